Background: an optimization exercise with open tools, aiming at small area, a short achievable clock period and few clock cycles. Do not read the settings as production practice.
In this exercise RTL edits were held to simulation tests only and were not proved equivalent to the original.
Runs are listed by start time; runs that overlapped did not see each other's results, and the first one shown may already differ from the original design.
The series may have gaps, and a smaller design here may also do less where the tests do not look.
Power and IR drop assume default switching activity.

<file path="flow/run.sh">
#!/bin/bash
# synth_recipe.tcl (not shown) runs the flow's synth.tcl, then flattens the netlist and writes it again
# the make line also repeats each setting of config.mk as NAME=value (left out here)
make -C /OpenROAD-flow-scripts/flow DESIGN_CONFIG=/design/flow/config.mk WORK_HOME=/design/flow/orfs CLKGATE_MAP_FILE= SYNTH_SCRIPT=/design/flow/synth_recipe.tcl finish
</file>
<file path="flow/config.mk">
export PLATFORM = sky130hd
export DESIGN_NAME = infix_to_prefix_converter
export DESIGN_NICKNAME = infix_to_prefix_converter
export VERILOG_FILES = /design/flow/design.v
export SDC_FILE = /design/flow/constraint.sdc
export NUM_CORES = 4
export LEC_CHECK = 0
export CAP_MARGIN = 20
export CORE_MARGIN = 2
export CORE_UTILIZATION = 40
export SLEW_MARGIN = 20
</file>
<file path="flow/constraint.sdc">
create_clock -name core_clock -period 10.0 [get_ports {i_clk}]
set_input_delay 2.0000 -clock core_clock [delete_from_list [all_inputs] [get_ports {i_clk}]]
set_output_delay 2.0000 -clock core_clock [all_outputs]
set_load 0.01 [all_outputs]
</file>
<file path="flow/design.v">
`default_nettype none
package i2p_pkg;
    localparam int P_MAX_TOKENS = 64;
    localparam int Q_DEPTH      = 4;
    localparam int QAW          = $clog2(Q_DEPTH);
    localparam int QCW          = $clog2(Q_DEPTH + 1);
    localparam logic [2:0] KIND_NUM   = 3'd0;
    localparam logic [2:0] KIND_FUNC  = 3'd1;
    localparam logic [2:0] KIND_OP    = 3'd2;
    localparam logic [2:0] KIND_LPAR  = 3'd3;
    localparam logic [2:0] KIND_RPAR  = 3'd4;
    localparam logic [2:0] CLS_NUM  = 3'd0;
    localparam logic [2:0] CLS_FUNC = 3'd1;
    localparam logic [2:0] CLS_OP   = 3'd2;
    localparam logic [2:0] CLS_LPAR = 3'd3;
    localparam logic [2:0] CLS_RPAR = 3'd4;
    localparam logic [2:0] CLS_DROP = 3'd5;
    localparam logic [1:0] OKIND_NUM  = 2'd0;
    localparam logic [1:0] OKIND_FUNC = 2'd1;
    localparam logic [1:0] OKIND_OP   = 2'd2;
    localparam logic [1:0] ST_OK    = 2'd0;
    localparam logic [1:0] ST_PAREN = 2'd1;
    localparam logic [1:0] ST_OVF   = 2'd2;
    typedef struct packed {
        logic [2:0]  cls;
        logic [1:0]  op;
        logic [15:0] payload;
    } t_ent;
    typedef struct packed {
        t_ent ent;
        logic last;
    } t_qent;
    typedef struct packed {
        logic full;
        logic empty;
    } t_qstat;
    function automatic logic [2:0] f_classify(input logic [2:0] kind);
        logic [2:0] cls;
        case (kind)
            KIND_NUM:  cls = CLS_NUM;
            KIND_FUNC: cls = CLS_FUNC;
            KIND_OP:   cls = CLS_OP;
            KIND_LPAR: cls = CLS_LPAR;
            KIND_RPAR: cls = CLS_RPAR;
            default:   cls = CLS_DROP;
        endcase
        f_classify = cls;
    endfunction
    function automatic logic [1:0] f_out_kind(input logic [2:0] cls);
        logic [1:0] k;
        case (cls)
            CLS_FUNC: k = OKIND_FUNC;
            CLS_OP:   k = OKIND_OP;
            default:  k = OKIND_NUM;
        endcase
        f_out_kind = k;
    endfunction
endpackage
`default_nettype wire
`default_nettype none
module i2p_front
(
    input  wire logic        i_clk,
    input  wire logic        i_rst_n,
    input  wire logic        i_in_valid,
    output      logic        o_in_stall,
    input  wire logic [2:0]  i_token_kind,
    input  wire logic [1:0]  i_op_code,
    input  wire logic [15:0] i_payload,
    input  wire logic        i_last,
    input  wire i2p_pkg::t_qstat      i_qstat,
    output      logic        o_push,
    output      i2p_pkg::t_qent       o_push_data
);
    logic  r_valid;
    i2p_pkg::t_qent r_data;
    logic  n_valid;
    logic  take;
    assign o_in_stall  = r_valid && i_qstat.full;
    assign o_push      = r_valid && !i_qstat.full;
    assign o_push_data = r_data;
    assign take        = i_in_valid && !o_in_stall;
    always_comb begin
        n_valid = r_valid;
        if (take) begin
            n_valid = 1'b1;
        end else if (o_push) begin
            n_valid = 1'b0;
        end
    end
    always_ff @(posedge i_clk) begin
        if (!i_rst_n) begin
            r_valid <= 1'b0;
        end else begin
            r_valid <= n_valid;
        end
    end
    always_ff @(posedge i_clk) begin
        if (take) begin
            r_data.ent.cls     <= i2p_pkg::f_classify(i_token_kind);
            r_data.ent.op      <= i_op_code;
            r_data.ent.payload <= i_payload;
            r_data.last        <= i_last;
        end
    end
endmodule
`default_nettype wire
`default_nettype none
module i2p_queue
(
    input  wire logic   i_clk,
    input  wire logic   i_rst_n,
    input  wire logic   i_push,
    input  wire i2p_pkg::t_qent  i_push_data,
    input  wire logic   i_pop,
    output      i2p_pkg::t_qent  o_head,
    output      i2p_pkg::t_qstat o_qstat
);
    logic [21:0] r_mem [0:i2p_pkg::Q_DEPTH-1];
    logic [i2p_pkg::QAW-1:0]   r_wr;
    logic [i2p_pkg::QAW-1:0]   r_rd;
    logic [i2p_pkg::QCW-1:0]   r_cnt;
    assign o_head        = r_mem[r_rd];
    assign o_qstat.full  = (r_cnt == i2p_pkg::QCW'(i2p_pkg::Q_DEPTH));
    assign o_qstat.empty = (r_cnt == '0);
    always_ff @(posedge i_clk) begin
        if (!i_rst_n) begin
            r_wr  <= '0;
            r_rd  <= '0;
            r_cnt <= '0;
        end else begin
            if (i_push) begin
                r_wr <= (r_wr == i2p_pkg::QAW'(i2p_pkg::Q_DEPTH - 1)) ? '0 : r_wr + 1'b1;
            end
            if (i_pop) begin
                r_rd <= (r_rd == i2p_pkg::QAW'(i2p_pkg::Q_DEPTH - 1)) ? '0 : r_rd + 1'b1;
            end
            if (i_push && !i_pop) begin
                r_cnt <= r_cnt + 1'b1;
            end else if (i_pop && !i_push) begin
                r_cnt <= r_cnt - 1'b1;
            end
        end
    end
    always_ff @(posedge i_clk) begin
        if (i_push) begin
            r_mem[r_wr] <= i_push_data;
        end
    end
endmodule
`default_nettype wire
`default_nettype none
module i2p_back
#(
    parameter int MAX_TOKENS = i2p_pkg::P_MAX_TOKENS
) (
    input  wire logic        i_clk,
    input  wire logic        i_rst_n,
    input  wire i2p_pkg::t_qent       i_head,
    input  wire i2p_pkg::t_qstat      i_qstat,
    output      logic        o_pop,
    output      logic        o_out_valid,
    input  wire logic        i_out_stall,
    output      logic [1:0]  o_out_kind,
    output      logic [1:0]  o_out_op,
    output      logic [15:0] o_out_payload,
    output      logic [1:0]  o_status,
    output      logic        o_end_of_run
);
    localparam int AW = $clog2(MAX_TOKENS);
    localparam int CW = $clog2(MAX_TOKENS + 1);
    localparam logic [2:0] S_LOAD  = 3'd0;
    localparam logic [2:0] S_RD    = 3'd1;
    localparam logic [2:0] S_TOK   = 3'd2;
    localparam logic [2:0] S_POP   = 3'd3;
    localparam logic [2:0] S_FLUSH = 3'd4;
    localparam logic [2:0] S_EMIT  = 3'd5;
    localparam logic [2:0] S_OUT   = 3'd6;
    localparam logic [2:0] S_ERR   = 3'd7;
    logic [20:0] r_tok_mem [0:MAX_TOKENS-1];
    logic [20:0] r_stk_mem [0:MAX_TOKENS-1];
    logic [20:0] r_pre_mem [0:MAX_TOKENS-1];
    logic [2:0]    r_state, n_state;
    logic [2:0]    r_ret, n_ret;
    logic [CW-1:0] r_count, n_count;
    logic          r_ovf, n_ovf;
    logic [CW-1:0] r_idx, n_idx;
    logic [CW-1:0] r_sp, n_sp;
    logic [CW-1:0] r_n, n_n;
    logic [1:0]    r_err, n_err;
    i2p_pkg::t_ent          r_tos, n_tos;
    i2p_pkg::t_ent          r_cur;
    i2p_pkg::t_ent          r_stk_rd;
    i2p_pkg::t_ent          r_pre_rd;
    logic          tok_we, tok_re, stk_we, stk_re, pre_we, pre_re;
    i2p_pkg::t_ent          stk_wd, pre_wd;
    logic          out_free, out_ld;
    logic [1:0]    out_kind, out_op, out_status;
    logic [15:0]   out_payload;
    logic          out_end;
    logic          full_now;
    logic          tos_wins;
    assign out_free = !o_out_valid || !i_out_stall;
    assign full_now = (r_count == CW'(MAX_TOKENS));
    assign tos_wins = (r_sp != '0) && (r_tos.cls == i2p_pkg::CLS_OP) && r_tos.op[1] && !r_cur.op[1];
    always_comb begin
        n_state = r_state;
        n_ret   = r_ret;
        n_count = r_count;
        n_ovf   = r_ovf;
        n_idx   = r_idx;
        n_sp    = r_sp;
        n_n     = r_n;
        n_err   = r_err;
        n_tos   = r_tos;
        o_pop   = 1'b0;
        tok_we  = 1'b0;
        tok_re  = 1'b0;
        stk_we  = 1'b0;
        stk_re  = 1'b0;
        pre_we  = 1'b0;
        pre_re  = 1'b0;
        stk_wd  = r_cur;
        pre_wd  = r_cur;
        out_ld      = 1'b0;
        out_kind    = i2p_pkg::OKIND_NUM;
        out_op      = 2'd0;
        out_payload = 16'd0;
        out_status  = i2p_pkg::ST_OK;
        out_end     = 1'b0;
        case (r_state)
            S_LOAD: begin
                if (!i_qstat.empty) begin
                    o_pop = 1'b1;
                    if (full_now) begin
                        n_ovf = 1'b1;
                    end else begin
                        tok_we  = 1'b1;
                        n_count = r_count + 1'b1;
                    end
                    if (i_head.last) begin
                        n_count = '0;
                        n_ovf   = 1'b0;
                        n_sp    = '0;
                        n_n     = '0;
                        n_idx   = full_now ? r_count : r_count + 1'b1;
                        if (r_ovf || full_now) begin
                            n_err   = i2p_pkg::ST_OVF;
                            n_state = S_ERR;
                        end else begin
                            n_state = S_RD;
                        end
                    end
                end
            end
            S_RD: begin
                if (r_idx == '0) begin
                    n_state = S_FLUSH;
                end else begin
                    tok_re  = 1'b1;
                    n_idx   = r_idx - 1'b1;
                    n_state = S_TOK;
                end
            end
            S_TOK: begin
                case (r_cur.cls)
                    i2p_pkg::CLS_NUM, i2p_pkg::CLS_FUNC: begin
                        pre_we  = 1'b1;
                        n_n     = r_n + 1'b1;
                        n_state = S_RD;
                    end
                    i2p_pkg::CLS_RPAR: begin
                        stk_we  = 1'b1;
                        n_tos   = r_cur;
                        n_sp    = r_sp + 1'b1;
                        n_state = S_RD;
                    end
                    i2p_pkg::CLS_LPAR: begin
                        if (r_sp == '0) begin
                            n_err   = i2p_pkg::ST_PAREN;
                            n_state = S_ERR;
                        end else if (r_tos.cls == i2p_pkg::CLS_RPAR) begin
                            stk_re  = 1'b1;
                            n_sp    = r_sp - 1'b1;
                            n_ret   = S_RD;
                            n_state = S_POP;
                        end else begin
                            pre_we  = 1'b1;
                            pre_wd  = r_tos;
                            n_n     = r_n + 1'b1;
                            stk_re  = 1'b1;
                            n_sp    = r_sp - 1'b1;
                            n_ret   = S_TOK;
                            n_state = S_POP;
                        end
                    end
                    i2p_pkg::CLS_OP: begin
                        if (tos_wins) begin
                            pre_we  = 1'b1;
                            pre_wd  = r_tos;
                            n_n     = r_n + 1'b1;
                            stk_re  = 1'b1;
                            n_sp    = r_sp - 1'b1;
                            n_ret   = S_TOK;
                            n_state = S_POP;
                        end else begin
                            stk_we  = 1'b1;
                            n_tos   = r_cur;
                            n_sp    = r_sp + 1'b1;
                            n_state = S_RD;
                        end
                    end
                    default: begin
                        n_state = S_RD;
                    end
                endcase
            end
            S_POP: begin
                n_tos   = r_stk_rd;
                n_state = r_ret;
            end
            S_FLUSH: begin
                if (r_sp == '0) begin
                    n_state = (r_n == '0) ? S_LOAD : S_EMIT;
                end else if (r_tos.cls == i2p_pkg::CLS_RPAR) begin
                    n_err   = i2p_pkg::ST_PAREN;
                    n_state = S_ERR;
                end else begin
                    pre_we  = 1'b1;
                    pre_wd  = r_tos;
                    n_n     = r_n + 1'b1;
                    stk_re  = 1'b1;
                    n_sp    = r_sp - 1'b1;
                    n_ret   = S_FLUSH;
                    n_state = S_POP;
                end
            end
            S_EMIT: begin
                pre_re  = 1'b1;
                n_n     = r_n - 1'b1;
                n_state = S_OUT;
            end
            S_OUT: begin
                if (out_free) begin
                    out_ld      = 1'b1;
                    out_kind    = i2p_pkg::f_out_kind(r_pre_rd.cls);
                    out_op      = (r_pre_rd.cls == i2p_pkg::CLS_OP) ? r_pre_rd.op : 2'd0;
                    out_payload = r_pre_rd.payload;
                    out_end     = (r_n == '0);
                    n_state     = (r_n == '0) ? S_LOAD : S_EMIT;
                end
            end
            S_ERR: begin
                if (out_free) begin
                    out_ld     = 1'b1;
                    out_status = r_err;
                    out_end    = 1'b1;
                    n_state    = S_LOAD;
                end
            end
            default: begin
                n_state = S_LOAD;
            end
        endcase
    end
    always_ff @(posedge i_clk) begin
        if (!i_rst_n) begin
            r_state     <= S_LOAD;
            r_ret       <= S_RD;
            r_count     <= '0;
            r_ovf       <= 1'b0;
            r_idx       <= '0;
            r_sp        <= '0;
            r_n         <= '0;
            r_err       <= i2p_pkg::ST_OK;
            o_out_valid <= 1'b0;
        end else begin
            r_state <= n_state;
            r_ret   <= n_ret;
            r_count <= n_count;
            r_ovf   <= n_ovf;
            r_idx   <= n_idx;
            r_sp    <= n_sp;
            r_n     <= n_n;
            r_err   <= n_err;
            if (out_ld) begin
                o_out_valid <= 1'b1;
            end else if (!i_out_stall) begin
                o_out_valid <= 1'b0;
            end
        end
    end
    always_ff @(posedge i_clk) begin
        r_tos <= n_tos;
        if (out_ld) begin
            o_out_kind    <= out_kind;
            o_out_op      <= out_op;
            o_out_payload <= out_payload;
            o_status      <= out_status;
            o_end_of_run  <= out_end;
        end
    end
    always_ff @(posedge i_clk) begin
        if (tok_we) begin
            r_tok_mem[r_count[AW-1:0]] <= i_head.ent;
        end
        if (tok_re) begin
            r_cur <= r_tok_mem[n_idx[AW-1:0]];
        end
    end
    always_ff @(posedge i_clk) begin
        if (stk_we) begin
            r_stk_mem[r_sp[AW-1:0]] <= stk_wd;
        end
        if (stk_re) begin
            r_stk_rd <= r_stk_mem[AW'(r_sp - CW'(2))];
        end
    end
    always_ff @(posedge i_clk) begin
        if (pre_we) begin
            r_pre_mem[r_n[AW-1:0]] <= pre_wd;
        end
        if (pre_re) begin
            r_pre_rd <= r_pre_mem[n_n[AW-1:0]];
        end
    end
endmodule
`default_nettype wire
`default_nettype none
module infix_to_prefix_converter
#(
    parameter int MAX_TOKENS = i2p_pkg::P_MAX_TOKENS
) (
    input  wire logic        i_clk,
    input  wire logic        i_rst_n,
    input  wire logic        i_in_valid,
    output      logic        o_in_stall,
    input  wire logic [2:0]  i_token_kind,
    input  wire logic [1:0]  i_op_code,
    input  wire logic [15:0] i_payload,
    input  wire logic        i_last,
    output      logic        o_out_valid,
    input  wire logic        i_out_stall,
    output      logic [1:0]  o_out_kind,
    output      logic [1:0]  o_out_op,
    output      logic [15:0] o_out_payload,
    output      logic [1:0]  o_status,
    output      logic        o_end_of_run
);
    logic   push;
    i2p_pkg::t_qent  push_data;
    logic   pop;
    i2p_pkg::t_qent  head;
    i2p_pkg::t_qstat qstat;
    i2p_front u_front (
        .i_clk        (i_clk),
        .i_rst_n      (i_rst_n),
        .i_in_valid   (i_in_valid),
        .o_in_stall   (o_in_stall),
        .i_token_kind (i_token_kind),
        .i_op_code    (i_op_code),
        .i_payload    (i_payload),
        .i_last       (i_last),
        .i_qstat      (qstat),
        .o_push       (push),
        .o_push_data  (push_data)
    );
    i2p_queue u_queue (
        .i_clk       (i_clk),
        .i_rst_n     (i_rst_n),
        .i_push      (push),
        .i_push_data (push_data),
        .i_pop       (pop),
        .o_head      (head),
        .o_qstat     (qstat)
    );
    i2p_back #(
        .MAX_TOKENS (MAX_TOKENS)
    ) u_back (
        .i_clk         (i_clk),
        .i_rst_n       (i_rst_n),
        .i_head        (head),
        .i_qstat       (qstat),
        .o_pop         (pop),
        .o_out_valid   (o_out_valid),
        .i_out_stall   (i_out_stall),
        .o_out_kind    (o_out_kind),
        .o_out_op      (o_out_op),
        .o_out_payload (o_out_payload),
        .o_status      (o_status),
        .o_end_of_run  (o_end_of_run)
    );
endmodule
`default_nettype wire
</file>
==> results of run 1 <==
## critical path, cell delays in order, from the launching register on
cell      delay [ns]
dfxtp_1         1.06
mux4_2          0.66
nand3_1         0.31
o211ai_1        0.38
buf_12          0.50
and2_4          0.63
buf_12          0.37
buf_4           0.62
nand2_1         0.12
a311oi_1        0.35
a311oi_1        0.12
a31oi_1         0.87
a22oi_1         0.23
nand2_1         0.11
## area by class of cell
type                            instances  area [um^2]
Antenna cell                            8         20.0
Clock buffer                          534        11200
Multi-Input combinational cell       5680        38400
Tap cell                             5520         6910
Sequential cell                      4297       129000
Fill cell                           35700       229000
Timing Repair Buffer                  370         3150
Clock inverter                        252         2450
Inverter                               23         86.3
## per-layer routing
layer | wire length (um) | share of wire (%) | up-vias | global-route usage [%]
li1 | - | - | 41500 | -
met1 | 187000 | 41 | 49500 | 29.5
met2 | 216000 | 47 | 4829 | 33.5
met3 | 41000 | 8.9 | 798 | 3.66
met4 | 16900 | 3.7 | 8 | 7.19
met5 | 54 | 0.012 | - | 0
## worst paths after layout
| kind | cells after the start | slack (ns) | from | to |
|---|---|---|---|---|
| worst max-delay path | 13 | 3.10 | flop | u_back.r_cur[3]$_DFFE_PP_ |
| worst max register to register | 13 | 3.10 | flop | u_back.r_cur[3]$_DFFE_PP_ |
| worst min register to register | 0 | 0.49 | u_front.r_data[16]$_DFFE_PP_ | u_queue.r_mem[2][16]$_DFFE_PP_ |
| worst min-delay path | 0 | 0.49 | u_front.r_data[16]$_DFFE_PP_ | u_queue.r_mem[2][16]$_DFFE_PP_ |
## power breakdown
part	total [uW]	internal [uW]	switching [uW]
sequential	23200	22900	302
clock	15700	8790	6870
combinational	21600	5660	16000
## cells by family (layout without fill, tap and decap cells)
group,after synthesis,after routing,synth area share (%)
xor gates and xnor gates,15,15,0.0779
muxes,633,633,7.05
AOI/OAI and AO/OA,958,958,4.28
buffers and inverters,710,1179,1.73
and+or+nand+nor,4052,4052,10.4
adders and majority gates,22,22,0.175
other,0,8,0
DFF,4297,4297,76.3
## cells in the mapped netlist, types with 8 or more instances
cell	count
buf_4	8
a31oi_1	207
a2111oi_2	30
a21boi_0	23
o2111ai_1	23
buf_1	114
mux4_2	443
a32oi_1	47
ha_1	18
o211ai_1	8
o21ai_0	75
a2111oi_1	10
nand4_1	169
dfxtp_1	48
a21oi_1	106
nor2_1	268
a211oi_1	108
a21o_1	27
and3_1	98
clkbuf_1	394
nand2_1	2384
a41oi_1	22
or2_2	9
edfxtp_1	4249
nand2b_1	10
nor2b_1	51
inv_1	22
xnor2_1	9
or3_1	9
a22oi_1	44
nor3_1	21
nand3_1	957
a311oi_1	128
and2_1	40
buf_2	169
a32o_1	43
mux2i_1	184
## metrics by stage
stage / util, % / instances / instance area (um^2) / hold slack [ns]
after detailed placement: 42.2 / 15900 / 177000 / 0.481
after floorplan: - / 10700 / 169000 / 0.459
after CTS: 45.4 / 16700 / 191000 / 0.494
after global routing: 45.4 / 16700 / 191000 / 0.510
final: 45.4 / 16700 / 191000 / 0.495
after global placement: 42.2 / 15900 / 177000 / 0.476
## state kept, by name (all words and copies together) (netlist names), 21 cells and up, named ones only
signal            flops
u_back.r_cur         21
u_back.r_pre_mem   1344
u_back.r_pre_rd      21
u_back.r_stk_mem   1344
u_back.r_stk_rd      21
u_back.r_tok_mem   1344
u_back.r_tos         21
u_front.r_data       22
u_queue.r_mem        88
==> reports/results.ini, run 1 <==
[clock_network]
root_buffer = clkbuf_16
path_clk_slew_ns = 0.06
cts_setup_buffers = 0
cts_sinks = 4297
holdBufCountCts = 0
insertion_delay_ns = 1.05
cts_buffers = 427
cts.htree.levels = 5
cts_tree = done
cts_resized = 0
cts_buffer_depth = 4

[synth]
synth_area_mm2 = 0.169
postSynthCellCount = 10700
synth_fp_nets = 10700
synth_area_leaders = edfxtp_1, mux4_2, nand2_1, nand3_1, mux2i_1
ys_seq_elements = 4297
synth-main-ff-cell = edfxtp_1
ys_warn_count = 3
synth_edf_count = 4249
yosys.cell_types.count = 81
yosys.area.top_type = edfxtp_1
yosysSeqAreaShare_pct = 76.3
syn_area_per_cell_um2 = 15.8
synth_top_area_share_pct = 75.7
synthArstFlopShare_pct = 0

[placed_design]
port_buffers = 50
dp_hpwl_mm = 250
dp_worst_setup_slack_ns = 3.25
gp_congestion = 0.861

[layout]
drive_gt1_share_pct = 15.0
layout_commonest_cell = edfxtp_1
finalNetCount = 10800
area_growth_pct = 13.2
mostFrequentLayoutCells = edfxtp_1, nand2_1, nand3_1, mux4_2, clkbuf_16

[floorplanning]
start_util_pct = 40.1
pin_count = 51
fp.dieArea_mm2 = 0.427
rows = 238
fp.dieH_um = 653
coreArea_mm2 = 0.420
fp.dieW_um = 653

[outcome]
status = finished clean

[grt]
antenna_found_initial = 26
overflow = 0
grt_pass1_wl_mm = 664
grt_max_degree = 198
grtUsageTotal_pct = 21.1
grt_pass1_vias = 93800

[timing]
setup_ws_ns = 3.10
setup_viol = 0
hold_viol = 0
fin_crit_ns = 6.90
fin_skew_ns = 0.134
fmax_ghz = 0.145
tns_ns = 0
fin_crit_sh_pct = 69.0
rsz0062_at_grt = no
drv_slew = 0
relSlewSlack_pct = 20.5
worstMarginPinSlew_ns = 1.19

[routing]
drtIter0Drc = 13100
viasPerCell = 5.79
routed_wl_mm = 461
drtAntennaViolNets = 0
vias = 96600
drc = 0
wire_per_inst_um = 27.6
firstDrtPassIters = 8

[worst_setup_path]
cp_max_fo = 97
start_kind = flop
path_class = flop to flop
worstPathArrival_ns = 7.69
cp-end-kind = flop
worstPathRequired_ns = 10.79

[pwr]
irDropWorstVdd_uv = 490
p_per_area_mw_per_mm2 = 317
p_leak_uw = 0.0608
p_total_uw = 60500

[flow_run]
maxCapViolCount = 0

[min_path]
hold_class = flop to flop

Testbench counts, summed over its fixed seeds: cycles 89,619.
==> inputs of run 2 (changes only) <==
==> flow/design.v (replaced) <==
`default_nettype none
package i2p_pkg;
    localparam int P_MAX_TOKENS = 64;
endpackage
`default_nettype wire
`default_nettype none
module infix_to_prefix_converter
(
    input  wire logic        i_clk,
    input  wire logic        i_rst_n,
    input  wire logic        i_in_valid,
    output      logic        o_in_stall,
    input  wire logic [2:0]  i_token_kind,
    input  wire logic [1:0]  i_op_code,
    input  wire logic [15:0] i_payload,
    input  wire logic        i_last,
    output      logic        o_out_valid,
    input  wire logic        i_out_stall,
    output      logic [1:0]  o_out_kind,
    output      logic [1:0]  o_out_op,
    output      logic [15:0] o_out_payload,
    output      logic [1:0]  o_status,
    output      logic        o_end_of_run
);
    localparam int N  = 64;
    localparam int FD = 4;
    logic        r_iv;
    logic [2:0]  r_ik;
    logic [1:0]  r_iop;
    logic [15:0] r_ipay;
    logic        r_ilast;
    logic        take;
    assign take = i_in_valid && !o_in_stall;
    always_ff @(posedge i_clk) begin
        if (!i_rst_n) begin
            r_iv <= 1'b0;
        end else begin
            r_iv <= take;
        end
    end
    always_ff @(posedge i_clk) begin
        if (take) begin
            r_ik    <= i_token_kind;
            r_iop   <= i_op_code;
            r_ipay  <= i_payload;
            r_ilast <= i_last;
        end
    end
    logic [24:0] mem [0:N-1];
    logic [6:0]  wr;           
    logic [6:0]  cnt;          
    logic        ovf;
    logic        perr;
    logic [6:0]  depth;
    logic        hv;           
    logic [5:0]  head, tail;
    logic [6:0]  predL;        
    logic [6:0]  predLo;       
    logic [5:0]  curLp;
    logic [6:0]  fr;           
    logic [21:0] fq [0:FD-1];
    logic [1:0]  fq_wp, fq_rp;
    logic [2:0]  fq_cnt;
    logic is_opnd, is_op, is_low, is_lp, is_rp;
    logic sok;
    logic alloc;
    assign is_opnd = (r_ik == 3'd0) || (r_ik == 3'd1);
    assign is_op   = (r_ik == 3'd2);
    assign is_low  = !r_iop[1];
    assign is_lp   = (r_ik == 3'd3);
    assign is_rp   = (r_ik == 3'd4);
    assign sok     = !perr && !cnt[6];
    assign alloc   = r_iv && sok && (is_opnd || is_op || is_lp);
    logic [6:0]  P;
    always_comb begin
        if (is_opnd) begin
            P = {hv, tail};
        end else if (is_low || !predLo[6]) begin
            P = predL;
        end else begin
            P = predLo;
        end
    end
    logic [5:0]  raddr;
    logic [24:0] rdat;
    assign raddr = is_rp ? curLp : P[5:0];
    assign rdat  = mem[raddr];
    logic        ins;          
    logic        nxt_we;       
    logic [5:0]  new_nxt;
    logic        tail_mv;
    logic [5:0]  tail_n;
    assign ins     = r_iv && sok && (is_opnd || is_op);
    assign nxt_we  = ins && P[6];
    assign new_nxt = P[6] ? rdat[24:19] : head;
    assign tail_mv = P[6] ? (P[5:0] == tail) : !hv;
    assign tail_n  = tail_mv ? wr[5:0] : tail;
    logic [24:0] wdat;
    always_comb begin
        if (is_lp) begin
            wdat = {predL, predLo, curLp, 5'd0};
        end else begin
            wdat = {new_nxt, is_op, is_op ? r_iop : {1'b0, r_ik[0]}, r_ipay};
        end
    end
    always_ff @(posedge i_clk) begin
        if (alloc) begin
            mem[wr[5:0]] <= wdat;
        end
        if (nxt_we) begin
            mem[P[5:0]][24:19] <= wr[5:0];
        end
    end
    logic [6:0] depth_n;
    logic       perr_n;
    logic [1:0] st_n;
    assign depth_n = is_lp ? depth + 1'b1 : (is_rp && depth != '0) ? depth - 1'b1 : depth;
    assign perr_n  = perr || (is_rp && depth == '0);
    assign st_n    = (ovf || cnt[6]) ? 2'd2 : (perr_n || depth_n != '0) ? 2'd1 : 2'd0;
    logic        push;
    logic [6:0]  wr_n;
    assign push = r_iv && r_ilast;
    assign wr_n = wr + {6'd0, alloc};
    always_ff @(posedge i_clk) begin
        if (!i_rst_n) begin
            wr     <= '0;
            cnt    <= '0;
            ovf    <= 1'b0;
            perr   <= 1'b0;
            depth  <= '0;
            hv     <= 1'b0;
            predL  <= '0;
            predLo <= '0;
        end else if (r_iv) begin
            wr <= wr_n;
            if (r_ilast) begin
                cnt    <= '0;
                ovf    <= 1'b0;
                perr   <= 1'b0;
                depth  <= '0;
                hv     <= 1'b0;
                predL  <= '0;
                predLo <= '0;
            end else begin
                if (cnt[6]) begin
                    ovf <= 1'b1;
                end else begin
                    cnt <= cnt + 1'b1;
                end
                perr  <= perr_n;
                depth <= depth_n;
                if (sok) begin
                    if (ins) begin
                        hv <= 1'b1;
                        if (is_op && is_low) begin
                            predLo <= {1'b1, tail_n};
                        end
                    end
                    if (is_lp) begin
                        predL  <= {hv, tail};
                        predLo <= '0;
                    end
                    if (is_rp && depth != '0) begin
                        predL  <= rdat[24:18];
                        predLo <= rdat[17:11];
                    end
                end
            end
        end
    end
    always_ff @(posedge i_clk) begin
        if (r_iv && sok) begin
            if (ins) begin
                tail <= tail_n;
                if (!P[6]) begin
                    head <= wr[5:0];
                end
            end
            if (is_lp) begin
                curLp <= wr[5:0];
            end
            if (is_rp) begin
                curLp <= rdat[10:5];
            end
        end
    end
    logic        pop;
    logic [21:0] fh;
    logic        fh_hv;
    logic [5:0]  fh_head, fh_tail;
    logic [6:0]  fh_endp;
    logic [1:0]  fh_st;
    assign fh = fq[fq_rp];
    assign {fh_hv, fh_head, fh_tail, fh_endp, fh_st} = fh;
    always_ff @(posedge i_clk) begin
        if (push) begin
            fq[fq_wp] <= {hv || ins, (ins && !P[6]) ? wr[5:0] : head, ins ? tail_n : tail, wr_n, st_n};
        end
    end
    always_ff @(posedge i_clk) begin
        if (!i_rst_n) begin
            fq_wp  <= '0;
            fq_rp  <= '0;
            fq_cnt <= '0;
        end else begin
            if (push) fq_wp <= fq_wp + 1'b1;
            if (pop)  fq_rp <= fq_rp + 1'b1;
            fq_cnt <= fq_cnt + {2'd0, push} - {2'd0, pop};
        end
    end
    logic        act;
    logic [5:0]  ptr;
    logic        out_free;
    logic        out_ld;
    logic [24:0] wd;
    logic        at_end;
    logic [1:0]  ld_kind, ld_op, ld_st;
    logic [15:0] ld_pay;
    logic        ld_end;
    logic        fr_ld_end, fr_ld_op;
    logic [5:0]  fr_d;
    logic [6:0]  fr_op;
    assign out_free = !o_out_valid || !i_out_stall;
    assign wd       = mem[ptr];
    assign at_end   = (ptr == fh_tail);
    assign fr_d     = ptr + 6'd1 - fr[5:0];
    assign fr_op    = fr + ((fr_d == '0) ? 7'd64 : {1'b0, fr_d});
    always_comb begin
        out_ld    = 1'b0;
        pop       = 1'b0;
        fr_ld_end = 1'b0;
        fr_ld_op  = 1'b0;
        ld_kind   = wd[18] ? 2'd2 : {1'b0, wd[16]};
        ld_op     = wd[18] ? wd[17:16] : 2'd0;
        ld_pay    = wd[15:0];
        ld_st     = 2'd0;
        ld_end    = at_end;
        if (act) begin
            if (out_free) begin
                out_ld = 1'b1;
                if (at_end) begin
                    pop       = 1'b1;
                    fr_ld_end = 1'b1;
                end else if (!wd[18]) begin
                    fr_ld_op = 1'b1;
                end
            end
        end else if (fq_cnt != '0) begin
            if (fh_st != 2'd0) begin
                ld_kind = 2'd0;
                ld_op   = 2'd0;
                ld_pay  = 16'd0;
                ld_st   = fh_st;
                ld_end  = 1'b1;
                if (out_free) begin
                    out_ld    = 1'b1;
                    pop       = 1'b1;
                    fr_ld_end = 1'b1;
                end
            end else if (!fh_hv) begin
                pop       = 1'b1;
                fr_ld_end = 1'b1;
            end
        end
    end
    always_ff @(posedge i_clk) begin
        if (!i_rst_n) begin
            act         <= 1'b0;
            fr          <= '0;
            o_out_valid <= 1'b0;
        end else begin
            if (act) begin
                if (out_free) begin
                    if (at_end) begin
                        act <= 1'b0;
                    end
                end
            end else if (fq_cnt != '0 && fh_st == 2'd0 && fh_hv) begin
                act <= 1'b1;
            end
            if (fr_ld_end) begin
                fr <= fh_endp;
            end else if (fr_ld_op) begin
                fr <= fr_op;
            end
            if (out_ld) begin
                o_out_valid <= 1'b1;
            end else if (!i_out_stall) begin
                o_out_valid <= 1'b0;
            end
        end
    end
    always_ff @(posedge i_clk) begin
        if (act) begin
            if (out_free) begin
                ptr <= wd[24:19];
            end
        end else begin
            ptr <= fh_head;
        end
        if (out_ld) begin
            o_out_kind    <= ld_kind;
            o_out_op      <= ld_op;
            o_out_payload <= ld_pay;
            o_status      <= ld_st;
            o_end_of_run  <= ld_end;
        end
    end
    logic [6:0] occ;
    logic [6:0] cnt_n;
    logic [2:0] fcnt_c;
    logic       sp_skip;
    logic       sp_stall, fq_stall;
    assign occ    = wr_n - fr;
    assign cnt_n  = (r_iv && r_ilast) ? 7'd0 : (r_iv && !cnt[6]) ? cnt + 1'b1 : cnt;
    assign fcnt_c = fq_cnt + {2'd0, push};
    assign sp_skip  = take ? (!i_last && cnt_n >= 7'd63) : cnt_n[6];
    assign sp_stall = !sp_skip && (take ? (occ >= 7'd63) : occ[6]);
    assign fq_stall = (take && i_last) ? (fcnt_c >= 3'(FD - 1)) : (fcnt_c >= 3'(FD));
    always_ff @(posedge i_clk) begin
        if (!i_rst_n) begin
            o_in_stall <= 1'b0;
        end else begin
            o_in_stall <= sp_stall || fq_stall;
        end
    end
endmodule
`default_nettype wire
==> run 2 against run 1 <==
Compared with the run above:
- register-to-register slack better by 0.18 ns
- fmax is 2.7% higher
- flip-flop and latch count down 2476
- largest cell class unchanged
- critical endpoint is now mem[45][19]$_DFFE_PP_
- die area is 46% lower
- first-iteration DRC count decreased by 18%
- clock skew is 0.034 ns lower
- largest power group unchanged
- routed wire length down 28%
- worst hold slack got worse by 0.029 ns
==> reports/results.ini, run 2 <==
[routing]
drtIter0Drc = 10700  ; -18%
drc = 0  ; unchanged
drtAntennaViolNets = 0  ; unchanged
routed_wl_mm = 332  ; -28%
firstDrtPassIters = 8  ; unchanged
viasPerCell = 6.69  ; +16%
vias = 64700  ; -33%
wire_per_inst_um = 34.3  ; +24%

[timing]
fmax_ghz = 0.149  ; +2.7%
rsz0062_at_grt = no
worstMarginPinSlew_ns = 1.27  ; +0.0822 ns
fin_crit_sh_pct = 67.2  ; -1.8 points
fin_crit_ns = 6.72  ; -0.179 ns
tns_ns = 0  ; unchanged
setup_viol = 0  ; unchanged
hold_viol = 0  ; unchanged
relSlewSlack_pct = 14.7  ; -5.8 points
drv_slew = 0  ; unchanged
fin_skew_ns = 0.0999  ; -0.0339 ns

[pwr]
irDropWorstVdd_uv = 218  ; -56%
p_leak_uw = 0.0321  ; -47%
p_per_area_mw_per_mm2 = 247  ; -22%
swShare_pct = 34.8  ; -3.4 points
power.clock.fraction_pct = 29.9  ; +4.0 points
p_comb_share_pct = 33.5  ; -2.2 points
switchingPower_uw = 8610  ; -63%
p_seq_share_pct = 36.6  ; -1.8 points
intPower_uw = 16100  ; -57%

[min_path]
hold_end = ovf$_SDFFE_PN0P_
hold_class = flop to flop
min_path_cells = 2  ; +2
hold_start = ovf$_SDFFE_PN0P_

[worst_setup_path]
r2r-start = r_ik[0]$_DFFE_PP_
crit_path_frequent_cell = buf_4
crit_chain = nor4bb_1 > nor2_4 > buf_4 > nand2_8 > buf_4 > nand2_1 > nand3_1 > nand4_1 > a31oi_1 > o32ai_4 > buf_4 > o31ai_1
r2r_setup_slack_ns = 3.28  ; +0.18 ns
r2r_cells = 12  ; -1
path_class = flop to flop
start_kind = flop
cp-end-kind = flop
cp_max_fo = 98  ; +1.0%
worstPathArrival_ns = 7.26  ; -0.43 ns
cp_num_buf_inv = 3  ; unchanged
r2r-end = mem[45][19]$_DFFE_PP_
worstPathRequired_ns = 10.54  ; -0.25 ns
cpPeakStageDelay_ns = 1.02  ; -0.04 ns
crit_slowest_cell = o32ai_4
path_delay_family = simple AND/OR/NAND/NOR gates

[synth]
synth_area_mm2 = 0.0904  ; -46%
synth_fp_nets = 6759  ; -37%
ys_warn_count = 1  ; -2
synth-main-ff-cell = edfxtp_1
yosys.cell_types.count = 91  ; +12%
synth_top_area_share_pct = 58.4  ; -17 points
synth.most_common_cell = edfxtp_1
synth_edf_count = 1757  ; -59%
syn_area_per_cell_um2 = 13.5  ; -14%
synthArstFlopShare_pct = 0  ; unchanged
yosysSeqAreaShare_pct = 59.8  ; -16 points
ys_seq_elements = 1821  ; -58%
synth_area_leaders = edfxtp_1, mux4_2, nand2_1, o31ai_1, a211oi_1
yosys-top-cells-count = edfxtp_1, nand2_1, mux4_2, clkbuf_1, o31ai_1
yosys.area.top_type = edfxtp_1
postSynthCellCount = 6694  ; -37%

[layout]
drive_gt1_share_pct = 17.2  ; +2.3 points
mostFrequentLayoutCells = edfxtp_1, nand2_1, mux4_2, o31ai_1, a211oi_1
largest_reg_flops = 1600
design_area_mm2 = 0.100  ; -47%
area_growth_pct = 11.0
finalNetCount = 6570  ; -39%
fin_util_pct = 44.7  ; -0.78 points
layout_commonest_cell = edfxtp_1
stdcell_count = 9673  ; -42%

[placed_design]
dp_hpwl_mm = 203  ; -19%
place_inst = 9302  ; -41%
gp_congestion = 0.997  ; +16%
placed_area_mm2 = 0.0938  ; -47%
port_buffers = 50  ; unchanged

[clock_network]
cts_buffers = 193  ; -55%
cts_tree = done
insertion_delay_ns = 0.91  ; -0.14 ns
cts_setup_buffers = 0  ; unchanged
cts_buffer_depth = 3  ; -1
cts.htree.levels = 4  ; -1
holdBufCountCts = 0  ; unchanged
cts_resized = 0  ; unchanged
cts_sinks = 1821  ; -58%
root_buffer = clkbuf_16
path_clk_slew_ns = 0.06  ; about the same

[floorplanning]
fp.dieH_um = 479  ; -27%
fp.dieW_um = 479  ; -27%
rows = 174  ; -27%
fp.dieArea_mm2 = 0.230  ; -46%
start_util_pct = 40.2  ; +0.068 points
coreArea_mm2 = 0.225  ; -46%
pin_count = 51  ; unchanged

[grt]
grt_max_degree = 145  ; -27%
overflow = 0  ; unchanged
grtUsageTotal_pct = 28.3  ; +7.2 points
antenna_found_initial = 19  ; -27%
grt_pass1_wl_mm = 465  ; -30%
grt_pass1_vias = 61100  ; -35%

[outcome]
status = finished clean

[flow_run]
maxCapViolCount = 0  ; unchanged

-- run 2: layer usage --
layer  share of wire, %  GRT usage (%)  routed length [um]
met5              0.017              0                  57
met4                6.1           15.0               20300
met3                 12           6.78               40200
met2                 44           42.3              147000
met1                 37           38.2              124000
-- run 2: worst max path at each step --
stage	startpoint	endpoint	slack, ns	depth (start not counted)
floorplan	r_ik[1]$_DFFE_PP_	mem[0][16]$_DFFE_PP_	5.85	4
global placement	r_ik[0]$_DFFE_PP_	mem[43][19]$_DFFE_PP_	3.79	12
detailed placement	r_ik[0]$_DFFE_PP_	mem[39][19]$_DFFE_PP_	3.66	12
CTS	r_ik[0]$_DFFE_PP_	mem[45][19]$_DFFE_PP_	3.59	12
global route	r_ik[0]$_DFFE_PP_	mem[47][22]$_DFFE_PP_	3.25	12
finish	r_ik[0]$_DFFE_PP_	mem[45][19]$_DFFE_PP_	3.28	12
-- run 2: cell families after synthesis --
logic type	after synthesis	share of synthesized area (%)
mux	627	14.6
buf+inv	705	3.22
simple gates	2035	10.0
xor+xnor	49	0.475
fa+ha+maj	39	0.565
compound gates	1418	11.3
flops	1821	59.8
-- run 2: power groups by stage --
stage	combinational (uW)	sequential, uW	clock, uW
after CTS	8160	9060	7450
final	8280	9070	7400
after detailed placement	8130	9220	0
after global placement	8090	9220	0
after floorplan	5230	9040	0
after global routing	8590	9080	7750
-- run 2: worst register-to-register path, stage by stage (launching register included) --
cell      delay (ns)
edfxtp_1        0.83
nor4bb_1        0.23
nor2_4          0.73
buf_4           0.50
nand2_8         0.53
buf_4           0.66
nand2_1         0.17
nand3_1         0.09
nand4_1         0.28
a31oi_1         0.33
o32ai_4         1.02
buf_4           0.74
o31ai_1         0.29
-- run 2: metrics by stage --
step,total power [uW],hold WS (ns),worst slack [ns]
2_1_floorplan,14300,0.406,5.85
3_3_place_gp,17300,0.441,3.79
3_5_place_dp,17300,0.454,3.66
4_1_cts,24700,0.468,3.59
5_1_grt,25400,0.499,3.25
6_report,24800,0.465,3.28
-- run 2: cell type report --
| class | instances | area, um^2 |
|---|---|---|
| Antenna cell | 9 | 22.5 |
| Tap cell | 2992 | 3740 |
| Clock inverter | 127 | 1460 |
| Sequential cell | 1821 | 54100 |
| Clock buffer | 235 | 5040 |
| Inverter | 99 | 372 |
| Timing Repair Buffer | 222 | 1940 |
| Fill cell | 19800 | 124000 |
| Multi-Input combinational cell | 4168 | 33700 |
Testbench counts for the RTL of run 2, summed over its fixed seeds: cycles 17,008.
==> inputs of run 3 (changes only) <==
--- a/flow/design.v
+++ b/flow/design.v
@@ -25,27 +25,34 @@
     localparam int N  = 64;
     localparam int FD = 4;
+    logic r_rst;               
+    always_ff @(posedge i_clk) begin
+        r_rst <= !i_rst_n;
+    end
     logic        r_iv;
-    logic [2:0]  r_ik;
-    logic [1:0]  r_iop;
+    logic        r_opnd, r_op, r_low, r_lp, r_rp;
+    logic [2:0]  r_e3;         
     logic [15:0] r_ipay;
     logic        r_ilast;
     logic        take;
-    assign take = i_in_valid && !o_in_stall;
+    logic        in_opnd, in_low;
+    assign take    = i_in_valid && !o_in_stall;
+    assign in_opnd = (i_token_kind == 3'd0) || (i_token_kind == 3'd1);
+    assign in_low  = !i_op_code[1];
     always_ff @(posedge i_clk) begin
-        if (!i_rst_n) begin
-            r_iv <= 1'b0;
-        end else begin
-            r_iv <= take;
-        end
+        r_iv <= take;
     end
     always_ff @(posedge i_clk) begin
         if (take) begin
-            r_ik    <= i_token_kind;
-            r_iop   <= i_op_code;
+            r_opnd  <= in_opnd;
+            r_op    <= (i_token_kind == 3'd2);
+            r_low   <= in_low;
+            r_lp    <= (i_token_kind == 3'd3);
+            r_rp    <= (i_token_kind == 3'd4);
+            r_e3    <= (i_token_kind == 3'd2) ? {1'b1, i_op_code} : {2'b00, i_token_kind[0]};
             r_ipay  <= i_payload;
             r_ilast <= i_last;
         end
     end
-    logic [24:0] mem [0:N-1];
+    logic [25:0] mem [0:N-1];
     logic [6:0]  wr;           
     logic [6:0]  cnt;          
@@ -58,53 +65,46 @@
     logic [6:0]  predLo;       
     logic [5:0]  curLp;
+    logic [6:0]  c_predL;      
+    logic [6:0]  c_predLo;
+    logic [5:0]  c_curLp;
+    logic [6:0]  P;            
     logic [6:0]  fr;           
     logic [21:0] fq [0:FD-1];
     logic [1:0]  fq_wp, fq_rp;
     logic [2:0]  fq_cnt;
-    logic is_opnd, is_op, is_low, is_lp, is_rp;
     logic sok;
     logic alloc;
-    assign is_opnd = (r_ik == 3'd0) || (r_ik == 3'd1);
-    assign is_op   = (r_ik == 3'd2);
-    assign is_low  = !r_iop[1];
-    assign is_lp   = (r_ik == 3'd3);
-    assign is_rp   = (r_ik == 3'd4);
-    assign sok     = !perr && !cnt[6];
-    assign alloc   = r_iv && sok && (is_opnd || is_op || is_lp);
-    logic [6:0]  P;
-    always_comb begin
-        if (is_opnd) begin
-            P = {hv, tail};
-        end else if (is_low || !predLo[6]) begin
-            P = predL;
-        end else begin
-            P = predLo;
-        end
-    end
-    logic [5:0]  raddr;
-    logic [24:0] rdat;
-    assign raddr = is_rp ? curLp : P[5:0];
-    assign rdat  = mem[raddr];
-    logic        ins;          
+    logic ins;
+    assign sok   = !perr && !cnt[6];
+    assign alloc = r_iv && sok && (r_opnd || r_op || r_lp);
+    assign ins   = r_iv && sok && (r_opnd || r_op);
+    logic        s2_v;
+    logic [5:0]  s2_new, s2_dat;
     logic        nxt_we;       
-    logic [5:0]  new_nxt;
+    logic [5:0]  rd_nxt;
     logic        tail_mv;
     logic [5:0]  tail_n;
-    assign ins     = r_iv && sok && (is_opnd || is_op);
+    logic [19:0] rd_save;
     assign nxt_we  = ins && P[6];
-    assign new_nxt = P[6] ? rdat[24:19] : head;
+    assign rd_nxt  = (s2_v && s2_new == P[5:0]) ? s2_dat : mem[P[5:0]][24:19];
+    assign rd_save = {mem[c_curLp][25], mem[c_curLp][18:0]};
     assign tail_mv = P[6] ? (P[5:0] == tail) : !hv;
     assign tail_n  = tail_mv ? wr[5:0] : tail;
-    logic [24:0] wdat;
-    always_comb begin
-        if (is_lp) begin
-            wdat = {predL, predLo, curLp, 5'd0};
-        end else begin
-            wdat = {new_nxt, is_op, is_op ? r_iop : {1'b0, r_ik[0]}, r_ipay};
-        end
+    logic [19:0] wsave;
+    logic [18:0] wlow;
+    assign wsave = {predL, predLo, curLp};
+    assign wlow  = r_lp ? wsave[18:0] : {r_e3, r_ipay};
+    always_ff @(posedge i_clk) begin
+        s2_v   <= ins && r_op && !r_rst;
+        s2_new <= wr[5:0];
+        s2_dat <= P[6] ? rd_nxt : head;
     end
     always_ff @(posedge i_clk) begin
         if (alloc) begin
-            mem[wr[5:0]] <= wdat;
+            mem[wr[5:0]][25]   <= wsave[19];
+            mem[wr[5:0]][18:0] <= wlow;
+        end
+        if (s2_v) begin
+            mem[s2_new][24:19] <= s2_dat;
         end
         if (nxt_we) begin
@@ -115,6 +115,8 @@
     logic       perr_n;
     logic [1:0] st_n;
-    assign depth_n = is_lp ? depth + 1'b1 : (is_rp && depth != '0) ? depth - 1'b1 : depth;
-    assign perr_n  = perr || (is_rp && depth == '0);
+    logic       pop_lvl;
+    assign pop_lvl = r_rp && depth != '0;
+    assign depth_n = r_lp ? depth + 1'b1 : pop_lvl ? depth - 1'b1 : depth;
+    assign perr_n  = perr || (r_rp && depth == '0);
     assign st_n    = (ovf || cnt[6]) ? 2'd2 : (perr_n || depth_n != '0) ? 2'd1 : 2'd0;
     logic        push;
@@ -122,6 +124,47 @@
     assign push = r_iv && r_ilast;
     assign wr_n = wr + {6'd0, alloc};
+    logic        hv_n;
+    logic [5:0]  tl_n;
+    logic [6:0]  predL_n, predLo_n;
+    always_comb begin
+        hv_n     = hv;
+        tl_n     = tail;
+        predL_n  = predL;
+        predLo_n = predLo;
+        if (r_iv) begin
+            if (r_ilast) begin
+                hv_n     = 1'b0;
+                predL_n  = '0;
+                predLo_n = '0;
+            end else if (sok) begin
+                if (ins) begin
+                    hv_n = 1'b1;
+                    tl_n = tail_n;
+                    if (r_op && r_low) begin
+                        predLo_n = {1'b1, tail_n};
+                    end
+                end
+                if (r_lp) begin
+                    predL_n  = {hv, tail};
+                    predLo_n = '0;
+                end
+                if (pop_lvl) begin
+                    predL_n  = c_predL;
+                    predLo_n = c_predLo;
+                end
+            end
+        end
+    end
     always_ff @(posedge i_clk) begin
-        if (!i_rst_n) begin
+        if (in_opnd) begin
+            P <= {hv_n, tl_n};
+        end else if (in_low || !predLo_n[6]) begin
+            P <= predL_n;
+        end else begin
+            P <= predLo_n;
+        end
+    end
+    always_ff @(posedge i_clk) begin
+        if (r_rst) begin
             wr     <= '0;
             cnt    <= '0;
@@ -132,37 +175,23 @@
             predL  <= '0;
             predLo <= '0;
-        end else if (r_iv) begin
-            wr <= wr_n;
-            if (r_ilast) begin
-                cnt    <= '0;
-                ovf    <= 1'b0;
-                perr   <= 1'b0;
-                depth  <= '0;
-                hv     <= 1'b0;
-                predL  <= '0;
-                predLo <= '0;
-            end else begin
-                if (cnt[6]) begin
-                    ovf <= 1'b1;
+        end else begin
+            hv     <= hv_n;
+            predL  <= predL_n;
+            predLo <= predLo_n;
+            if (r_iv) begin
+                wr <= wr_n;
+                if (r_ilast) begin
+                    cnt   <= '0;
+                    ovf   <= 1'b0;
+                    perr  <= 1'b0;
+                    depth <= '0;
                 end else begin
-                    cnt <= cnt + 1'b1;
-                end
-                perr  <= perr_n;
-                depth <= depth_n;
-                if (sok) begin
-                    if (ins) begin
-                        hv <= 1'b1;
-                        if (is_op && is_low) begin
-                            predLo <= {1'b1, tail_n};
-                        end
-                    end
-                    if (is_lp) begin
-                        predL  <= {hv, tail};
-                        predLo <= '0;
-                    end
-                    if (is_rp && depth != '0) begin
-                        predL  <= rdat[24:18];
-                        predLo <= rdat[17:11];
+                    if (cnt[6]) begin
+                        ovf <= 1'b1;
+                    end else begin
+                        cnt <= cnt + 1'b1;
                     end
+                    perr  <= perr_n;
+                    depth <= depth_n;
                 end
             end
@@ -170,16 +199,18 @@
     end
     always_ff @(posedge i_clk) begin
+        tail <= tl_n;
         if (r_iv && sok) begin
-            if (ins) begin
-                tail <= tail_n;
-                if (!P[6]) begin
-                    head <= wr[5:0];
-                end
+            if (ins && !P[6]) begin
+                head <= wr[5:0];
             end
-            if (is_lp) begin
-                curLp <= wr[5:0];
+            if (r_lp) begin
+                curLp    <= wr[5:0];
+                c_predL  <= predL;
+                c_predLo <= predLo;
+                c_curLp  <= curLp;
             end
-            if (is_rp) begin
-                curLp <= rdat[10:5];
+            if (pop_lvl) begin
+                curLp    <= c_curLp;
+                {c_predL, c_predLo, c_curLp} <= rd_save;
             end
         end
@@ -199,5 +230,5 @@
     end
     always_ff @(posedge i_clk) begin
-        if (!i_rst_n) begin
+        if (r_rst) begin
             fq_wp  <= '0;
             fq_rp  <= '0;
@@ -213,5 +244,5 @@
     logic        out_free;
     logic        out_ld;
-    logic [24:0] wd;
+    logic [25:0] wd;
     logic        at_end;
     logic [1:0]  ld_kind, ld_op, ld_st;
@@ -265,8 +296,7 @@
     end
     always_ff @(posedge i_clk) begin
-        if (!i_rst_n) begin
-            act         <= 1'b0;
-            fr          <= '0;
-            o_out_valid <= 1'b0;
+        if (r_rst) begin
+            act <= 1'b0;
+            fr  <= '0;
         end else begin
             if (act) begin
@@ -284,9 +314,13 @@
                 fr <= fr_op;
             end
-            if (out_ld) begin
-                o_out_valid <= 1'b1;
-            end else if (!i_out_stall) begin
-                o_out_valid <= 1'b0;
-            end
+        end
+    end
+    always_ff @(posedge i_clk) begin
+        if (!i_rst_n) begin
+            o_out_valid <= 1'b0;
+        end else if (out_ld && !r_rst) begin
+            o_out_valid <= 1'b1;
+        end else if (!i_out_stall) begin
+            o_out_valid <= 1'b0;
         end
     end
@@ -312,12 +346,14 @@
     logic       sp_skip;
     logic       sp_stall, fq_stall;
-    assign occ    = wr_n - fr;
+    assign occ    = wr - fr;
     assign cnt_n  = (r_iv && r_ilast) ? 7'd0 : (r_iv && !cnt[6]) ? cnt + 1'b1 : cnt;
     assign fcnt_c = fq_cnt + {2'd0, push};
     assign sp_skip  = take ? (!i_last && cnt_n >= 7'd63) : cnt_n[6];
-    assign sp_stall = !sp_skip && (take ? (occ >= 7'd63) : occ[6]);
+    assign sp_stall = !sp_skip && (take ? (occ >= 7'd62) : (occ >= 7'd63));
     assign fq_stall = (take && i_last) ? (fcnt_c >= 3'(FD - 1)) : (fcnt_c >= 3'(FD));
     always_ff @(posedge i_clk) begin
         if (!i_rst_n) begin
+            o_in_stall <= 1'b1;
+        end else if (r_rst) begin
             o_in_stall <= 1'b0;
         end else begin
==> flow/flow/run.sh (new file) <==
#!/bin/bash
set -o pipefail
export SETUP_SLACK_MARGIN=6.5
bash standard.sh > standard.log 2>&1
==> flow/standard.sh (new file) <==
#!/bin/bash
# synth_recipe.tcl (not shown) runs the flow's synth.tcl, then flattens the netlist and writes it again
# the make line also repeats each setting of config.mk as NAME=value (left out here)
make -C /OpenROAD-flow-scripts/flow DESIGN_CONFIG=/design/flow/config.mk WORK_HOME=/design/flow/orfs CLKGATE_MAP_FILE= SYNTH_SCRIPT=/design/flow/synth_recipe.tcl "${@:-finish}"
removed: flow/run.sh
==> run 3 against run 2 <==
Compared with the run above:
- final area rose by 4.6%
- flip-flop and latch count up 113
- cell count fell by 14%
- combinational power rose by 13%
- sequential power increased by about 10%
- die area is 2.8% higher
- clock power is 0.7% higher
- worst setup slack better by 3.1 ns
- utilization increased by 0.90 points
- routed wire length shrank 7.6%
- sequential share of layout area up 0.63 points
- critical path type is now flop to output port
- largest power group unchanged
==> reports/results.ini, run 3 <==
[layout]
layout_commonest_cell = edfxtp_1
finalNetCount = 5172  ; -21%
area_growth_pct = 13.0
drive_gt1_share_pct = 38.5  ; +21 points
stdcell_count = 8312  ; -14%
mostFrequentLayoutCells = edfxtp_1, mux4_2, mux2_2, nand2_1, clkbuf_16
largest_reg_flops = 1664  ; +4.0%

[synth]
synth_area_mm2 = 0.0929  ; +2.8%
yosysSeqAreaShare_pct = 61.5  ; +1.7 points
postSynthCellCount = 5049  ; -25%
syn_area_per_cell_um2 = 18.4  ; +36%
ys_warn_count = 1  ; unchanged
yosys.cell_types.count = 72  ; -21%
yosys.area.top_type = edfxtp_1
synth_top_area_share_pct = 59.6  ; +1.2 points
synth_edf_count = 1843  ; +4.9%
synth_area_leaders = edfxtp_1, mux4_2, mux2_2, dfxtp_1, a22oi_1
synth_fp_nets = 5114  ; -24%
synth-main-ff-cell = edfxtp_1
synthArstFlopShare_pct = 0  ; unchanged
ys_seq_elements = 1934  ; +6.2%
yosys-top-cells-count = edfxtp_1, mux4_2, mux2_2, clkbuf_1, nand2_1
synth.most_common_cell = edfxtp_1

[routing]
routed_wl_mm = 306  ; -7.6%
vias = 55600  ; -14%
wire_per_inst_um = 36.9  ; +7.5%
met2_length_mm = 140  ; -4.5%
drtIter0Drc = 8439  ; -21%
drc = 0  ; unchanged
top_layer_used = met4
drtAntennaViolNets = 0  ; unchanged
routed-wl-met3_mm = 36.7  ; -8.7%
firstDrtPassIters = 6  ; -2
met1_length_mm = 118  ; -4.7%
viasPerCell = 6.69  ; about the same

[clock_network]
cts_buffers = 203  ; +5.2%
holdBufCountCts = 0  ; unchanged
cts_sinks = 1934  ; +6.2%
cts_tree = done
insertion_delay_ns = 0.88  ; -0.03 ns
cts.htree.levels = 4  ; unchanged
path_clk_slew_ns = 0.06  ; about the same
root_buffer = clkbuf_16
cts_buffer_depth = 3  ; unchanged

[worst_setup_path]
cp-end-kind = output port
path_delay_family = flip-flops
worstPathArrival_ns = 1.65  ; -5.61 ns
cp_num_buf_inv = 1  ; -2
crit_chain = buf_6
critPathLaunch = o_out_payload[11]$_DFFE_PN_
cpPeakStageDelay_ns = 0.57  ; -0.45 ns
worstPathRequired_ns = 8.00  ; -2.54 ns
cp_max_fo = 1  ; -99%
path_class = flop to output port
crit_slowest_cell = edfxtp_1
start_kind = flop

[flow_run]
maxCapViolCount = 0  ; unchanged

[pwr]
p_leak_uw = 0.0329  ; +2.5%
p_per_area_mw_per_mm2 = 255  ; +3.4%
irDropWorstVdd_uv = 224  ; +2.8%

[floorplanning]
rows = 176  ; +1.1%
fp.dieArea_mm2 = 0.236  ; +2.8%
fp.dieH_um = 486  ; +1.4%
start_util_pct = 40.3  ; +0.11 points
coreArea_mm2 = 0.230  ; +2.5%
fp.dieW_um = 486  ; +1.4%
pin_count = 51  ; unchanged

[timing]
rsz0062_at_grt = yes
hold_viol = 0  ; unchanged
tns_ns = 0  ; unchanged
drv_slew = 0  ; unchanged
worstMarginPinSlew_ns = 1.20  ; -0.0657 ns
fin_crit_ns = 3.65  ; -3.07 ns
fin_crit_sh_pct = 36.5  ; -31 points
relSlewSlack_pct = 19.7  ; +5.0 points
setup_viol = 0  ; unchanged
fmax_ghz = 0.274  ; +84%
fin_skew_ns = 0.0802  ; -0.0197 ns
hold_slack_ns = 0.470  ; +0.00454 ns

[outcome]
status = finished clean

[grt]
grt_pass1_vias = 54300  ; -11%
grtUsageTotal_pct = 25.5  ; -2.7 points
antenna_found_initial = 16  ; -3
grt_max_degree = 72  ; -50%
overflow = 0  ; unchanged
grt_pass1_wl_mm = 425  ; -8.5%

[placed_design]
gp_congestion = 0.865  ; -13%
place_inst = 7849  ; -16%
port_buffers = 50  ; unchanged
dp_hpwl_mm = 177  ; -13%

[min_path]
hold_start = ovf$_SDFFE_PP0P_
hold_class = flop to flop

-- run 3: cell count changes in the layout (fill, tap and decap cells not counted), sizes merged, moves of 196 or more --
cell and change:
a211oi -228, and3 -196, mux2 +345, mux4 +411, nand2 -989, o31ai -251
-- run 3: layer usage --
metal / vias to the layer above / track usage, %
li1: 21500 / -
met1: 29700 / 36.1
met2: 3816 / 39.1
met3: 609 / 6.07
met4: 0 / 8.35
met5: - / 0
-- run 3: where the power goes --
part	internal, uW	leakage [uW]	switching [uW]
Clock	4160	0.00316	3290
Combinational	4410	0.0121	4920
Sequential	9560	0.0176	438
Total	18100	0.0329	8640
-- run 3: worst paths after layout --
path                                           endpoint  slack (ns)  cells after the start
worst max-delay path                  o_out_payload[11]        6.35                      1
worst min register to register         ovf$_SDFFE_PP0P_        0.47                      2
worst max register to register  o_out_kind[0]$_DFFE_PN_        6.50                      5
worst min-delay path                   ovf$_SDFFE_PP0P_        0.47                      2
-- run 3: cells by family after synthesis --
group / synth area share, %
flops: 61.5
mux: 28.0
simple gates: 3.27
compound gates: 3.99
buf+inv: 2.13
xor+xnor: 0.481
fa+ha+maj: 0.550
-- run 3: metrics by stage --
stage	power, uW	setup WS, ns	util [%]	area, um^2
6_report	26800	6.35	45.6	105000
5_1_grt	27600	6.29	45.6	105000
4_1_cts	26600	6.26	45.3	104000
3_5_place_dp	19000	5.24	42.2	97200
3_3_place_gp	19000	5.18	42.2	97200
2_1_floorplan	16200	6.18	-	92900
-- run 3: area by class of cell --
type | count | area, um^2
multi-input combinational | 2642 | 34500
timing repair buffer | 281 | 2800
sequential | 1934 | 57200
clock buffer | 254 | 5350
clock inverter | 124 | 1110
fill | 19400 | 125000
antenna | 6 | 15.0
tap | 3026 | 3790
inverter | 45 | 169
-- run 3: repair_timing --
action | in CTS | in global routing
cloned | 6 | 5
endpoints found under the setup margin | 725 | 404
resized for setup | 160 | 40
setup buffers | 51 | 17
hold endpoints to repair | 0 | 0
pin swaps | 34 | 6
-- run 3: tightest hold or removal path: cells and delay by family (launching register included) --
family | cells | cell delay (ns)
simple gates | 1 | 0.07
flops | 1 | 0.33
compound gates | 1 | 0.04
Testbench counts for the RTL of run 3, summed over its fixed seeds: cycles 17,026.
==> inputs of run 4 (changes only) <==
==> flow/flow/run.sh (replaced) <==
#!/bin/bash
set -o pipefail
export SETUP_SLACK_MARGIN=7
bash standard.sh > standard.log 2>&1
==> run 4 against run 3 <==
Compared with the run above:
- non-clock buffer count up 199
- final area up 5.1%
- clock skew down 0.010 ns
- die area unchanged
- flip-flop and latch count unchanged
- synthesized cell count unchanged
- critical endpoint unchanged
==> reports/results.ini, run 4 <==
[pwr]
p_comb_share_pct = 39.4  ; +4.6 points
irDropWorstVdd_uv = 315  ; +41%
p_seq_share_pct = 34.1  ; -3.2 points
swShare_pct = 32.2  ; -0.088 points
intPower_uw = 19800  ; +9.0%
p_leak_uw = 0.0353  ; +7.3%
switchingPower_uw = 9390  ; +8.6%
p_per_area_mw_per_mm2 = 264  ; +3.6%
power.clock.fraction_pct = 26.5  ; -1.3 points
p_total_uw = 29100  ; +8.9%

[timing]
setup_ws_ns = 6.25  ; -0.0993 ns
fin_crit_sh_pct = 37.5  ; +0.99 points
hold_viol = 0  ; unchanged
setup_viol = 0  ; unchanged
rsz0062_at_grt = yes
drv_slew = 0  ; unchanged
fin_skew_ns = 0.0701  ; -0.0101 ns
worstMarginPinSlew_ns = 1.18  ; -0.0258 ns
fin_crit_ns = 3.75  ; +0.0993 ns
relSlewSlack_pct = 21.5  ; +1.7 points
fmax_ghz = 0.267  ; -2.6%
tns_ns = 0  ; unchanged

[synth]
synth_top_area_share_pct = 59.6  ; unchanged
synth_fp_nets = 5114  ; unchanged
synth.most_common_cell = edfxtp_1
synthArstFlopShare_pct = 0  ; unchanged
postSynthCellCount = 5049  ; unchanged
yosys.area.top_type = edfxtp_1
synth_area_mm2 = 0.0929  ; unchanged
yosys-top-cells-count = edfxtp_1, mux4_2, mux2_2, clkbuf_1, nand2_1
ys_warn_count = 1  ; unchanged
synth-main-ff-cell = edfxtp_1
syn_area_per_cell_um2 = 18.4  ; unchanged
yosys.cell_types.count = 72  ; unchanged
synth_area_leaders = edfxtp_1, mux4_2, mux2_2, dfxtp_1, a22oi_1
yosysSeqAreaShare_pct = 61.5  ; unchanged
ys_seq_elements = 1934  ; unchanged
synth_edf_count = 1843  ; unchanged

[min_path]
hold_class = flop to flop
hold_start = ovf$_SDFFE_PP0P_
hold_end = ovf$_SDFFE_PP0P_
min_path_cells = 2  ; unchanged

[worst_setup_path]
path_delay_family = flip-flops
cpPeakStageDelay_ns = 0.64  ; +0.07 ns
crit_slowest_cell = edfxtp_1
r2r_setup_slack_ns = 6.77  ; +0.27 ns
cp_max_fo = 1  ; unchanged
cp_num_buf_inv = 1  ; unchanged
r2r-end = o_out_payload[4]$_DFFE_PN_
cp-end-kind = output port
path_class = flop to output port
start_kind = flop
worstPathRequired_ns = 8.00  ; about the same
worstPathArrival_ns = 1.75  ; +0.10 ns
r2r_cells = 11  ; +6
crit_chain = buf_2

[routing]
vias = 57800  ; +3.9%
wire_per_inst_um = 38.4  ; +4.1%
drtAntennaViolNets = 0  ; unchanged
routed_wl_mm = 326  ; +6.5%
drc = 0  ; unchanged
viasPerCell = 6.80  ; +1.6%
drtIter0Drc = 9492  ; +12%
firstDrtPassIters = 8  ; +2

[flow_run]
maxCapViolCount = 0  ; unchanged

[placed_design]
gp_congestion = 0.856  ; -0.95%
port_buffers = 50  ; unchanged
place_inst = 7848  ; -0.013%
dp_hpwl_mm = 176  ; -0.39%
dp_worst_setup_slack_ns = 5.42  ; +0.171 ns

[clock_network]
cts_buffers = 200  ; -1.5%
cts_tree = done
cts_sinks = 1934  ; unchanged
root_buffer = clkbuf_16
holdBufCountCts = 0  ; unchanged
insertion_delay_ns = 0.88  ; about the same
cts_buffer_depth = 3  ; unchanged
path_clk_slew_ns = 0.06  ; about the same
cts.htree.levels = 4  ; unchanged

[floorplanning]
fp.dieW_um = 486  ; unchanged
rows = 176  ; unchanged
coreArea_mm2 = 0.230  ; unchanged
fp.dieArea_mm2 = 0.236  ; unchanged
pin_count = 51  ; unchanged
fp.dieH_um = 486  ; unchanged
start_util_pct = 40.3  ; unchanged

[layout]
finalNetCount = 5369  ; +3.8%
drive_gt1_share_pct = 43.0  ; +4.4 points
stdcell_count = 8500  ; +2.3%
area_growth_pct = 18.8
layout_commonest_cell = edfxtp_1
mostFrequentLayoutCells = edfxtp_1, mux4_2, mux2_2, clkbuf_16, nand2_1
largest_reg_flops = 1664  ; unchanged

[grt]
grt_pass1_vias = 55000  ; +1.2%
grt_pass1_wl_mm = 446  ; +4.9%
grt_max_degree = 87  ; +21%
grtUsageTotal_pct = 27.0  ; +1.5 points
antenna_found_initial = 17  ; +1
overflow = 0  ; unchanged

[outcome]
status = finished clean

-- run 4: cell counts after synthesis --
Identical to the previous run, type by type.
-- run 4: final cells by class --
type	count	area (um^2)
antenna	5	12.5
clock buffer	244	5210
clock inverter	123	1490
fill	18800	120000
inverter	45	171
multi-input combinational	2643	35300
sequential	1934	57200
tap	3026	3790
timing repair buffer	480	7130
-- run 4: worst max path at each step --
stage,startpoint,endpoint,slack [ns],depth (start not counted)
2_1_floorplan,i_in_valid,o_in_stall$_SDFF_PN1_,6.55,6
3_3_place_gp,flop,o_out_kind[0]$_DFFE_PN_,5.43,6
3_5_place_dp,flop,o_out_kind[0]$_DFFE_PN_,5.42,6
4_1_cts,o_out_payload[5]$_DFFE_PN_,o_out_payload[5],6.24,1
5_1_grt,o_out_payload[11]$_DFFE_PN_,o_out_payload[11],6.26,1
6_report,o_out_payload[11]$_DFFE_PN_,o_out_payload[11],6.25,1
-- run 4: tightest hold or removal path: stages, from the launching register on --
cell and delay [ns]:
dfxtp_1 0.33, a21oi_1 0.04, nor2_1 0.08
-- run 4: routing by layer --
| metal | share of wire (%) | global-route usage [%] |
|---|---|---|
| met5 | 0.030 | 0 |
| met4 | 3.9 | 8.90 |
| met3 | 13 | 6.72 |
| met2 | 45 | 41.1 |
| met1 | 38 | 38.3 |
-- run 4: logic make-up (layout without fill, tap and decap cells) --
| group | Yosys count | in the layout | share of synthesized area (%) |
|---|---|---|---|
| fa+ha+maj | 39 | 39 | 0.550 |
| compound gates | 551 | 551 | 3.99 |
| buf+inv | 475 | 892 | 2.13 |
| mux | 1351 | 1351 | 28.0 |
| xor+xnor | 51 | 51 | 0.481 |
| simple gates | 648 | 651 | 3.27 |
| flops | 1934 | 1934 | 61.5 |
| other cells | 0 | 5 | 0 |
-- run 4: what timing repair did --
action	4_1_cts	5_1_grt
pin swaps	52	38
setup buffers	154	33
resized for setup	481	137
gates cloned	71	22
setup endpoints to repair	2152	1633
-- run 4: stage by stage --
step | area, um^2 | utilization [%] | hold slack, ns
global placement | 97300 | 42.2 | 0.438
global route | 110000 | 47.9 | 0.505
detailed placement | 97300 | 42.2 | 0.480
floorplan | 93000 | - | 0.354
finish | 110000 | 47.9 | 0.482
CTS | 109000 | 47.3 | 0.494
-- run 4: power groups by stage --
stage / sequential, uW / combinational, uW / clock (uW)
floorplan: 9820 / 6420 / 0
global placement: 10300 / 8630 / 0
finish: 9930 / 11500 / 7740
CTS: 9920 / 10900 / 7790
global route: 9940 / 11900 / 8090
detailed placement: 10300 / 8700 / 0
==> inputs of run 5 (changes only) <==
--- a/flow/design.v
+++ b/flow/design.v
@@ -43,16 +43,14 @@
     end
     always_ff @(posedge i_clk) begin
-        if (take) begin
-            r_opnd  <= in_opnd;
-            r_op    <= (i_token_kind == 3'd2);
-            r_low   <= in_low;
-            r_lp    <= (i_token_kind == 3'd3);
-            r_rp    <= (i_token_kind == 3'd4);
-            r_e3    <= (i_token_kind == 3'd2) ? {1'b1, i_op_code} : {2'b00, i_token_kind[0]};
-            r_ipay  <= i_payload;
-            r_ilast <= i_last;
-        end
+        r_opnd  <= in_opnd;
+        r_op    <= (i_token_kind == 3'd2);
+        r_low   <= in_low;
+        r_lp    <= (i_token_kind == 3'd3);
+        r_rp    <= (i_token_kind == 3'd4);
+        r_e3    <= (i_token_kind == 3'd2) ? {1'b1, i_op_code} : {2'b00, i_token_kind[0]};
+        r_ipay  <= i_payload;
+        r_ilast <= i_last;
     end
-    logic [25:0] mem [0:N-1];
+    logic [24:0] mem [0:N-1];
     logic [6:0]  wr;           
     logic [6:0]  cnt;          
@@ -66,5 +64,5 @@
     logic [5:0]  curLp;
     logic [6:0]  c_predL;      
-    logic [6:0]  c_predLo;
+    logic [5:0]  c_predLo;
     logic [5:0]  c_curLp;
     logic [6:0]  P;            
@@ -85,14 +83,17 @@
     logic        tail_mv;
     logic [5:0]  tail_n;
-    logic [19:0] rd_save;
+    logic [18:0] rd_save;
     assign nxt_we  = ins && P[6];
-    assign rd_nxt  = (s2_v && s2_new == P[5:0]) ? s2_dat : mem[P[5:0]][24:19];
-    assign rd_save = {mem[c_curLp][25], mem[c_curLp][18:0]};
+    logic [5:0]  rd_p;
+    assign rd_p    = mem[P[5:0]][24:19];
+    assign rd_save = mem[c_curLp][18:0];
+    assign rd_nxt  = (s2_v && s2_new == P[5:0]) ? s2_dat : rd_p;
     assign tail_mv = P[6] ? (P[5:0] == tail) : !hv;
     assign tail_n  = tail_mv ? wr[5:0] : tail;
-    logic [19:0] wsave;
+    logic [5:0]  sv_pl, sv_plo;
     logic [18:0] wlow;
-    assign wsave = {predL, predLo, curLp};
-    assign wlow  = r_lp ? wsave[18:0] : {r_e3, r_ipay};
+    assign sv_pl  = predL[6] ? predL[5:0] : wr[5:0];
+    assign sv_plo = predLo[6] ? predLo[5:0] : sv_pl;
+    assign wlow   = r_lp ? {predL[6], sv_pl, sv_plo, curLp} : {r_e3, r_ipay};
     always_ff @(posedge i_clk) begin
         s2_v   <= ins && r_op && !r_rst;
@@ -102,5 +103,4 @@
     always_ff @(posedge i_clk) begin
         if (alloc) begin
-            mem[wr[5:0]][25]   <= wsave[19];
             mem[wr[5:0]][18:0] <= wlow;
         end
@@ -151,19 +151,23 @@
                 if (pop_lvl) begin
                     predL_n  = c_predL;
-                    predLo_n = c_predLo;
+                    predLo_n = {c_predLo != c_predL[5:0], c_predLo};
                 end
             end
         end
     end
-    always_ff @(posedge i_clk) begin
+    logic [6:0] P_n;
+    always_comb begin
         if (in_opnd) begin
-            P <= {hv_n, tl_n};
+            P_n = {hv_n, tl_n};
         end else if (in_low || !predLo_n[6]) begin
-            P <= predL_n;
+            P_n = predL_n;
         end else begin
-            P <= predLo_n;
+            P_n = predLo_n;
         end
     end
     always_ff @(posedge i_clk) begin
+        P <= P_n;
+    end
+    always_ff @(posedge i_clk) begin
         if (r_rst) begin
             wr     <= '0;
@@ -206,6 +210,6 @@
             if (r_lp) begin
                 curLp    <= wr[5:0];
-                c_predL  <= predL;
-                c_predLo <= predLo;
+                c_predL  <= {predL[6], sv_pl};
+                c_predLo <= sv_plo;
                 c_curLp  <= curLp;
             end
@@ -244,5 +248,5 @@
     logic        out_free;
     logic        out_ld;
-    logic [25:0] wd;
+    logic [24:0] wd;
     logic        at_end;
     logic [1:0]  ld_kind, ld_op, ld_st;
@@ -250,10 +254,13 @@
     logic        ld_end;
     logic        fr_ld_end, fr_ld_op;
+    logic [22:0] r_out_cp;
     logic [5:0]  fr_d;
     logic [6:0]  fr_op;
     assign out_free = !o_out_valid || !i_out_stall;
-    assign wd       = mem[ptr];
+    assign wd = mem[ptr];
     assign at_end   = (ptr == fh_tail);
-    assign fr_d     = ptr + 6'd1 - fr[5:0];
+    logic        r_frop_v;
+    logic [5:0]  r_frop_p;
+    assign fr_d     = r_frop_p + 6'd1 - fr[5:0];
     assign fr_op    = fr + ((fr_d == '0) ? 7'd64 : {1'b0, fr_d});
     always_comb begin
@@ -296,4 +303,8 @@
     end
     always_ff @(posedge i_clk) begin
+        r_frop_v <= fr_ld_op && !r_rst;
+        r_frop_p <= ptr;
+    end
+    always_ff @(posedge i_clk) begin
         if (r_rst) begin
             act <= 1'b0;
@@ -311,5 +322,5 @@
             if (fr_ld_end) begin
                 fr <= fh_endp;
-            end else if (fr_ld_op) begin
+            end else if (r_frop_v) begin
                 fr <= fr_op;
             end
@@ -334,9 +345,10 @@
         end
         if (out_ld) begin
-            o_out_kind    <= ld_kind;
-            o_out_op      <= ld_op;
-            o_out_payload <= ld_pay;
-            o_status      <= ld_st;
-            o_end_of_run  <= ld_end;
+            {o_out_kind, o_out_op, o_out_payload, o_status, o_end_of_run} <=
+                {ld_kind, ld_op, ld_pay, ld_st, ld_end};
+            r_out_cp <= {ld_kind, ld_op, ld_pay, ld_st, ld_end};
+        end else begin
+            {o_out_kind, o_out_op, o_out_payload, o_status, o_end_of_run} <= r_out_cp;
+            r_out_cp <= {o_out_kind, o_out_op, o_out_payload, o_status, o_end_of_run};
         end
     end
@@ -346,9 +358,9 @@
     logic       sp_skip;
     logic       sp_stall, fq_stall;
-    assign occ    = wr - fr;
+    assign occ    = wr_n - fr;
     assign cnt_n  = (r_iv && r_ilast) ? 7'd0 : (r_iv && !cnt[6]) ? cnt + 1'b1 : cnt;
     assign fcnt_c = fq_cnt + {2'd0, push};
     assign sp_skip  = take ? (!i_last && cnt_n >= 7'd63) : cnt_n[6];
-    assign sp_stall = !sp_skip && (take ? (occ >= 7'd62) : (occ >= 7'd63));
+    assign sp_stall = !sp_skip && (take ? (occ >= 7'd63) : occ[6]);
     assign fq_stall = (take && i_last) ? (fcnt_c >= 3'(FD - 1)) : (fcnt_c >= 3'(FD));
     always_ff @(posedge i_clk) begin
==> flow/flow/run.sh (replaced) <==
#!/bin/bash
set -o pipefail
export SETUP_SLACK_MARGIN=6.5
bash standard.sh > standard.log 2>&1
==> run 5 against run 4 <==
Compared with the run above:
- still clean
- combinational power shrank 43%
- clock skew shrank 0.0081 ns
- worst setup slack gained 0.21 ns
- synthesized area shrank 0.93%
- routed wire length shrank 8.4%
- via count shrank 4.0%
- die area shrank 0.93%
- critical path type is now flop to flop
- highest routed layer unchanged
==> reports/results.ini, run 5 <==
[outcome]
status = finished clean

[synth]
yosys.cell_types.count = 81  ; +13%
synth_mux_area_share_pct = 28.1  ; +0.033 points
synth-adder-area-share_pct = 0.555  ; +0.0052 points
postSynthCellCount = 5290  ; +4.8%
synthArstFlopShare_pct = 0  ; unchanged
synthSimpleGateAreaFrac_pct = 3.53  ; +0.26 points
ys_seq_elements = 1899  ; -1.8%
yosysSeqAreaShare_pct = 60.1  ; -1.4 points
synth_fp_nets = 5355  ; +4.7%
syn_area_per_cell_um2 = 17.4  ; -5.4%
synth_compound_area_share_pct = 4.92  ; +0.93 points
ys_warn_count = 1  ; unchanged
synth_area_mm2 = 0.0920  ; -0.93%
yosys-top-cells-count = edfxtp_1, mux4_2, mux2_2, clkbuf_1, nor2_1
synth_edf_count = 1731  ; -6.1%
synthXorXnorAreaFrac_pct = 0.485  ; +0.0045 points
synth.most_common_cell = edfxtp_1
synth_comb_area_leader = multiplexers
yosys.area.top_type = edfxtp_1
synth-main-ff-cell = edfxtp_1
synth_area_leaders = edfxtp_1, mux4_2, mux2_2, dfxtp_1, mux2i_1
synth_top_area_share_pct = 56.5  ; -3.1 points

[timing]
fin_crit_ns = 3.53  ; -0.213 ns
rsz0062_at_grt = yes
fin_skew_ns = 0.0620  ; -0.00806 ns
worstMarginPinSlew_ns = 1.17  ; -0.00480 ns
relSlewSlack_pct = 21.5  ; +0.031 points
fmax_ghz = 0.283  ; +6.0%
tns_ns = 0  ; unchanged
setup_viol = 0  ; unchanged
hold_viol = 0  ; unchanged
drv_slew = 0  ; unchanged
fin_crit_sh_pct = 35.3  ; -2.1 points

[min_path]
hold_class = flop to flop
hold_start = r_out_cp[9]$_DFF_P_
min_path_cells = 1  ; -1
hold_end = o_out_payload[6]$_DFF_P_

[routing]
firstDrtPassIters = 7  ; -1
met1_length_mm = 114  ; -8.0%
vias = 55400  ; -4.0%
routed-wl-met3_mm = 31.6  ; -24%
drtIter0Drc = 7879  ; -17%
wire_per_inst_um = 35.2  ; -8.2%
viasPerCell = 6.54  ; -3.8%
drtAntennaViolNets = 0  ; unchanged
top_layer_used = met5
drc = 0  ; unchanged
met2_length_mm = 138  ; -6.6%
routed_wl_mm = 299  ; -8.4%

[worst_setup_path]
r2r_setup_slack_ns = 6.47  ; -0.30 ns
start_kind = flop
path_class = flop to flop
worstPathArrival_ns = 3.98  ; +2.23 ns
worstPathRequired_ns = 10.45  ; +2.45 ns
r2r_cells = 6  ; -5
r2r-end = c_predLo[0]$_DFFE_PP_
cp_max_fo = 127  ; +126
cp-end-kind = flop

[floorplanning]
fp.dieW_um = 484  ; -0.46%
pin_count = 51  ; unchanged
fp.dieH_um = 484  ; -0.46%
fp.dieArea_mm2 = 0.234  ; -0.93%
start_util_pct = 40.1  ; -0.22 points
rows = 176  ; unchanged
coreArea_mm2 = 0.229  ; -0.38%

[clock_network]
cts_buffer_depth = 3  ; unchanged
cts_tree = done
cts_buffers = 200  ; unchanged
cts_sinks = 1899  ; -1.8%
path_clk_slew_ns = 0.06  ; about the same
insertion_delay_ns = 0.86  ; -0.02 ns
cts.htree.levels = 4  ; unchanged
root_buffer = clkbuf_16
holdBufCountCts = 0  ; unchanged

[pwr]
p_comb_share_pct = 27.9  ; -12 points
swShare_pct = 30.4  ; -1.8 points
p_seq_share_pct = 39.7  ; +5.6 points
switchingPower_uw = 7110  ; -24%
irDropWorstVdd_uv = 233  ; -26%
p_per_area_mw_per_mm2 = 225  ; -15%
intPower_uw = 16300  ; -18%
power.clock.fraction_pct = 32.4  ; +5.9 points
p_leak_uw = 0.0324  ; -8.2%

[placed_design]
dp_hpwl_mm = 182  ; +3.0%
port_buffers = 50  ; unchanged
gp_congestion = 0.894  ; +4.4%

[layout]
fin_util_pct = 45.4  ; -2.5 points
drive_gt1_share_pct = 37.2  ; -5.7 points
area_growth_pct = 13.1
largest_reg_flops = 1600  ; -3.8%
layout_commonest_cell = edfxtp_1
nFillCells = 19500  ; +4.0%
finalNetCount = 5345  ; -0.45%
mostFrequentLayoutCells = edfxtp_1, mux4_2, mux2_2, clkbuf_16, nand2_1

[grt]
grt_pass1_wl_mm = 419  ; -6.0%
grtUsageTotal_pct = 25.1  ; -2.0 points
grt_max_degree = 128  ; +47%
antenna_found_initial = 10  ; -7
grt_pass1_vias = 54900  ; -0.11%
overflow = 0  ; unchanged

[flow_run]
maxCapViolCount = 0  ; unchanged

run 5: cell types whose count changed after synthesis, moves of 60 or more:
cell	delta
nor2_1	+60
mux4_2	-123
nand2_1	-60
o22ai_1	+77
edfxtp_1	-112
dfxtp_1	+77
mux2_2	+116
o21ai_0	-70
mux2i_1	+125
run 5: critical path, cell delays in order, from the launching register on:
cell and delay [ns]:
dfxtp_4 0.65, buf_12 0.51, mux4_2 0.42, mux2i_1 0.35, a22oi_1 0.17, a32oi_1 0.26
o21ai_0 0.40
run 5: cell type report:
| type | instances | area, um^2 | share of cell area [%] |
|---|---|---|---|
| antenna | 2 | 5.00 | 0.00481 |
| tap | 3026 | 3790 | 3.64 |
| inverter | 47 | 179 | 0.172 |
| timing repair buffer | 236 | 2670 | 2.57 |
| clock buffer | 259 | 5430 | 5.22 |
| sequential | 1899 | 55500 | 53.3 |
| clock inverter | 117 | 1220 | 1.17 |
| multi-input combinational | 2896 | 35300 | 33.9 |
run 5: repair_timing:
action                                  4_1_cts  5_1_grt
setup buffers                                38        7
gates cloned                                  7        0
gates resized for setup                     199       27
endpoints found under the setup margin     1438      112
pin swaps                                    20        5
run 5: logic make-up (layout without fill, tap and decap cells):
family,count (synthesis),after routing
AND/OR/NAND/NOR,691,691
other,0,2
buffers and inverters,495,659
AO/OA/AOI/OAI,646,646
flip-flops,1899,1899
adder cells (fa/ha/maj),39,39
multiplexers,1469,1469
XOR/XNOR,51,51
run 5: stage by stage:
stage,cell area (um^2),cells,worst slack [ns],hold WS [ns],total power [uW]
finish,104000,8482,6.47,0.423,23400
global route,104000,8482,6.33,0.441,24100
CTS,104000,8470,6.49,0.428,23400
detailed placement,96000,8049,5.21,0.411,15800
global placement,95900,8048,5.16,0.407,15700
floorplan,92000,5290,6.51,0.329,13800
run 5: worst max-delay path by stage:
stage / slack (ns) / endpoint / startpoint / cells past startpoint
3_3_place_gp: 5.16 / o_out_payload[13]$_DFF_P_ / i_out_stall / 8
2_1_floorplan: 6.51 / fq_cnt[2]$_SDFF_PP0_ / i_out_stall / 11
5_1_grt: 6.33 / o_in_stall$_SDFF_PN1_ / r_iv$_DFF_P_ / 14
6_report: 6.47 / c_predLo[0]$_DFFE_PP_ / flop / 6
4_1_cts: 6.49 / s2_dat[1]$_DFFE_PP_ / P[0]$_DFF_P_ / 6
3_5_place_dp: 5.21 / o_out_payload[13]$_DFF_P_ / i_out_stall / 8
run 5: power groups by stage:
stage	registers [uW]	logic, uW	clock network (uW)
floorplan	9190	4610	0
global placement	9460	6280	0
detailed placement	9460	6310	0
CTS	9290	6500	7660
global route	9300	6860	7950
finish	9280	6540	7570
run 5: per-layer routing:
| metal | vias up | global-route usage [%] |
|---|---|---|
| li1 | 22100 | - |
| met3 | 699 | 6.11 |
| met2 | 3277 | 39.0 |
| met5 | - | 0 |
| met4 | 2 | 11.0 |
| met1 | 29400 | 33.6 |
Testbench counts for the RTL of run 5, summed over its fixed seeds: cycles 17,046.
==> inputs of run 6 (changes only) <==
--- a/flow/config.mk
+++ b/flow/config.mk
@@ -8,4 +8,5 @@
 export CAP_MARGIN = 20
 export CORE_MARGIN = 2
-export CORE_UTILIZATION = 40
+export CORE_UTILIZATION = 50
+export PLACE_DENSITY = 0.65
 export SLEW_MARGIN = 20
==> run 6 against run 5 <==
Compared with the run above:
- die area fell by 20%
- clock skew fell by 0.0082 ns
- flip-flop and latch count did not move
- register-to-register slack is essentially flat
- final area about the same
- sequential share of layout area about the same
- worst hold slack better by 0.0032 ns
- critical path depth is the same
- still clean on timing, DRC and antenna
==> reports/results.ini, run 6 <==
[synth]
synth_top_area_share_pct = 56.5  ; unchanged
syn_area_per_cell_um2 = 17.4  ; unchanged
synth-main-ff-cell = edfxtp_1
ys_seq_elements = 1899  ; unchanged
yosysSeqAreaShare_pct = 60.1  ; unchanged
synth.most_common_cell = edfxtp_1
yosys-top-cells-count = edfxtp_1, mux4_2, mux2_2, clkbuf_1, nor2_1
synthArstFlopShare_pct = 0  ; unchanged
synth_area_leaders = edfxtp_1, mux4_2, mux2_2, dfxtp_1, mux2i_1
yosys.cell_types.count = 81  ; unchanged
synth_fp_nets = 5355  ; unchanged
yosys.area.top_type = edfxtp_1
synth_edf_count = 1731  ; unchanged
synth_area_mm2 = 0.0920  ; unchanged
ys_warn_count = 1  ; unchanged
postSynthCellCount = 5290  ; unchanged

[timing]
tns_ns = 0  ; unchanged
fin_crit_sh_pct = 35.4  ; +0.085 points
setup_viol = 0  ; unchanged
fmax_ghz = 0.282  ; -0.24%
fin_skew_ns = 0.0538  ; -0.00822 ns
rsz0062_at_grt = yes
relSlewSlack_pct = 14.4  ; -7.1 points
worstMarginPinSlew_ns = 1.28  ; +0.109 ns
hold_viol = 0  ; unchanged
fin_crit_ns = 3.54  ; +0.00852 ns
drv_slew = 0  ; unchanged

[placed_design]
dp_hpwl_mm = 180  ; -0.78%
gp_congestion = 0.954  ; +6.7%
port_buffers = 50  ; unchanged

[pwr]
irDropWorstVdd_uv = 232  ; -0.46%
p_comb_share_pct = 28.2  ; +0.3 points
p_seq_share_pct = 39.3  ; -0.4 points
p_per_area_mw_per_mm2 = 227  ; +1.2%
intPower_uw = 16500  ; +1.2%
p_leak_uw = 0.0327  ; +0.93%
swShare_pct = 30.4  ; -0.040 points
p_total_uw = 23700  ; +1.1%
power.clock.fraction_pct = 32.5  ; about the same
switchingPower_uw = 7180  ; +1.0%

[clock_network]
insertion_delay_ns = 0.88  ; +0.02 ns
path_clk_slew_ns = 0.07  ; about the same
cts_sinks = 1899  ; unchanged
cts_buffers = 199  ; -0.50%
cts.htree.levels = 4  ; unchanged
cts_buffer_depth = 3  ; unchanged
holdBufCountCts = 0  ; unchanged
root_buffer = clkbuf_16
cts_tree = done

[min_path]
hold_class = flop to flop
min_path_cells = 2  ; +1
hold_start = r_out_cp[1]$_DFF_P_
hold_end = o_status[0]$_DFF_P_

[worst_setup_path]
path_class = flop to flop
crit_slowest_cell = dfxtp_4
path_delay_family = multiplexers
r2r-end = c_predLo[0]$_DFFE_PP_
r2r_cells = 6  ; unchanged
crit_chain = buf_4 > mux4_2 > mux2i_1 > a22oi_1 > a32oi_1 > o21ai_0
worstPathArrival_ns = 3.98  ; about the same
cp_max_fo = 46  ; -64%
r2r_setup_slack_ns = 6.46  ; about the same
cpPeakStageDelay_ns = 0.72  ; +0.07 ns
cp-end-kind = flop
cp_num_buf_inv = 1  ; unchanged
start_kind = flop
worstPathRequired_ns = 10.44  ; about the same

[grt]
overflow = 0  ; unchanged
grtUsageTotal_pct = 31.3  ; +6.2 points
grt_max_degree = 93  ; -27%
antenna_found_initial = 6  ; -4
grt_pass1_vias = 54900  ; -0.046%
grt_pass1_wl_mm = 414  ; -1.3%

[routing]
drc = 0  ; unchanged
wire_per_inst_um = 37.0  ; +5.1%
firstDrtPassIters = 9  ; +2
viasPerCell = 7.06  ; +8.0%
drtIter0Drc = 8641  ; +9.7%
vias = 56200  ; +1.3%
routed_wl_mm = 295  ; -1.4%
drtAntennaViolNets = 0  ; unchanged

[floorplanning]
fp.dieW_um = 433  ; -10%
fp.dieArea_mm2 = 0.187  ; -20%
rows = 157  ; -11%
fp.dieH_um = 433  ; -10%
pin_count = 51  ; unchanged
coreArea_mm2 = 0.183  ; -20%
start_util_pct = 50.3  ; +10 points

[layout]
layout_commonest_cell = edfxtp_1
area_growth_pct = 13.1  ; about the same
largest_reg_flops = 1600  ; unchanged
drive_gt1_share_pct = 37.8  ; +0.58 points
finalNetCount = 5378  ; +0.62%
mostFrequentLayoutCells = edfxtp_1, mux4_2, mux2_2, clkbuf_16, nand2_1

[flow_run]
maxCapViolCount = 0  ; unchanged

[outcome]
status = finished clean

run 6: cell count changes in the layout (fill, tap and decap cells not counted), sizes merged:
cell / delta
buf: +36
bufbuf: -1
bufinv: +6
clkdlybuf4s15: -3
clkinv: -2
clkinvlp: +3
diode: +2
inv: -3
run 6: kinds of logic after synthesis:
family,Yosys count,share of synthesized area (%)
mux,1469,28.1
compound gates,646,4.92
flops,1899,60.1
xor+xnor,51,0.485
fa+ha+maj,39,0.555
simple gates,691,3.53
buf+inv,495,2.29
run 6: timing repair:
action,CTS,global route
endpoints found under the setup margin,1795,319
resized for setup,225,22
setup buffers,62,16
pin swaps,30,4
gates cloned,6,1
run 6: layer usage:
layer  share of wire, %  vias to the layer above  global-route usage (%)  routed length [um]
met5              0.019                        -                       0                  56
li1                   -                    22100                       -                   -
met1                 37                    29400                    42.8              109000
met4                4.8                        8                    12.7               14100
met2                 46                     3903                    48.0              136000
met3                 12                      728                    8.25               35500
run 6: power groups by stage:
| stage | Sequential (uW) | Clock [uW] | Combinational (uW) |
|---|---|---|---|
| 2_1_floorplan | 9190 | 0 | 4610 |
| 3_3_place_gp | 9540 | 0 | 6100 |
| 3_5_place_dp | 9540 | 0 | 6140 |
| 4_1_cts | 9330 | 7740 | 6500 |
| 5_1_grt | 9310 | 8040 | 6950 |
| 6_report | 9300 | 7670 | 6670 |
run 6: layout make-up:
type / instances / area, um^2
antenna: 4 / 10.0
clock buffer: 257 / 5340
clock inverter: 121 / 1430
fill: 13700 / 78800
inverter: 47 / 179
multi-input combinational: 2896 / 35300
sequential: 1899 / 55500
tap: 2464 / 3080
timing repair buffer: 270 / 3220
run 6: how the worst max path moves through the flow:
stage | from | end | depth (start not counted)
final | flop | c_predLo[0]$_DFFE_PP_ | 6
after global routing | flop | c_predLo[0]$_DFFE_PP_ | 6
after CTS | flop | c_predL[5]$_DFFE_PP_ | 7
after detailed placement | i_out_stall | fq_cnt[2]$_SDFF_PP0_ | 12
after global placement | i_out_stall | fq_cnt[2]$_SDFF_PP0_ | 12
after floorplan | i_out_stall | fq_cnt[2]$_SDFF_PP0_ | 11
run 6: tightest hold or removal path, stage by stage, from the launching register on:
cell and delay (ns):
dfxtp_1 0.30, nand2_1 0.05, nand2_1 0.04
run 6: per-stage QoR:
step	util [%]	worst slack (ns)	instances	cell area, um^2	hold WS (ns)
final	56.9	6.46	7958	104000	0.426
after global routing	56.9	6.45	7955	104000	0.439
after CTS	56.7	6.49	7936	104000	0.428
after detailed placement	52.2	5.03	7490	95500	0.414
after global placement	52.0	4.99	7476	95100	0.407
after floorplan	-	6.51	5290	92000	0.329
==> inputs of run 7 (changes only) <==
--- a/flow/config.mk
+++ b/flow/config.mk
@@ -8,5 +8,4 @@
 export CAP_MARGIN = 20
 export CORE_MARGIN = 2
-export CORE_UTILIZATION = 50
-export PLACE_DENSITY = 0.65
+export CORE_UTILIZATION = 45
 export SLEW_MARGIN = 20
==> run 7 against run 6 <==
Compared with the run above:
- synthesized area unchanged
- first-iteration DRC count down 2.6%
- fmax down 2.3%
- flip-flop and latch count unchanged
- die area up 11%
- non-clock buffer count down 12
- sequential share of layout area up 0.069 points
- worst hold slack worse by 0.0078 ns
- critical path depth down 2
==> reports/results.ini, run 7 <==
[routing]
drtIter0Drc = 8415  ; -2.6%
drtAntennaViolNets = 0  ; unchanged
drc = 0  ; unchanged
vias = 55500  ; -1.2%
viasPerCell = 6.81  ; -3.5%
wire_per_inst_um = 37.0  ; -0.12%
routed_wl_mm = 301  ; +2.2%
firstDrtPassIters = 6  ; -3

[layout]
largest_reg_flops = 1600  ; unchanged
layout_commonest_cell = edfxtp_1
mostFrequentLayoutCells = edfxtp_1, mux4_2, mux2_2, clkbuf_16, nand2_1
nFillCells = 16300  ; +19%
area_growth_pct = 12.9
stdcell_count = 8145  ; +2.3%
finalNetCount = 5367  ; -0.20%
regArea_mm2 = 0.0555  ; about the same
drive_gt1_share_pct = 38.0  ; +0.27 points
multi_input_area_mm2 = 0.0354  ; +0.20%

[clock_network]
cts_buffers = 200  ; +0.50%
cts_tree = done
cts_buffer_depth = 3  ; unchanged
cts.htree.levels = 4  ; unchanged
holdBufCountCts = 0  ; unchanged
insertion_delay_ns = 0.89  ; about the same
path_clk_slew_ns = 0.07  ; about the same
cts_sinks = 1899  ; unchanged
root_buffer = clkbuf_16

[floorplanning]
rows = 165  ; +5.1%
fp.dieH_um = 456  ; +5.4%
coreArea_mm2 = 0.203  ; +11%
start_util_pct = 45.4  ; -4.9 points
fp.dieArea_mm2 = 0.208  ; +11%
fp.dieW_um = 456  ; +5.4%
pin_count = 51  ; unchanged

[synth]
yosys.cell_types.count = 81  ; unchanged
ys_seq_elements = 1899  ; unchanged
syn_area_per_cell_um2 = 17.4  ; unchanged
yosys.area.top_type = edfxtp_1
synth.most_common_cell = edfxtp_1
synth_top_area_share_pct = 56.5  ; unchanged
yosys-top-cells-count = edfxtp_1, mux4_2, mux2_2, clkbuf_1, nor2_1
synth_fp_nets = 5355  ; unchanged
synth_area_mm2 = 0.0920  ; unchanged
yosysSeqAreaShare_pct = 60.1  ; unchanged
postSynthCellCount = 5290  ; unchanged
synthArstFlopShare_pct = 0  ; unchanged
ys_warn_count = 1  ; unchanged
synth_edf_count = 1731  ; unchanged
synth_area_leaders = edfxtp_1, mux4_2, mux2_2, dfxtp_1, mux2i_1
synth-main-ff-cell = edfxtp_1

[timing]
worstMarginPinSlew_ns = 1.32  ; +0.0366 ns
setup_viol = 0  ; unchanged
fmax_ghz = 0.276  ; -2.3%
fin_crit_sh_pct = 36.2  ; +0.83 points
fin_crit_ns = 3.62  ; +0.0828 ns
drv_slew = 0  ; unchanged
setup_ws_ns = 6.38  ; -0.0828 ns
hold_slack_ns = 0.419  ; -0.00778 ns
relSlewSlack_pct = 11.2  ; -3.3 points
hold_viol = 0  ; unchanged
fin_skew_ns = 0.110  ; +0.0557 ns
tns_ns = 0  ; unchanged
rsz0062_at_grt = yes

[worst_setup_path]
path_class = flop to flop
cp_max_fo = 41  ; -11%
cp-end-kind = flop
crit_slowest_cell = o21ai_0
crit_chain = buf_4 > mux4_2 > mux2i_1 > o21ai_0
start_kind = flop
r2r_cells = 4  ; -2
cpPeakStageDelay_ns = 1.06  ; +0.34 ns
worstPathRequired_ns = 10.47  ; +0.03 ns
worstPathArrival_ns = 4.10  ; +0.12 ns
r2r_setup_slack_ns = 6.38  ; -0.08 ns
r2r-end = c_predLo[3]$_DFFE_PP_

[pwr]
p_per_area_mw_per_mm2 = 225  ; -0.93%
irDropWorstVdd_uv = 245  ; +5.6%
p_leak_uw = 0.0325  ; -0.47%

[min_path]
min_path_cells = 2  ; unchanged
hold_class = flop to flop
hold_start = r_out_cp[1]$_DFF_P_
hold_end = o_status[0]$_DFF_P_

[flow_run]
maxCapViolCount = 0  ; unchanged

[placed_design]
place_inst = 7696  ; +2.8%
dp_worst_setup_slack_ns = 5.34  ; +0.318 ns
gp_congestion = 0.936  ; -1.9%
dp_hpwl_mm = 187  ; +3.7%
port_buffers = 50  ; unchanged

[grt]
antenna_found_initial = 12  ; +6
grt_max_degree = 71  ; -24%
grtUsageTotal_pct = 28.7  ; -2.6 points
overflow = 0  ; unchanged
grt_pass1_vias = 55300  ; +0.86%
grt_pass1_wl_mm = 424  ; +2.4%

[outcome]
status = finished clean

-- run 7: metal layers --
| metal | wire (um) | GRT usage, % | vias up |
|---|---|---|---|
| met2 | 140000 | 44.4 | 3294 |
| met4 | 13500 | 11.4 | 12 |
| li1 | - | - | 22100 |
| met3 | 31900 | 7.43 | 680 |
| met5 | 195 | 0.436 | - |
| met1 | 116000 | 38.8 | 29400 |
-- run 7: timing repair --
action	4_1_cts	5_1_grt
pin swaps	14	8
endpoints found under the setup margin	1941	373
cloned	6	0
setup buffers	32	33
gates resized for setup	225	33
-- run 7: area by class of cell --
class | count | share of cell area (%)
diodes | 1 | 0.00241
clock buffers | 259 | 5.30
clock inverters | 113 | 0.981
inverters | 47 | 0.172
multi-input cells | 2896 | 34.0
flip-flops and latches | 1899 | 53.4
well taps | 2672 | 3.22
repair buffers | 258 | 2.89
-- run 7: cell families (layout without fill, tap and decap cells) --
group	count (synthesis)	in the layout	share of synthesized area [%]
AND/OR/NAND/NOR	691	691	3.53
flip-flops	1899	1899	60.1
adder cells (fa/ha/maj)	39	39	0.555
AO/OA/AOI/OAI	646	646	4.92
buffers and inverters	495	677	2.29
other	0	1	0
XOR/XNOR	51	51	0.485
multiplexers	1469	1469	28.1
-- run 7: worst max-delay path by stage --
stage,startpoint,endpoint,slack [ns],depth (start not counted)
detailed placement,i_out_stall,fq_cnt[2]$_SDFF_PP0_,5.34,11
finish,flop,c_predLo[3]$_DFFE_PP_,6.38,4
CTS,P[0]$_DFF_P_,mem[59][22]$_DFFE_PP_,6.49,7
global placement,i_out_stall,fq_cnt[2]$_SDFF_PP0_,5.34,11
floorplan,i_out_stall,fq_cnt[2]$_SDFF_PP0_,6.51,11
global route,P[1]$_DFF_P_,s2_dat[2]$_DFFE_PP_,6.47,9
-- run 7: through the flow --
stage	power, uW	utilization [%]	cell area (um^2)
finish	23400	51.3	104000
global route	24100	51.3	104000
CTS	23300	50.9	103000
detailed placement	15800	47.2	95700
global placement	15800	47.1	95500
floorplan	13800	-	92000
-- run 7: critical path, delay by kind of cell, from the launching register on --
| family | cells | cell delay [ns] |
|---|---|---|
| compound gates | 1 | 1.06 |
| buf+inv | 1 | 0.82 |
| flops | 1 | 0.63 |
| mux | 2 | 0.61 |
-- run 7: power by group --
part           total, uW  internal, uW  switching [uW]
Sequential          9290          8960             330
Clock               7430          4160            3270
Combinational       6690          3080            3610
Total              23400         16200            7200

## static timing again, ports no longer ideal
No port has a modelled driver above. Below, the same layouts with a new extraction and two added sets of constraints. Step 1 sets driving cells, clkbuf_16 on the clock port and buf_2 on the other inputs (assumed; they add their load-dependent delay and slew). Step 2 moves the port delays by t, midway between the first and last clock arrival at a register: inputs arrive t later, outputs are due t later. That takes back most of the time a late clock gives input paths. a / b / c = ideal ports / drivers / drivers and shift; a / b = the first two.
run | t (ns) | setup slack, ns | worst register clock-pin slew, ns | worst data-port slew with drivers (ns)
run 1 | 1.078 | 3.105 / 3.105 / 3.105 | 0.08 / 0.08 | 0.18
run 2 | 0.949 | 3.284 / 3.284 / 3.284 | 0.07 / 0.07 | 0.05
run 3 | 0.938 | 6.354 / 6.261 / 5.692 | 0.07 / 0.07 | 0.05
run 4 | 0.943 | 6.254 / 6.162 / 6.282 | 0.08 / 0.08 | 0.04
run 5 | 0.919 | 6.467 / 6.467 / 5.762 | 0.07 / 0.07 | 0.07
run 6 | 0.944 | 6.459 / 6.459 / 5.638 | 0.07 / 0.07 | 0.09
run 7 | 0.938 | 6.376 / 6.376 / 6.105 | 0.07 / 0.07 | 0.10
After both steps setup and hold are still met in every run listed. The setup slack of run 6, which loses most, moves by 0.000 ns with the drivers and by -0.821 ns with both steps.
